This is an optimization exercise on Yosys and OpenROAD, whose aim is small area and a short achievable clock period, not a production implementation.
RTL that was checked went through simulation tests only; none was proved equivalent to the original.
Runs are listed by start time; runs that overlapped did not see each other's results, and the first one shown may already differ from the original design.
Some runs may be left out. An edit can pass the tests and still lose a function that they never use.
Only the layout flow was run in runs 3 and 4; the RTL was not checked for function there.

===== flow/design.v =====
`default_nettype none
module rng_readout #(
    parameter  int DATA_W = 512,
    parameter  int SEG_W  = 8,
    parameter  int DEPTH  = 4,
    localparam int NSEG   = DATA_W / SEG_W,
    localparam int IW     = (NSEG > 1) ? $clog2(NSEG) : 1,
    localparam int CW     = $clog2(DEPTH + 1)
) (
    input  logic              clk,
    input  logic              rst_n,
    input  logic              in_valid,
    input  logic [DATA_W-1:0] in_data,
    input  logic              next_seg,
    input  logic              clear_ovf,
    output logic [SEG_W-1:0]  out_seg,
    output logic [IW-1:0]     seg_idx,
    output logic              word_avail,
    output logic [CW-1:0]     count,
    output logic              full,
    output logic              overflow
);
    localparam int              PW          = $clog2(DEPTH);
    localparam logic [0:0]      c_st_empty  = 1'b0;
    localparam logic [0:0]      c_st_show   = 1'b1;
    localparam logic [CW-1:0]   c_depth     = CW'(DEPTH);
    localparam logic [CW-1:0]   c_one       = CW'(1);
    localparam logic [IW-1:0]   c_last_seg  = IW'(NSEG - 1);
    generate
        if ((DATA_W % SEG_W) != 0) begin : g_chk_seg
            $error("rng_readout: DATA_W must be an integer multiple of SEG_W");
        end
        if ((DEPTH < 2) || ((DEPTH & (DEPTH - 1)) != 0)) begin : g_chk_depth
            $error("rng_readout: DEPTH must be a power of two and >= 2");
        end
    endgenerate
    logic [0:0]        r_state;
    logic [0:0]        w_state_nxt;
    logic              r_valid_q;
    logic [PW-1:0]     r_wr_ptr;
    logic [PW-1:0]     r_rd_ptr;
    logic [CW-1:0]     r_count;
    logic [CW-1:0]     w_count_nxt;
    logic              r_full;
    logic              r_avail;
    logic              r_ovf;
    logic [IW-1:0]     r_seg_idx;
    logic [SEG_W-1:0]  r_out_seg;
    logic [DATA_W-1:0] r_mem [DEPTH];
    logic              w_capture;
    logic              w_show;
    logic              w_adv;
    logic              w_pop;
    logic              w_push;
    logic              w_drop;
    logic [DATA_W-1:0] w_head;
    logic [SEG_W-1:0]  w_segs [NSEG];
    assign w_capture = in_valid & ~r_valid_q;
    assign w_head    = r_mem[r_rd_ptr];
    generate
        for (genvar gi = 0; gi < NSEG; gi++) begin : g_seg
            assign w_segs[gi] = w_head[gi*SEG_W +: SEG_W];
        end
    endgenerate
    always_ff @(posedge clk or negedge rst_n) begin
        if (!rst_n) begin
            r_state <= c_st_empty;
        end else begin
            r_state <= w_state_nxt;
        end
    end
    always_comb begin
        w_state_nxt = r_state;
        case (r_state)
            c_st_empty: if (w_push) w_state_nxt = c_st_show;
            c_st_show:  if (w_pop && !w_push && (r_count == c_one)) w_state_nxt = c_st_empty;
            default:    w_state_nxt = c_st_empty;
        endcase
    end
    always_comb begin
        w_show = (r_state == c_st_show);
        w_adv  = w_show & next_seg;
        w_pop  = w_adv & (r_seg_idx == c_last_seg);
        w_push = w_capture & (~r_full | w_pop);
        w_drop = w_capture & r_full & ~w_pop;
    end
    always_comb begin
        w_count_nxt = r_count;
        case ({w_push, w_pop})
            2'b10:   w_count_nxt = r_count + c_one;
            2'b01:   w_count_nxt = r_count - c_one;
            default: w_count_nxt = r_count;
        endcase
    end
    always_ff @(posedge clk or negedge rst_n) begin
        if (!rst_n) begin
            r_valid_q <= 1'b0;
            r_wr_ptr  <= '0;
            r_rd_ptr  <= '0;
            r_count   <= '0;
            r_full    <= 1'b0;
            r_avail   <= 1'b0;
            r_ovf     <= 1'b0;
            r_seg_idx <= '0;
            r_out_seg <= '0;
        end else begin
            r_valid_q <= in_valid;
            r_count   <= w_count_nxt;
            r_full    <= (w_count_nxt == c_depth);
            r_avail   <= (w_count_nxt != '0);
            if (w_push) r_wr_ptr <= r_wr_ptr + PW'(1);
            if (w_pop)  r_rd_ptr <= r_rd_ptr + PW'(1);
            if (w_pop) begin
                r_seg_idx <= '0;
            end else if (w_adv) begin
                r_seg_idx <= r_seg_idx + IW'(1);
            end
            if (w_drop) begin
                r_ovf <= 1'b1;
            end else if (clear_ovf) begin
                r_ovf <= 1'b0;
            end
            r_out_seg <= w_show ? w_segs[r_seg_idx] : '0;
        end
    end
    always_ff @(posedge clk) begin
        if (w_push) r_mem[r_wr_ptr] <= in_data;
    end
    assign out_seg    = r_out_seg;
    assign seg_idx    = r_seg_idx;
    assign word_avail = r_avail;
    assign count      = r_count;
    assign full       = r_full;
    assign overflow   = r_ovf;
endmodule
`default_nettype wire

===== flow/run.sh =====
#!/bin/bash
# synth_recipe.tcl (not shown) runs the flow's synth.tcl, then flattens the netlist and writes it again
# the make line also repeats each setting of config.mk as NAME=value (left out here)
make -C /OpenROAD-flow-scripts/flow DESIGN_CONFIG=/design/flow/config.mk WORK_HOME=/design/flow/orfs CLKGATE_MAP_FILE= SYNTH_SCRIPT=/design/flow/synth_recipe.tcl finish

===== flow/config.mk =====
export PLATFORM = sky130hd
export DESIGN_NAME = rng_readout
export DESIGN_NICKNAME = rng_readout
export VERILOG_FILES = /design/flow/design.v
export SDC_FILE = /design/flow/constraint.sdc
export NUM_CORES = 4
export LEC_CHECK = 0
export CAP_MARGIN = 20
export CORE_MARGIN = 2
export CORE_UTILIZATION = 45
export SLEW_MARGIN = 20

===== flow/constraint.sdc =====
create_clock -name core_clock -period 5.0 [get_ports {clk}]
set_input_delay 1.0000 -clock core_clock [delete_from_list [all_inputs] [get_ports {clk}]]
set_output_delay 1.0000 -clock core_clock [all_outputs]
set_load 0.01 [all_outputs]

==> results of run 1 <==
placed cells by master (no fill, tap or decap), types with 11 or more instances in the layout:
cell type,Yosys,routed
and3_1,27,23
nand3_1,399,399
buf_12,0,46
edfxtp_1,2048,2048
inv_1,15,15
clkdlybuf4s50_1,0,536
buf_4,26,116
clkbuf_16,0,211
dfrtp_1,26,23
ha_1,14,14
nand4_1,99,99
mux4_2,512,512
diode_2,0,37
clkbuf_1,96,36
nor2_1,13,11
nor4_1,17,17
bufinv_16,0,26
clkinv_2,0,49
clkinv_1,0,41
a31oi_1,30,30
o21ai_0,15,15
nand2_1,26,24
a22oi_1,19,19
layout make-up:
type	count	area, um2
diodes	37	92.6
clock buffers	247	5420
clock inverters	141	1540
fillers	13400	80200
inverters	15	56.3
multi-input cells	1309	16300
flip-flops and latches	2074	62200
well taps	2340	2930
repair buffers	698	7160
layer usage:
layer  up-vias  GRT usage [%]  routed length, um
li1      16900              -                  -
met1     21900           33.3              87700
met2      1939           41.2             115000
met3       444           5.20              17100
met4        34           9.34               7240
met5         -              0                215
sequential cells by signal, indices dropped and copies added, names as in the netlist:
name and count:
r_avail 1, r_count 3, r_full 1, r_mem 2048, r_out_seg 8, r_ovf 1
r_rd_ptr 2, r_seg_idx 6, r_state 1, r_valid_q 1, r_wr_ptr 2
critical path, delay by kind of cell, from the launching register on:
kind / cells / cell delay, ps
buffers and inverters: 2 / 690
flip-flops: 1 / 750
AND/OR/NAND/NOR: 4 / 1660
multiplexers: 1 / 530
AO/OA/AOI/OAI: 1 / 90
synthesized netlist by cell type, drive strengths merged, types with 3 or more instances:
library cell | count | area, um2
and2 | 8 | 50.1
a22oi | 19 | 143
and3b | 9 | 78.8
and3 | 27 | 169
o31ai | 8 | 60.1
nor2 | 13 | 48.8
dfrtp | 26 | 651
nor3b | 8 | 65.1
nor4 | 17 | 106
a21oi | 11 | 55.1
a31oi | 30 | 188
a22o | 6 | 52.6
o22ai | 3 | 18.8
buf | 135 | 805
edfxtp | 2048 | 61500
mux2i | 6 | 60.1
nor3 | 8 | 40.0
nor2b | 8 | 50.1
a32oi | 8 | 70.1
ha | 14 | 175
mux4 | 512 | 11500
or4 | 9 | 67.6
o211ai | 3 | 22.5
o21ai | 15 | 75.1
and4 | 3 | 26.3
nand2 | 26 | 97.6
nand3 | 399 | 2000
nand4 | 99 | 619
xnor2 | 5 | 43.8
mux2 | 4 | 45.0
or3 | 5 | 31.3
inv | 15 | 56.3
clkbuf | 96 | 360
through the flow:
stage               hold slack (ps)  instance area, um2
global placement                518               88600
global route                    540               95700
detailed placement              529               88600
floorplan                       558               79700
CTS                             519               95600
finish                          536               95700
logic make-up after synthesis:
logic type,synth area share (%)
flip-flops,78.1
AND/OR/NAND/NOR,4.38
AO/OA/AOI/OAI,1.07
XOR/XNOR,0.0770
multiplexers,14.6
buffers and inverters,1.53
adder cells (fa/ha/maj),0.220
worst paths after layout:
kind                                   from      endpoint  slack [ps]  cells past startpoint
worst min-delay path                  r_ovf         r_ovf         540                      2
worst min register to register        r_ovf         r_ovf         540                      2
worst max register to register  r_rd_ptr[0]  r_out_seg[6]        1070                      8
max in group asynchronous             rst_n   r_rd_ptr[0]        4070                      2
min in group asynchronous             rst_n     r_valid_q         560                      2
worst max-delay path            r_rd_ptr[0]  r_out_seg[6]        1070                      8
==> results.ini, run 1 <==
[clocking]
clock_latency_ps=850
tritoncts=built
cts_buffers=208
postCtsResizedCells=0
cts_hold_buf=0
clockBufferDepth=3
clockRootBuffer=clkbuf_16
clock_sinks=2074
post_cts_buffers=0
path_clk_slew_ps=60
htreeDepth=4

[flow_run]
maxCapViolations=0

[place]
pre_cts_slack_ps=1120
portBuffers=536
place_hpwl_mm=148
gp_congestion=0.799
dp_cells=6436

[floorplan]
die_area_um2=180000
io_pins=537
start_util_pct=45.2
rows=154
die_w_um=425
core-area_um2=176000
die_height_um=425

[yosys]
syn_area_um2=79600
postSynthAreaPerCell_um2=21.9
synth-main-ff-cell=edfxtp_1
synth-seq-cells=2074
syn_nets=4160
synthCells=3629
synth_edf_count=2048
ys_seq_area_share_pct=78.1
synth_cell_types=55
ys_async_sr_fraction_pct=1.25
yosys_warnings=2

[sta]
setup_violations=0
maxSlewHeadroom_pct=25.1
min_period_ps=3930
rsz0062_at_grt=no
finClkSkew_ps=37.3
max_freq_ghz=0.255
worst_slack_ps=1070
setup_tns_ps=0
min_period_over_period_pct=78.5
slew_viol_final=0
worst_pin_slew_ps=1110
hold_viol_final=0

[critical_path]
cp.required_ps=5720
slowest_stage=nor4_1
cp-end-kind=flop
worstPathArrival_ps=4640
startpoint_type=flop
critPathMaxFanout=33
cp_slowest_stage_delay_ps=960
path_cells=buf_12 -> buf_4 -> mux4_2 -> nand3_1 -> nand4_1 -> nor4_1 -> and3_1 -> a21oi_1
crit_type=flop to flop

[grt]
track_usage_pct=25.1
antenna_found_initial=123
grt_pass1_vias=41200
grt_pass1_wl_mm=317
gr-total-overflow=0
grt_start_max_net_pins=113

[route]
first_pass_iters=5
via_per_inst=6.01
drc=0
wl_mm=227
via_count=41200
initialDrtViolationCount=4647
wl_per_cell_um=33.1
drtAntennaViolNets=0

[final_layout]
stdcell_count=6861
syn2layout_area_growth_pct=20.2
layout-drive-gt1-share_pct=22.8
finish.utilization_pct=54.4
final_nets=4837

[hold_path]
hp-class=flop to flop

[status]
status=no timing/DRC/antenna violations

Power of run 1 is not shown: the default activity estimate is doubtful for this run.
==> run 2: changes to the inputs <==
==> flow/design.v (replaced) <==
`default_nettype none
module rng_readout #(
    parameter  int DATA_W = 512,
    parameter  int SEG_W  = 8,
    parameter  int DEPTH  = 4,
    localparam int NSEG   = DATA_W / SEG_W,
    localparam int IW     = (NSEG > 1) ? $clog2(NSEG) : 1,
    localparam int CW     = $clog2(DEPTH + 1)
) (
    input  logic              clk,
    input  logic              rst_n,
    input  logic              in_valid,
    input  logic [DATA_W-1:0] in_data,
    input  logic              next_seg,
    input  logic              clear_ovf,
    output logic [SEG_W-1:0]  out_seg,
    output logic [IW-1:0]     seg_idx,
    output logic              word_avail,
    output logic [CW-1:0]     count,
    output logic              full,
    output logic              overflow
);
    localparam logic [CW-1:0] c_depth    = CW'(DEPTH);
    localparam logic [IW-1:0] c_last_seg = IW'(NSEG - 1);
    logic              r_valid_q;
    logic [DEPTH-1:0]  r_wr_oh;      
    logic [DEPTH-1:0]  r_rd_oh;      
    logic [DEPTH-1:0]  r_rsel;       
    logic [CW-1:0]     r_count;
    logic              r_full;
    logic              r_avail;
    logic              r_ovf;
    logic [IW-1:0]     r_seg_idx;
    logic [SEG_W-1:0]  r_out_seg;
    logic [DATA_W-1:0] r_mem [DEPTH];
    logic              w_capture, w_last, w_adv, w_pop, w_push, w_drop;
    logic [CW-1:0]     w_count_nxt;
    logic [DEPTH-1:0]  w_rd_oh_nxt;
    assign w_capture = in_valid & ~r_valid_q;
    assign w_last    = (r_seg_idx == c_last_seg);
    assign w_adv     = r_avail & next_seg;
    assign w_pop     = w_adv & w_last;
    assign w_push    = w_capture & (~r_full | w_pop);
    assign w_drop    = w_capture & r_full & ~w_pop;
    always_comb begin
        w_count_nxt = r_count;
        case ({w_push, w_pop})
            2'b10:   w_count_nxt = r_count + CW'(1);
            2'b01:   w_count_nxt = r_count - CW'(1);
            default: w_count_nxt = r_count;
        endcase
    end
    assign w_rd_oh_nxt = w_pop ? {r_rd_oh[DEPTH-2:0], r_rd_oh[DEPTH-1]} : r_rd_oh;
    always_ff @(posedge clk or negedge rst_n) begin
        if (!rst_n) begin
            r_valid_q <= 1'b0;
            r_wr_oh   <= DEPTH'(1);
            r_rd_oh   <= DEPTH'(1);
            r_rsel    <= '0;
            r_count   <= '0;
            r_full    <= 1'b0;
            r_avail   <= 1'b0;
            r_ovf     <= 1'b0;
            r_seg_idx <= '0;
            r_out_seg <= '0;
        end else begin
            r_valid_q <= in_valid;
            r_count   <= w_count_nxt;
            r_full    <= (w_count_nxt == c_depth);
            r_avail   <= (w_count_nxt != '0);
            if (w_push) r_wr_oh <= {r_wr_oh[DEPTH-2:0], r_wr_oh[DEPTH-1]};
            r_rd_oh   <= w_rd_oh_nxt;
            r_rsel    <= (w_count_nxt != '0) ? w_rd_oh_nxt : '0;
            if (w_pop) begin
                r_seg_idx <= '0;
            end else if (w_adv) begin
                r_seg_idx <= r_seg_idx + IW'(1);
            end
            if (w_drop) begin
                r_ovf <= 1'b1;
            end else if (clear_ovf) begin
                r_ovf <= 1'b0;
            end
            r_out_seg <= w_sel;
        end
    end
    logic [DEPTH-1:0] w_wen_lo, w_wen_hi;
    assign w_wen_lo = r_wr_oh & {DEPTH{~r_full | w_last}};
    assign w_wen_hi = r_wr_oh & {DEPTH{~r_full | w_pop}};
    generate
        for (genvar w = 0; w < DEPTH; w++) begin : g_slot
            always_ff @(posedge clk) begin
                if (w_wen_lo[w]) r_mem[w][DATA_W-SEG_W-1:0] <= in_data[DATA_W-SEG_W-1:0];
                if (w_wen_hi[w]) r_mem[w][DATA_W-1:DATA_W-SEG_W] <= in_data[DATA_W-1:DATA_W-SEG_W];
            end
        end
    endgenerate
    logic [NSEG-1:0]  w_seg_oh;
    logic [SEG_W-1:0] w_word_sel [DEPTH];
    logic [SEG_W-1:0] w_sel;
    always_comb begin
        for (int s = 0; s < NSEG; s++) w_seg_oh[s] = (r_seg_idx == IW'(s));
    end
    always_comb begin
        for (int w = 0; w < DEPTH; w++) begin
            w_word_sel[w] = '0;
            for (int s = 0; s < NSEG; s++)
                w_word_sel[w] = w_word_sel[w] | (r_mem[w][s*SEG_W +: SEG_W] & {SEG_W{w_seg_oh[s]}});
        end
        w_sel = '0;
        for (int w = 0; w < DEPTH; w++)
            w_sel = w_sel | (w_word_sel[w] & {SEG_W{r_rsel[w]}});
    end
    assign out_seg    = r_out_seg;
    assign seg_idx    = r_seg_idx;
    assign word_avail = r_avail;
    assign count      = r_count;
    assign full       = r_full;
    assign overflow   = r_ovf;
endmodule
`default_nettype wire
==> run 2 against run 1 <==
Compared with the run above: synthesized area shrank 4.8%; worst hold slack got worse by 310 ps; wire length increased by 43%; critical path depth grew 3; global-route usage grew 12 points; via count is 20% higher; setup slack lost 520 ps; flip-flop and latch count rose by 7; clock-buffer cell count up 10; first-iteration DRC count grew 120%; utilization increased by 0.55 points; critical endpoint is now r_out_seg[2]; highest routed layer unchanged.
==> results.ini, run 2 <==
[yosys]
synth_top_area_cell=edfxtp_1
syn_area_um2=75800  ; -4.8%
synth-main-ff-cell=edfxtp_1
synth_edf_count=2048  ; unchanged
yosys_warnings=3  ; +1
synthCells=4111  ; +13%
synth_common_cells=edfxtp_1, a22oi_1, clkbuf_1
synth_cell_types=70  ; +27%
postSynthAreaPerCell_um2=18.4  ; -16%
synth_area_leaders=edfxtp_1, a22oi_1, and3_1
synth-seq-cells=2081  ; +0.34%
syn_nets=4634  ; +11%
yosysTopAreaCellShare_pct=81.2  ; +3.9 points
ys_async_sr_fraction_pct=1.59  ; +0.33 points
synth_most_common_cell=edfxtp_1
ys_seq_area_share_pct=82.3  ; +4.2 points

[route]
wl_met3_mm=42.0  ; +150%
wl_mm=325  ; +43%
via_per_inst=6.87  ; +14%
m1WireLength_mm=116  ; +33%
via_count=49600  ; +20%
drtAntennaViolNets=0  ; unchanged
drc=0  ; unchanged
routed.top_layer=met5
wl_per_cell_um=45.1  ; +36%
first_pass_iters=6  ; +1
initialDrtViolationCount=10500  ; +120%
wl_met2_mm=147  ; +28%

[sta]
setup_tns_ps=0  ; unchanged
worst_pin_slew_ps=1250  ; +133 ps
setup_violations=0  ; unchanged
rsz0062_at_grt=no
max_freq_ghz=0.225  ; -12%
slew_viol_final=0  ; unchanged
hold_viol_final=0  ; unchanged
min_period_over_period_pct=89.0  ; +10 points
finClkSkew_ps=51.5  ; +14.2 ps
min_period_ps=4450  ; +524 ps
maxSlewHeadroom_pct=16.7  ; -8.4 points

[floorplan]
die_area_um2=172000  ; -4.8%
die_w_um=414  ; -2.4%
die_height_um=414  ; -2.4%
start_util_pct=45.3  ; +0.061 points
io_pins=537  ; unchanged
core-area_um2=167000  ; -4.9%
rows=150  ; -2.6%

[clocking]
path_clk_slew_ps=60  ; about the same
cts_hold_buf=0  ; unchanged
clock_latency_ps=870  ; +20 ps
clockRootBuffer=clkbuf_16
cts_buffers=208  ; unchanged
tritoncts=built
clockBufferDepth=3  ; unchanged
post_cts_buffers=0  ; unchanged
htreeDepth=4  ; unchanged
postCtsResizedCells=0  ; unchanged
clock_sinks=2081  ; +0.34%

[critical_path]
cp.required_ps=5680  ; -40 ps
r2r_slack_ps=550  ; -520 ps
path_cells=inv_1 -> ha_4 -> buf_4 -> and3b_1 -> and3_1 -> a2111oi_0 -> buf_4 -> nand3_1 -> or4_1 -> o41ai_1 -> o2111ai_1
startpoint_type=flop
cp_num_buf_inv=3  ; +1
path_delay_family=compound AO/OA/AOI/OAI gates
cp-end-kind=flop
cp_slowest_stage_delay_ps=910  ; -50 ps
crit_type=flop to flop
worst_path_most_repeated_cell=buf_4
critPathMaxFanout=26  ; -21%
slowest_stage=a2111oi_0
worstPathArrival_ps=5130  ; +490 ps

[final_layout]
final_cell_mix=edfxtp_1, a22oi_1, clkdlybuf4s50_1
final_area_um2=91900  ; -4.0%
top_register=r_mem
final_nets=5337  ; +10%
largest_register_ff_count=2048  ; unchanged
largestRegisters=r_mem: 2048 flops, r_out_seg: 8 flops, r_seg_idx: 6 flops
layout-drive-gt1-share_pct=12.2  ; -11 points
final_common_cell=edfxtp_1
syn2layout_area_growth_pct=21.3

[grt]
track_usage_pct=37.2  ; +12 points
grt_pass1_wl_mm=425  ; +34%
grt_pass1_vias=46600  ; +13%
gr-total-overflow=0  ; unchanged
antenna_found_initial=56  ; -54%
grt_start_max_net_pins=121  ; +7.1%

[place]
placed_area_um2=85400  ; -3.7%
gp_congestion=0.953  ; +19%
place_hpwl_mm=225  ; +52%
portBuffers=536  ; unchanged

[hold_path]
hp-class=primary input to asynchronous set/reset pin

[flow_run]
maxCapViolations=0  ; unchanged

[status]
status=no timing/DRC/antenna violations

==> run 2: changes by cell type after synthesis, moves of 47 or more <==
| cell | before | now |
|---|---|---|
| clkbuf_1 | 96 | 183 |
| a21oi_1 | 11 | 58 |
| a22oi_1 | 19 | 783 |
| mux4_2 | 512 | 0 |
| and3_1 | 27 | 161 |
| nand2_1 | 26 | 97 |
| nand3_1 | 399 | 91 |
==> run 2: per-layer routing <==
metal	track usage (%)	up-vias
met2	56.7	4605
met5	0	-
met3	9.27	781
li1	-	18800
met1	49.6	25400
met4	19.7	20
==> run 2: layout make-up <==
type                       instances  area [um2]
inverter                          11        41.3
fill                           13100       75400
multi-input combinational       1764       12700
clock inverter                   125         973
tap                             2204        2760
antenna                           24        60.1
timing repair buffer             748        7540
sequential                      2081       62300
clock buffer                     257        5410
==> run 2: worst paths after layout <==
check,from,end,depth (start not counted)
worst max-delay path,r_seg_idx[0],r_out_seg[2],11
worst max register to register,r_seg_idx[0],r_out_seg[2],11
max in group asynchronous,rst_n,r_seg_idx[3],2
min in group core_clock,r_rd_oh[3],r_rd_oh[3],1
worst min register to register,r_rd_oh[3],r_rd_oh[3],1
worst min-delay path,rst_n,r_out_seg[5],1
==> run 2: logic make-up after synthesis <==
logic type	Yosys count	share of synthesized area, %
AOI/OAI and AO/OA	1102	11.2
xor gates and xnor gates	5	0.0578
adders and majority gates	6	0.109
buffers and inverters	266	1.44
DFF	2081	82.3
muxes	11	0.160
and+or+nand+nor	640	4.80
==> run 2: metrics by stage <==
stage	worst slack, ps	utilization, %	hold slack [ps]	cells
finish	550	54.9	230	7214
detailed placement	571	51.1	513	6807
CTS	521	54.9	206	7189
floorplan	-5360	-	485	4111
global route	602	54.9	258	7203
global placement	344	51.0	502	6805
==> run 2: worst reg2reg max path, cell delays in order, from the launching register on <==
cell	delay, ps
dfrtp_2	490
inv_1	170
ha_4	200
buf_4	230
and3b_1	510
and3_1	340
a2111oi_0	910
buf_4	270
nand3_1	110
or4_1	440
o41ai_1	400
o2111ai_1	190
Power of run 2 is not shown: the default activity estimate is doubtful for this run.
==> run 3: changes to the inputs <==
==> flow/design.v (replaced) <==
`default_nettype none
module rng_readout #(
    parameter  int DATA_W = 512,
    parameter  int SEG_W  = 8,
    parameter  int DEPTH  = 4,
    localparam int NSEG   = DATA_W / SEG_W,
    localparam int IW     = (NSEG > 1) ? $clog2(NSEG) : 1,
    localparam int CW     = $clog2(DEPTH + 1)
) (
    input  logic              clk,
    input  logic              rst_n,
    input  logic              in_valid,
    input  logic [DATA_W-1:0] in_data,
    input  logic              next_seg,
    input  logic              clear_ovf,
    output logic [SEG_W-1:0]  out_seg,
    output logic [IW-1:0]     seg_idx,
    output logic              word_avail,
    output logic [CW-1:0]     count,
    output logic              full,
    output logic              overflow
);
    logic              r_valid_q;
    logic [DEPTH:0]    r_cnt_oh;     
    logic [DEPTH-1:0]  r_wr_oh;      
    logic [DEPTH-1:0]  r_rd_oh;      
    logic [DEPTH-1:0]  r_rsel;       
    logic [NSEG-1:0]   r_seg_oh;     
    logic [DEPTH-1:0]  r_wfree;      
    logic [DEPTH-1:0]  r_wlast;      
    logic [DEPTH-1:0]  r_wen_lo;     
    logic [DATA_W-1:0] r_mem [DEPTH];
    logic [CW-1:0]     r_count;
    logic              r_full;
    logic              r_avail;
    logic              r_ovf;
    logic [IW-1:0]     r_seg_idx;
    logic [SEG_W-1:0]  r_out_seg;
    logic w_empty, w_isfull, w_last;
    logic w_capture, w_adv, w_pop, w_push, w_drop;
    logic [DEPTH:0]   w_cnt_nxt;
    logic [DEPTH-1:0] w_wr_nxt, w_rd_nxt;
    logic [NSEG-1:0]  w_seg_nxt;
    logic [SEG_W-1:0] w_sel;
    assign w_empty   = r_cnt_oh[0];
    assign w_isfull  = r_cnt_oh[DEPTH];
    assign w_last    = r_seg_oh[NSEG-1];
    assign w_capture = in_valid & ~r_valid_q;
    assign w_adv     = ~w_empty & next_seg;
    assign w_pop     = w_adv & w_last;
    assign w_push    = w_capture & (~w_isfull | w_pop);
    assign w_drop    = w_capture & w_isfull & ~w_pop;
    always_comb begin
        case ({w_push, w_pop})
            2'b10:   w_cnt_nxt = {r_cnt_oh[DEPTH-1:0], 1'b0};
            2'b01:   w_cnt_nxt = {1'b0, r_cnt_oh[DEPTH:1]};
            default: w_cnt_nxt = r_cnt_oh;
        endcase
    end
    assign w_wr_nxt  = w_push ? {r_wr_oh[DEPTH-2:0], r_wr_oh[DEPTH-1]} : r_wr_oh;
    assign w_rd_nxt  = w_pop  ? {r_rd_oh[DEPTH-2:0], r_rd_oh[DEPTH-1]} : r_rd_oh;
    assign w_seg_nxt = w_pop ? NSEG'(1)
                     : w_adv ? {r_seg_oh[NSEG-2:0], r_seg_oh[NSEG-1]}
                     : r_seg_oh;
    always_ff @(posedge clk or negedge rst_n) begin
        if (!rst_n) begin
            r_valid_q <= 1'b0;
            r_cnt_oh  <= (DEPTH+1)'(1);
            r_wr_oh   <= DEPTH'(1);
            r_rd_oh   <= DEPTH'(1);
            r_rsel    <= '0;
            r_seg_oh  <= NSEG'(1);
            r_wfree   <= DEPTH'(1);
            r_wlast   <= '0;
            r_wen_lo  <= DEPTH'(1);
        end else begin
            r_valid_q <= in_valid;
            r_cnt_oh  <= w_cnt_nxt;
            r_wr_oh   <= w_wr_nxt;
            r_rd_oh   <= w_rd_nxt;
            r_rsel    <= w_cnt_nxt[0] ? '0 : w_rd_nxt;
            r_seg_oh  <= w_seg_nxt;
            r_wfree   <= w_cnt_nxt[DEPTH] ? '0 : w_wr_nxt;
            r_wlast   <= (w_cnt_nxt[DEPTH] & w_seg_nxt[NSEG-1]) ? w_wr_nxt : '0;
            r_wen_lo  <= (~w_cnt_nxt[DEPTH] | w_seg_nxt[NSEG-1]) ? w_wr_nxt : '0;
        end
    end
    always_ff @(posedge clk or negedge rst_n) begin
        if (!rst_n) begin
            r_count   <= '0;
            r_full    <= 1'b0;
            r_avail   <= 1'b0;
            r_ovf     <= 1'b0;
            r_seg_idx <= '0;
            r_out_seg <= '0;
        end else begin
            r_count   <= CW'(w_cnt_nxt[1]) | CW'(2 * w_cnt_nxt[2]) | CW'(3 * w_cnt_nxt[3])
                       | CW'(4 * w_cnt_nxt[4]);
            r_full    <= w_cnt_nxt[DEPTH];
            r_avail   <= ~w_cnt_nxt[0];
            if (w_pop) begin
                r_seg_idx <= '0;
            end else if (w_adv) begin
                r_seg_idx <= r_seg_idx + IW'(1);
            end
            if (w_drop) begin
                r_ovf <= 1'b1;
            end else if (clear_ovf) begin
                r_ovf <= 1'b0;
            end
            r_out_seg <= w_sel;
        end
    end
    logic [DEPTH-1:0] w_wen_hi;
    assign w_wen_hi = r_wfree | (r_wlast & {DEPTH{next_seg}});
    generate
        for (genvar w = 0; w < DEPTH; w++) begin : g_slot
            always_ff @(posedge clk) begin
                if (r_wen_lo[w]) r_mem[w][DATA_W-SEG_W-1:0] <= in_data[DATA_W-SEG_W-1:0];
                if (w_wen_hi[w]) r_mem[w][DATA_W-1:DATA_W-SEG_W] <= in_data[DATA_W-1:DATA_W-SEG_W];
            end
        end
    endgenerate
    logic [SEG_W-1:0] w_word_sel [DEPTH];
    always_comb begin
        for (int w = 0; w < DEPTH; w++) begin
            w_word_sel[w] = '0;
            for (int s = 0; s < NSEG; s++)
                w_word_sel[w] = w_word_sel[w] | (r_mem[w][s*SEG_W +: SEG_W] & {SEG_W{r_seg_oh[s]}});
        end
        w_sel = '0;
        for (int w = 0; w < DEPTH; w++)
            w_sel = w_sel | (w_word_sel[w] & {SEG_W{r_rsel[w]}});
    end
    assign out_seg    = r_out_seg;
    assign seg_idx    = r_seg_idx;
    assign word_avail = r_avail;
    assign count      = r_count;
    assign full       = r_full;
    assign overflow   = r_ovf;
endmodule
`default_nettype wire
--- a/flow/config.mk
+++ b/flow/config.mk
@@ -7,5 +7,6 @@
 export LEC_CHECK = 0
 export CAP_MARGIN = 20
 export CORE_MARGIN = 2
-export CORE_UTILIZATION = 45
+export CORE_UTILIZATION = 60
+export SETUP_SLACK_MARGIN = 2.3
 export SLEW_MARGIN = 20
==> run 3 against run 2 <==
Compared with the run above: synthesized cell count shrank 4.3%; worst hold slack lost 16 ps; setup slack gained 1300 ps; global-route usage shrank 4.4 points; register-to-register slack gained 1300 ps; highest routed layer unchanged.
==> results.ini, run 3 <==
[yosys]
yosysTopAreaCellShare_pct=79.5  ; -1.7 points
synth-seq-cells=2160  ; +3.8%
synth_top_area_cell=edfxtp_1
ys_async_sr_fraction_pct=5.19  ; +3.6 points
postSynthAreaPerCell_um2=19.7  ; +6.8%
synthCells=3934  ; -4.3%
synth_common_cells=edfxtp_1, a221oi_1, a22o_1
synth-main-ff-cell=edfxtp_1
syn_nets=4454  ; -3.9%
ys_seq_area_share_pct=83.1  ; +0.81 points
synth_most_common_cell=edfxtp_1
synth_cell_types=32  ; -54%
synth_area_leaders=edfxtp_1, a221oi_1, a22o_1
synth_edf_count=2048  ; unchanged
syn_area_um2=77400  ; +2.2%
yosys_warnings=3  ; unchanged

[hold_path]
hp-class=primary input to asynchronous set/reset pin

[place]
portBuffers=536  ; unchanged
place_hpwl_mm=148  ; -34%
gp_congestion=0.891  ; -6.5%

[grt]
grt_start_max_net_pins=133  ; +9.9%
gr-total-overflow=0  ; unchanged
grt_pass1_wl_mm=303  ; -29%
track_usage_pct=32.9  ; -4.4 points
antenna_found_initial=69  ; +23%
grt_pass1_vias=41700  ; -11%

[critical_path]
crit_start=r_seg_oh[63]
cp.required_ps=5700  ; +20 ps
reg2reg_depth=7  ; -4
crit_type=flop to flop
critPathMaxFanout=11  ; -58%
r2r_slack_ps=1860  ; +1310 ps
r2r_end=r_out_seg[3]
startpoint_type=flop
reg2reg_from=r_seg_oh[63]
critPathCapture=r_out_seg[3]
worstPathArrival_ps=3840  ; -1290 ps
cp-end-kind=flop

[sta]
maxSlewHeadroom_pct=27.7  ; +11 points
min_period_over_period_pct=62.8  ; -26 points
rsz0062_at_grt=yes
whs_ps=213  ; -16.3 ps
max_freq_ghz=0.319  ; +42%
hold_viol_final=0  ; unchanged
worst_pin_slew_ps=1080  ; -162 ps
min_period_ps=3140  ; -1310 ps
finClkSkew_ps=27.0  ; -24.5 ps
slew_viol_final=0  ; unchanged
setup_tns_ps=0  ; unchanged
setup_violations=0  ; unchanged

[flow_run]
maxCapViolations=0  ; unchanged

[route]
wl_per_cell_um=34.2  ; -24%
initialDrtViolationCount=5219  ; -50%
via_per_inst=6.65  ; -3.2%
first_pass_iters=6  ; unchanged
wl_mm=219  ; -33%
via_count=42600  ; -14%
drtAntennaViolNets=0  ; unchanged
drc=0  ; unchanged

[clocking]
clock_latency_ps=830  ; -40 ps
clockBufferDepth=3  ; unchanged
clockRootBuffer=clkbuf_16
path_clk_slew_ps=60  ; about the same
htreeDepth=4  ; unchanged
cts_buffers=207  ; -0.48%
clock_sinks=2160  ; +3.8%
tritoncts=built

[final_layout]
layout-drive-gt1-share_pct=15.0  ; +2.9 points
final_common_cell=edfxtp_1
fillCellCount=7645  ; -41%
syn2layout_area_growth_pct=21.0
largest_register_ff_count=2048  ; unchanged
largestRegisters=r_mem: 2048 flops, r_seg_oh: 64 flops, r_out_seg: 8 flops
top_register=r_mem
final_nets=5058  ; -5.2%
final_cell_mix=edfxtp_1, clkdlybuf4s50_1, a22o_1

[floorplan]
die_height_um=363  ; -12%
io_pins=537  ; unchanged
die_w_um=363  ; -12%
start_util_pct=60.5  ; +15 points
die_area_um2=132000  ; -23%
core-area_um2=128000  ; -24%
rows=131  ; -13%

[status]
status=no timing/DRC/antenna violations

==> run 3: how the worst min path moves through the flow <==
stage	end	slack, ps	depth (start not counted)
2_1_floorplan	r_rd_oh[2]	490	1
3_3_place_gp	r_seg_oh[7]	460	2
3_5_place_dp	r_seg_oh[7]	470	2
4_1_cts	r_seg_oh[63]	220	1
5_1_grt	r_seg_oh[63]	260	1
6_report	r_seg_oh[63]	210	1
==> run 3: worst max-delay path, cell delays in order, from the launching register on <==
cell and delay (ps):
dfrtp_4 500, buf_12 160, a22o_1 210, a221oi_4 290, nand4_1 750, or4_4 790, a22oi_2 200, nand2_1 100
==> run 3: routing by layer <==
metal	share of wire [%]	wire [um]	global-route usage (%)
met4	3.6	7880	11.5
met5	0.15	324	0
met3	10	22800	9.84
met2	48	104000	51.3
met1	38	83800	44.6
==> run 3: cell families (layout without fill, tap and decap cells) <==
group                      count (synthesis)  in the layout  synth area share (%)
DFF                                     2160           2160                  83.1
AOI/OAI and AO/OA                       1128           1128                  12.3
and+or+nand+nor                          341            341                  2.47
buffers and inverters                    294           1075                  1.93
muxes                                      8              8                 0.110
adders and majority gates                  3              3                0.0485
other                                      0             36                     0
==> run 3: area by class of cell <==
type	count	area (um2)	area share, %
diodes	36	90.1	0.0962
well taps	1662	2080	2.22
inverters	10	37.5	0.0401
repair buffers	679	6920	7.39
multi-input cells	1480	13600	14.5
clock buffers	283	5710	6.09
flip-flops and latches	2160	64400	68.8
clock inverters	103	861	0.919
==> run 3: metrics by stage <==
step	worst slack, ps	util [%]	instance area [um2]	cells
after floorplan	858	-	77400	3934
after global placement	1030	66.0	84300	5944
after global routing	1920	73.2	93600	6385
after CTS	2040	72.5	92700	6347
final	1860	73.3	93700	6413
after detailed placement	1050	66.0	84300	5944
==> run 3: timing repair <==
action | CTS | global route
setup buffers | 17 | 28
hold buffers | 0 | 0
pin swaps | 83 | 50
gates cloned | 0 | 2
resized for setup | 304 | 97
endpoints found under the setup margin | 56 | 31
Power of run 3 is not shown: the default activity estimate is doubtful for this run.
==> run 4: changes to the inputs <==
==> flow/flow/run.sh (new file) <==
#!/bin/bash
set -euo pipefail
export BUFFER_PORTS_ARGS="-buffer_cell sky130_fd_sc_hd__buf_1"
bash standard.sh finish > standard_flow.log 2>&1
==> flow/standard.sh (new file) <==
#!/bin/bash
# synth_recipe.tcl (not shown) runs the flow's synth.tcl, then flattens the netlist and writes it again
# the make line also repeats each setting of config.mk as NAME=value (left out here)
make -C /OpenROAD-flow-scripts/flow DESIGN_CONFIG=/design/flow/config.mk WORK_HOME=/design/flow/orfs CLKGATE_MAP_FILE= SYNTH_SCRIPT=/design/flow/synth_recipe.tcl "${@:-finish}"
removed: flow/run.sh
==> run 4 against run 3 <==
Compared with the run above: die area is the same; synthesized cell count stayed put; critical path type unchanged; via count up 1.3%; setup slack better by 42 ps.
==> results.ini, run 4 <==
[floorplan]
start_util_pct=60.5  ; unchanged
die_height_um=363  ; unchanged
die_area_um2=132000  ; unchanged
rows=131  ; unchanged
die_w_um=363  ; unchanged
core-area_um2=128000  ; unchanged
io_pins=537  ; unchanged

[grt]
grt_pass1_vias=41400  ; -0.74%
antenna_found_initial=100  ; +45%
gr-total-overflow=0  ; unchanged
grt_pass1_wl_mm=314  ; +3.5%
grt_start_max_net_pins=122  ; -8.3%
track_usage_pct=34.3  ; +1.5 points

[yosys]
synth_common_cells=edfxtp_1, a221oi_1, a22o_1
synthMuxAreaShare_pct=0.110  ; unchanged
synth-seq-cells=2160  ; unchanged
synthAdderAreaFrac_pct=0.0485  ; unchanged
synth_compound_area_share_pct=12.3  ; unchanged
synth_xor_area_share_pct=0  ; unchanged
synthCells=3934  ; unchanged
yosys_warnings=3  ; unchanged
yosysTopAreaCellShare_pct=79.5  ; unchanged
synth_comb_area_leader=compound AO/OA/AOI/OAI gates
synth_edf_count=2048  ; unchanged
synth-main-ff-cell=edfxtp_1
synth_most_common_cell=edfxtp_1
syn_area_um2=77400  ; unchanged
ys_seq_area_share_pct=83.1  ; unchanged
synth-simple-area-share_pct=2.47  ; unchanged
ys_async_sr_fraction_pct=5.19  ; unchanged
synth_cell_types=32  ; unchanged
synth_area_leaders=edfxtp_1, a221oi_1, a22o_1
syn_nets=4454  ; unchanged
postSynthAreaPerCell_um2=19.7  ; unchanged
synth_top_area_cell=edfxtp_1

[sta]
rsz0062_at_grt=yes
worst_pin_slew_ps=1020  ; -68.2 ps
setup_tns_ps=0  ; unchanged
max_freq_ghz=0.323  ; +1.4%
finClkSkew_ps=16.8  ; -10.2 ps
min_period_over_period_pct=61.9  ; -0.84 points
hold_viol_final=0  ; unchanged
min_period_ps=3100  ; -42.1 ps
whs_ps=198  ; -15.1 ps
worst_slack_ps=1900  ; +42.1 ps
slew_viol_final=0  ; unchanged
maxSlewHeadroom_pct=32.2  ; +4.5 points
setup_violations=0  ; unchanged

[route]
wl_mm=227  ; +3.6%
drtAntennaViolNets=0  ; unchanged
wl_met2_mm=108  ; +3.7%
wl_met3_mm=24.3  ; +6.2%
drc=0  ; unchanged
first_pass_iters=6  ; unchanged
routed.top_layer=met5
via_count=43200  ; +1.3%
m1WireLength_mm=85.0  ; +1.4%
wl_per_cell_um=35.4  ; +3.5%
initialDrtViolationCount=6000  ; +15%
via_per_inst=6.73  ; +1.3%

[hold_path]
hp-class=primary input to asynchronous set/reset pin

[critical_path]
worstPathArrival_ps=3790  ; -50 ps
crit_type=flop to flop
cp-end-kind=flop
critPathMaxFanout=32  ; +21
startpoint_type=flop
cp.required_ps=5690  ; about the same

[final_layout]
layout-drive-gt1-share_pct=14.0  ; -1.1 points
syn2layout_area_growth_pct=16.5
fillCellCount=8153  ; +6.6%
largestRegisters=r_mem: 2048 flops, r_seg_oh: 64 flops, r_out_seg: 8 flops
ff_latch_area_um2=64400  ; about the same
largest_register_ff_count=2048  ; unchanged
final_nets=5044  ; -0.28%
top_register=r_mem
final_common_cell=edfxtp_1
multiInputGateArea_um2=13400  ; -1.5%
final_cell_mix=edfxtp_1, buf_1, a22o_1
final_area_um2=90100  ; -3.8%

[place]
gp_congestion=0.930  ; +4.3%
pre_cts_slack_ps=1330  ; +280 ps
portBuffers=536  ; unchanged
placed_area_um2=81100  ; -3.8%
place_hpwl_mm=156  ; +5.8%

[clocking]
cts_buffers=206  ; -0.48%
clockRootBuffer=clkbuf_16
tritoncts=built
clock_sinks=2160  ; unchanged
clock_latency_ps=820  ; about the same
path_clk_slew_ps=60  ; about the same
clockBufferDepth=3  ; unchanged
htreeDepth=4  ; unchanged

[flow_run]
maxCapViolations=0  ; unchanged

[status]
status=no timing/DRC/antenna violations

[run 4: cell counts after synthesis]
Identical to the previous run, type by type.
[run 4: layer usage]
layer,global-route usage (%),vias up
met3,9.93,424
met4,13.7,68
met1,46.1,22300
li1,-,18200
met2,53.7,2250
met5,0,-
[run 4: path summary, 6_finish.rpt]
kind,from,to,slack [ps],cells past startpoint
worst max-delay path,r_seg_oh[55],r_out_seg[4],1900,7
worst min-delay path,rst_n,r_wr_oh[2],200,1
worst max register to register,r_seg_oh[55],r_out_seg[4],1900,7
worst min register to register,r_seg_oh[28],r_seg_oh[28],480,2
max in group asynchronous,rst_n,r_seg_oh[62],3720,2
min in group core_clock,in_valid,r_valid_q,300,1
[run 4: stage by stage]
stage,cells,util [%]
after floorplan,3934,-
after global placement,5949,63.4
after detailed placement,5950,63.4
after CTS,6357,70.2
after global routing,6379,70.4
final,6416,70.5
[run 4: cells by family after synthesis]
logic type,Yosys count
AND/OR/NAND/NOR,341
buffers and inverters,294
adder cells (fa/ha/maj),3
AO/OA/AOI/OAI,1128
multiplexers,8
flip-flops,2160
[run 4: critical path, cell delays in order (launching register included)]
cell,delay [ps]
dfrtp_1,410
buf_4,270
a22o_1,270
a221oi_1,200
nand4_1,760
or4_1,720
a22oi_1,200
nand2_1,100
[run 4: timing repair]
| item | in CTS | in global routing |
|---|---|---|
| resized for setup | 279 | 29 |
| hold endpoints to repair | 0 | 0 |
| hold buffers | 0 | 0 |
| setup buffers | 24 | 4 |
| cloned | 0 | 0 |
| setup endpoints to repair | 21 | 22 |
| pin swaps | 109 | 18 |
[run 4: layout make-up]
cell class / count / area share [%]
clock buffers: 268 / 6.13
clock inverters: 115 / 1.23
well taps: 1662 / 2.31
multi-input cells: 1480 / 14.8
flip-flops and latches: 2160 / 71.4
repair buffers: 666 / 3.90
inverters: 10 / 0.0416
diodes: 55 / 0.153
Power of run 4 is not shown: the default activity estimate is doubtful for this run.
==> run 5: changes to the inputs <==
--- a/flow/design.v
+++ b/flow/design.v
@@ -24,7 +24,7 @@
     logic [DEPTH:0]    r_cnt_oh;     
     logic [DEPTH-1:0]  r_wr_oh;      
     logic [DEPTH-1:0]  r_rd_oh;      
-    logic [DEPTH-1:0]  r_rsel;       
+    logic [DEPTH-1:0]  r_rsel_n;     
     logic [NSEG-1:0]   r_seg_oh;     
     logic [DEPTH-1:0]  r_wfree;      
     logic [DEPTH-1:0]  r_wlast;      
@@ -68,7 +68,7 @@
             r_cnt_oh  <= (DEPTH+1)'(1);
             r_wr_oh   <= DEPTH'(1);
             r_rd_oh   <= DEPTH'(1);
-            r_rsel    <= '0;
+            r_rsel_n  <= '1;
             r_seg_oh  <= NSEG'(1);
             r_wfree   <= DEPTH'(1);
             r_wlast   <= '0;
@@ -78,7 +78,7 @@
             r_cnt_oh  <= w_cnt_nxt;
             r_wr_oh   <= w_wr_nxt;
             r_rd_oh   <= w_rd_nxt;
-            r_rsel    <= w_cnt_nxt[0] ? '0 : w_rd_nxt;
+            r_rsel_n  <= w_cnt_nxt[0] ? '1 : ~w_rd_nxt;
             r_seg_oh  <= w_seg_nxt;
             r_wfree   <= w_cnt_nxt[DEPTH] ? '0 : w_wr_nxt;
             r_wlast   <= (w_cnt_nxt[DEPTH] & w_seg_nxt[NSEG-1]) ? w_wr_nxt : '0;
@@ -121,17 +121,38 @@
             end
         end
     endgenerate
-    logic [SEG_W-1:0] w_word_sel [DEPTH];
-    always_comb begin
-        for (int w = 0; w < DEPTH; w++) begin
-            w_word_sel[w] = '0;
-            for (int s = 0; s < NSEG; s++)
-                w_word_sel[w] = w_word_sel[w] | (r_mem[w][s*SEG_W +: SEG_W] & {SEG_W{r_seg_oh[s]}});
+    logic [SEG_W-1:0] w_hit_n [DEPTH];
+    generate
+        for (genvar w = 0; w < DEPTH; w++) begin : g_rw
+            for (genvar b = 0; b < SEG_W; b++) begin : g_rb
+                logic [NSEG/8-1:0] l2;
+                logic [NSEG/16-1:0] l3;
+                logic [NSEG/32-1:0] l4;
+                for (genvar q = 0; q < NSEG/8; q++) begin : g_l2
+                    logic [7:0] d;
+                    for (genvar k = 0; k < 8; k++) begin : g_d
+                        assign d[k] = r_mem[w][(8*q+k)*SEG_W + b];
+                    end
+                    rng_readout_ao8 u_c (.s(r_seg_oh[8*q +: 8]), .d(d), .y(l2[q]));
+                end
+                for (genvar r = 0; r < NSEG/16; r++) begin : g_l3
+                    rng_readout_nor2 u_c (.a(l2[2*r]), .b(l2[2*r+1]), .y(l3[r]));
+                end
+                for (genvar u = 0; u < NSEG/32; u++) begin : g_l4
+                    rng_readout_nand2 u_c (.a(l3[2*u]), .b(l3[2*u+1]), .y(l4[u]));
+                end
+                rng_readout_nor2 u_top (.a(l4[0]), .b(l4[1]), .y(w_hit_n[w][b]));
+            end
         end
-        w_sel = '0;
-        for (int w = 0; w < DEPTH; w++)
-            w_sel = w_sel | (w_word_sel[w] & {SEG_W{r_rsel[w]}});
-    end
+        for (genvar b = 0; b < SEG_W; b++) begin : g_ob
+            logic p01, p23;
+            rng_readout_oai22 u_a (.a0(r_rsel_n[0]), .b0(w_hit_n[0][b]),
+                                   .a1(r_rsel_n[1]), .b1(w_hit_n[1][b]), .y(p01));
+            rng_readout_oai22 u_b (.a0(r_rsel_n[2]), .b0(w_hit_n[2][b]),
+                                   .a1(r_rsel_n[3]), .b1(w_hit_n[3][b]), .y(p23));
+            assign w_sel[b] = p01 | p23;
+        end
+    endgenerate
     assign out_seg    = r_out_seg;
     assign seg_idx    = r_seg_idx;
     assign word_avail = r_avail;
@@ -140,3 +161,15 @@
     assign overflow   = r_ovf;
 endmodule
 `default_nettype wire
+module rng_readout_ao8 (input wire [7:0] s, input wire [7:0] d, output wire y);
+    assign y = |(s & d);
+endmodule
+module rng_readout_oai22 (input wire a0, b0, a1, b1, output wire y);
+    assign y = ~((a0 | b0) & (a1 | b1));
+endmodule
+module rng_readout_nand2 (input wire a, b, output wire y);
+    assign y = ~(a & b);
+endmodule
+module rng_readout_nor2 (input wire a, b, output wire y);
+    assign y = ~(a | b);
+endmodule
==> flow/run.sh (new file) <==
#!/bin/bash
# synth_recipe.tcl (not shown) runs the flow's synth.tcl, then flattens the netlist and writes it again
# the make line also repeats each setting of config.mk as NAME=value (left out here)
make -C /OpenROAD-flow-scripts/flow DESIGN_CONFIG=/design/flow/config.mk WORK_HOME=/design/flow/orfs CLKGATE_MAP_FILE= SYNTH_SCRIPT=/design/flow/synth_recipe.tcl finish
--- a/flow/config.mk
+++ b/flow/config.mk
@@ -10,3 +10,5 @@
 export CORE_UTILIZATION = 60
 export SETUP_SLACK_MARGIN = 2.3
 export SLEW_MARGIN = 20
+export SYNTH_HIERARCHICAL = 1
+export SYNTH_MINIMUM_KEEP_SIZE = 0
removed: flow/flow/run.sh
removed: flow/standard.sh
==> run 5 against run 4 <==
Compared with the run above: still clean on timing, DRC and antenna; register-to-register slack improved by 430 ps; non-clock buffer count shrank 36; synthesized cell count rose by 1.8%; critical path type is now flop to output port; highest routed layer unchanged.
==> results.ini, run 5 <==
[grt]
gr-total-overflow=0  ; unchanged
grt_start_max_net_pins=129  ; +5.7%
antenna_found_initial=83  ; -17%
grt_pass1_wl_mm=284  ; -9.5%
track_usage_pct=30.4  ; -4.0 points
grt_pass1_vias=42400  ; +2.3%

[critical_path]
critPathMaxFanout=1  ; -97%
cp_num_buf_inv=1  ; unchanged
path_cells=clkdlybuf4s15_1
path_delay_family=flip-flops
reg2reg_from=r_seg_oh[43]
r2r_slack_ps=2330  ; +430 ps
slowest_stage=dfrtp_1
r2r_end=r_out_seg[0]
startpoint_type=flop
reg2reg_depth=7  ; unchanged
cp_slowest_stage_delay_ps=490  ; -270 ps
crit_type=flop to output port
cp.required_ps=4000  ; -1690 ps
worstPathArrival_ps=1670  ; -2120 ps
cp-end-kind=output port

[yosys]
ys_async_sr_fraction_pct=5.19  ; unchanged
syn_nets=4524  ; +1.6%
synth_most_common_cell=edfxtp_1
synth_top_area_cell=edfxtp_1
synth_common_cells=edfxtp_1, a22oi_1, nand4_1
synthCells=4004  ; +1.8%
yosysTopAreaCellShare_pct=80.6  ; +1.1 points
yosys_warnings=10  ; +7
synth_edf_count=2048  ; unchanged
ys_seq_area_share_pct=84.3  ; +1.2 points
synth-main-ff-cell=edfxtp_1
syn_area_um2=76300  ; -1.4%
synth_cell_types=40  ; +25%
synth-seq-cells=2160  ; unchanged
postSynthAreaPerCell_um2=19.1  ; -3.1%
synth_area_leaders=edfxtp_1, a22oi_1, dfrtp_1

[place]
portBuffers=536  ; unchanged
gp_congestion=0.871  ; -6.3%
place_hpwl_mm=133  ; -15%

[sta]
hold_viol_final=0  ; unchanged
min_period_ps=2670  ; -428 ps
rsz0062_at_grt=no
setup_violations=0  ; unchanged
max_freq_ghz=0.375  ; +16%
finClkSkew_ps=25.5  ; +8.64 ps
maxSlewHeadroom_pct=36.3  ; +4.0 points
setup_tns_ps=0  ; unchanged
worst_pin_slew_ps=956  ; -60.7 ps
min_period_over_period_pct=53.4  ; -8.6 points
slew_viol_final=0  ; unchanged

[clocking]
clock_latency_ps=820  ; about the same
cts_buffers=204  ; -0.97%
tritoncts=built
clock_sinks=2160  ; unchanged
htreeDepth=4  ; unchanged
path_clk_slew_ps=60  ; about the same
clockBufferDepth=3  ; unchanged
clockRootBuffer=clkbuf_16

[route]
wl_mm=199  ; -13%
wl_per_cell_um=29.8  ; -16%
via_count=42800  ; -0.97%
drtAntennaViolNets=0  ; unchanged
drc=0  ; unchanged
initialDrtViolationCount=5149  ; -14%
via_per_inst=6.42  ; -4.6%
first_pass_iters=6  ; unchanged

[final_layout]
final_common_cell=edfxtp_1
top_register=r_mem
final_cell_mix=edfxtp_1, a22oi_1, clkdlybuf4s50_1
layout-drive-gt1-share_pct=8.81  ; -5.2 points
final_nets=5333  ; +5.7%
largestRegisters=r_mem: 2048 flops, r_seg_oh: 64 flops, r_out_seg: 8 flops
syn2layout_area_growth_pct=19.5
ff_latch_area_um2=64400  ; about the same
largest_register_ff_count=2048  ; unchanged
fillCellCount=7802  ; -4.3%
multiInputGateArea_um2=11900  ; -11%

[floorplan]
die_area_um2=130000  ; -1.4%
die_height_um=361  ; -0.69%
io_pins=537  ; unchanged
start_util_pct=60.6  ; +0.087 points
rows=130  ; -0.76%
die_w_um=361  ; -0.69%
core-area_um2=126000  ; -1.5%

[hold_path]
hp-class=primary input to asynchronous set/reset pin

[status]
status=no timing/DRC/antenna violations

[flow_run]
maxCapViolations=0  ; unchanged

==> run 5: cell count changes after synthesis, sizes merged, moves of 89 or more <==
cell	change
a22oi	+1007
a22o	-512
a221oi	-511
clkbuf	-168
nor2	+149
nand4	+128
buf	-89
==> run 5: cell families after synthesis <==
group | synth area share, %
DFF | 84.3
xor gates and xnor gates | 0.0115
AOI/OAI and AO/OA | 11.0
muxes | 0.100
buffers and inverters | 0.233
adders and majority gates | 0.0492
and+or+nand+nor | 4.35
==> run 5: layout make-up <==
type | count | share of cell area (%)
well taps | 1650 | 2.26
repair buffers | 630 | 6.91
clock inverters | 101 | 0.949
clock buffers | 276 | 6.20
flip-flops and latches | 2160 | 70.6
diodes | 29 | 0.0796
inverters | 12 | 0.0494
multi-input cells | 1805 | 13.0
==> run 5: timing repair <==
action | CTS | global route
endpoints found under the hold margin | 0 | 0
endpoints found under the setup margin | 22 | 31
setup buffers | 4 | 1
gates resized for setup | 30 | 19
pin swaps | 0 | 0
hold buffers | 0 | 0
==> run 5: metal layers <==
layer  global-route usage (%)  share of wire [%]
met1                     40.3                 38
met2                     48.9                 49
met3                     8.27                9.3
met4                     10.8                3.4
met5                        0               0.28
==> run 5: Yosys stat by module, one instance, submodules excluded <==
| module | copies in the design | flops+latches | cells inside | area (um2) |
|---|---|---|---|---|
| rng_readout | 1 | 2160 | 2484 | 66100 |
| rng_readout_ao8 | 256 | 0 | 5 | 36.3 |
| rng_readout_oai22 | 16 | 0 | 1 | 6.26 |
| rng_readout_nand2 | 64 | 0 | 1 | 3.75 |
| rng_readout_nor2 | 160 | 0 | 1 | 3.75 |
==> run 5: how the worst max path moves through the flow <==
| stage | startpoint | endpoint | slack [ps] | depth (start not counted) |
|---|---|---|---|---|
| 6_report | r_out_seg[7] | out_seg[7] | 2330 | 1 |
| 5_1_grt | r_seg_oh[43] | r_out_seg[0] | 2300 | 7 |
| 4_1_cts | r_count[2] | full | 2200 | 1 |
| 3_5_place_dp | next_seg | r_wlast[0] | 1500 | 8 |
| 3_3_place_gp | next_seg | r_rsel_n[3] | 1540 | 8 |
| 2_1_floorplan | r_wen_lo[1] | r_mem[1][0] | 860 | 0 |
==> run 5: through the flow <==
step / cell area (um2) / setup WS (ps) / utilization, % / std cells / hold WS, ps
global route: 91200 / 2300 / 72.4 / 6653 / 225
finish: 91200 / 2330 / 72.5 / 6663 / 189
global placement: 84500 / 1540 / 67.2 / 6252 / 462
floorplan: 76300 / 858 / - / 4004 / 490
CTS: 91100 / 2200 / 72.3 / 6633 / 181
detailed placement: 84500 / 1500 / 67.2 / 6252 / 477
Power of run 5 is not shown: the default activity estimate is doubtful for this run.
==> run 6: changes to the inputs <==
==> flow/flow/run.sh (new file) <==
#!/bin/bash
set -euo pipefail
export BUFFER_PORTS_ARGS="-buffer_cell sky130_fd_sc_hd__buf_1"
bash standard.sh finish > standard_flow.log 2>&1
==> flow/standard.sh (new file) <==
#!/bin/bash
# synth_recipe.tcl (not shown) runs the flow's synth.tcl, then flattens the netlist and writes it again
# the make line also repeats each setting of config.mk as NAME=value (left out here)
make -C /OpenROAD-flow-scripts/flow DESIGN_CONFIG=/design/flow/config.mk WORK_HOME=/design/flow/orfs CLKGATE_MAP_FILE= SYNTH_SCRIPT=/design/flow/synth_recipe.tcl "${@:-finish}"
--- a/flow/config.mk
+++ b/flow/config.mk
@@ -8,6 +8,8 @@
 export CAP_MARGIN = 20
 export CORE_MARGIN = 2
 export CORE_UTILIZATION = 60
+export CTS_CLUSTER_DIAMETER = 100
+export CTS_CLUSTER_SIZE = 30
 export SETUP_SLACK_MARGIN = 2.3
 export SLEW_MARGIN = 20
 export SYNTH_HIERARCHICAL = 1
removed: flow/run.sh
==> run 6 against run 5 <==
Compared with the run above: setup slack got worse by 43 ps; clock skew is 5.7 ps higher; synthesized cell count unchanged; via count fell by 2.5%; die area did not move; worst hold slack improved by 220 ps; global-route usage fell by 0.058 points; clock-buffer cell count fell by 134; flip-flop and latch count did not move; wire length hardly changed; critical path type is now flop to flop.
==> results.ini, run 6 <==
[final_layout]
largest_register_ff_count=2048  ; unchanged
final_nets=5213  ; -2.3%
top_register=r_mem
final_common_cell=edfxtp_1
final_cell_mix=edfxtp_1, a22oi_1, buf_1
layout-drive-gt1-share_pct=5.43  ; -3.4 points
fillCellCount=8718  ; +12%
largestRegisters=r_mem: 2048 flops, r_seg_oh: 64 flops, r_out_seg: 8 flops
syn2layout_area_growth_pct=9.89

[floorplan]
start_util_pct=60.6  ; unchanged
core-area_um2=126000  ; unchanged
io_pins=537  ; unchanged
die_w_um=361  ; unchanged
rows=130  ; unchanged
die_height_um=361  ; unchanged
die_area_um2=130000  ; unchanged

[hold_path]
min_to=r_valid_q
hold_depth=1
hold_start=in_valid
hp-class=primary input to flop

[route]
via_per_inst=6.48  ; +0.87%
first_pass_iters=6  ; unchanged
wl_per_cell_um=30.8  ; +3.4%
via_count=41700  ; -2.5%
wl_mm=198  ; about the same
initialDrtViolationCount=5134  ; -0.29%
drc=0  ; unchanged
drtAntennaViolNets=0  ; unchanged

[grt]
grt_pass1_wl_mm=283  ; -0.41%
track_usage_pct=30.3  ; -0.058 points
antenna_found_initial=92  ; +11%
grt_start_max_net_pins=143  ; +11%
grt_pass1_vias=40900  ; -3.4%
gr-total-overflow=0  ; unchanged

[place]
place_hpwl_mm=136  ; +2.6%
gp_congestion=0.853  ; -2.1%
portBuffers=536  ; unchanged

[yosys]
synth_common_cells=edfxtp_1, a22oi_1, nand4_1
synth-main-ff-cell=edfxtp_1
synth_most_common_cell=edfxtp_1
synth_edf_count=2048  ; unchanged
synth_cell_types=40  ; unchanged
synth-seq-cells=2160  ; unchanged
yosysTopAreaCellShare_pct=80.6  ; unchanged
synthCells=4004  ; unchanged
yosys_warnings=10  ; unchanged
ys_async_sr_fraction_pct=5.19  ; unchanged
synth_area_leaders=edfxtp_1, a22oi_1, dfrtp_1
syn_area_um2=76300  ; unchanged
postSynthAreaPerCell_um2=19.1  ; unchanged
ys_seq_area_share_pct=84.3  ; unchanged
synth_top_area_cell=edfxtp_1
syn_nets=4524  ; unchanged

[sta]
finClkSkew_ps=31.2  ; +5.74 ps
slew_viol_final=0  ; unchanged
max_freq_ghz=0.369  ; -1.6%
min_period_over_period_pct=54.2  ; +0.86 points
hold_viol_final=0  ; unchanged
setup_tns_ps=0  ; unchanged
min_period_ps=2710  ; +42.9 ps
rsz0062_at_grt=yes
maxSlewHeadroom_pct=28.9  ; -7.4 points
setup_violations=0  ; unchanged
worst_pin_slew_ps=1070  ; +111 ps

[critical_path]
r2r_end=r_out_seg[1]
cp-end-kind=flop
worstPathArrival_ps=3310  ; +1640 ps
reg2reg_from=r_seg_oh[29]
r2r_slack_ps=2290  ; -40 ps
reg2reg_depth=8  ; +1
cp.required_ps=5590  ; +1590 ps
crit_type=flop to flop
startpoint_type=flop
critPathMaxFanout=21  ; +20

[flow_run]
maxCapViolations=0  ; unchanged

[clocking]
clockRootBuffer=clkbuf_16
tritoncts=built
clock_sinks=2160  ; unchanged
cts_buffers=81  ; -60%
cts_hold_buf=0  ; unchanged
htreeDepth=3  ; -1
path_clk_slew_ps=110  ; +50 ps
clockBufferDepth=3  ; unchanged
clock_latency_ps=720  ; -100 ps

[status]
status=no timing/DRC/antenna violations

-- run 6: layout make-up --
| cell class | count | area (um2) | area share [%] |
|---|---|---|---|
| Sequential cell | 2160 | 64400 | 76.7 |
| Multi-Input combinational cell | 1805 | 11900 | 14.2 |
| Timing Repair Buffer | 633 | 2980 | 3.55 |
| Clock buffer | 142 | 2380 | 2.84 |
| Tap cell | 1650 | 2060 | 2.46 |
| Antenna cell | 39 | 97.6 | 0.116 |
| Inverter | 12 | 45.0 | 0.0537 |
| Clock inverter | 1 | 8.76 | 0.0104 |
-- run 6: metal layers --
layer | GRT usage [%] | routed length [um] | vias up
li1 | - | - | 18300
met1 | 41.1 | 76000 | 21300
met2 | 49.7 | 97700 | 1643
met3 | 7.09 | 18700 | 311
met4 | 8.70 | 5430 | 86
met5 | 0 | 529 | -
-- run 6: worst max-delay path by stage --
stage	from	slack (ps)	end	cells after the start
floorplan	r_wen_lo[1]	860	r_mem[1][0]	0
global placement	next_seg	1840	r_wfree[1]	9
detailed placement	next_seg	1850	r_wen_lo[2]	8
CTS	r_seg_oh[60]	2220	r_out_seg[7]	8
global route	r_seg_oh[3]	2290	r_out_seg[7]	8
finish	r_seg_oh[29]	2290	r_out_seg[1]	8
-- run 6: critical path, cell delays in order (launching register included) --
cell	delay [ps]
dfrtp_1	580
buf_4	330
a22oi_1	250
nand4_1	210
nor2_1	550
nand2_1	120
nor2_1	140
o22ai_1	90
or2_2	290
-- run 6: per-module statistics from Yosys (local to each module, per instance) --
module | cell area, um2 | flops+latches | cells | times used
rng_readout_ao8 | 36.3 | 0 | 5 | 256
rng_readout | 66100 | 2160 | 2484 | 1
rng_readout_nand2 | 3.75 | 0 | 1 | 64
rng_readout_nor2 | 3.75 | 0 | 1 | 160
rng_readout_oai22 | 6.26 | 0 | 1 | 16
-- run 6: timing repair --
action / CTS / global route
resized for setup: 25 / 23
pin swaps: 0 / 2
setup buffers: 0 / 1
endpoints found under the setup margin: 8 / 23
-- run 6: logic make-up (layout without fill, tap and decap cells) --
family / Yosys count / after routing / share of synthesized area (%)
AO/OA/AOI/OAI: 1144 / 1144 / 11.0
XOR/XNOR: 1 / 1 / 0.0115
adder cells (fa/ha/maj): 3 / 3 / 0.0492
buffers and inverters: 39 / 788 / 0.233
flip-flops: 2160 / 2160 / 84.3
multiplexers: 7 / 7 / 0.100
other: 0 / 39 / 0
AND/OR/NAND/NOR: 650 / 650 / 4.35
-- run 6: metrics by stage --
step                      cell area (um2)  util (%)  hold WS (ps)  setup WS, ps  instances
after global placement              81200      64.5           490          1840       6259
after floorplan                     76300         -           490           858       4004
after CTS                           83700      66.5           372          2220       6402
after detailed placement            81200      64.5           502          1850       6259
final                               83900      66.6           413          2290       6442
after global routing                83800      66.6           390          2290       6427
Power of run 6 is not shown: the default activity estimate is doubtful for this run.
==> run 7: changes to the inputs <==
--- a/flow/design.v
+++ b/flow/design.v
@@ -24,7 +24,7 @@
     logic [DEPTH:0]    r_cnt_oh;     
     logic [DEPTH-1:0]  r_wr_oh;      
     logic [DEPTH-1:0]  r_rd_oh;      
-    logic [DEPTH-1:0]  r_rsel_n;     
+    logic [DEPTH-1:0]  r_rsel;       
     logic [NSEG-1:0]   r_seg_oh;     
     logic [DEPTH-1:0]  r_wfree;      
     logic [DEPTH-1:0]  r_wlast;      
@@ -68,7 +68,7 @@
             r_cnt_oh  <= (DEPTH+1)'(1);
             r_wr_oh   <= DEPTH'(1);
             r_rd_oh   <= DEPTH'(1);
-            r_rsel_n  <= '1;
+            r_rsel    <= '0;
             r_seg_oh  <= NSEG'(1);
             r_wfree   <= DEPTH'(1);
             r_wlast   <= '0;
@@ -78,7 +78,7 @@
             r_cnt_oh  <= w_cnt_nxt;
             r_wr_oh   <= w_wr_nxt;
             r_rd_oh   <= w_rd_nxt;
-            r_rsel_n  <= w_cnt_nxt[0] ? '1 : ~w_rd_nxt;
+            r_rsel    <= w_cnt_nxt[0] ? '0 : w_rd_nxt;
             r_seg_oh  <= w_seg_nxt;
             r_wfree   <= w_cnt_nxt[DEPTH] ? '0 : w_wr_nxt;
             r_wlast   <= (w_cnt_nxt[DEPTH] & w_seg_nxt[NSEG-1]) ? w_wr_nxt : '0;
@@ -141,16 +141,12 @@
                 for (genvar u = 0; u < NSEG/32; u++) begin : g_l4
                     rng_readout_nand2 u_c (.a(l3[2*u]), .b(l3[2*u+1]), .y(l4[u]));
                 end
-                rng_readout_nor2 u_top (.a(l4[0]), .b(l4[1]), .y(w_hit_n[w][b]));
+                rng_readout_oai21 u_top (.a0(l4[0]), .a1(l4[1]), .b(r_rsel[w]), .y(w_hit_n[w][b]));
             end
         end
         for (genvar b = 0; b < SEG_W; b++) begin : g_ob
-            logic p01, p23;
-            rng_readout_oai22 u_a (.a0(r_rsel_n[0]), .b0(w_hit_n[0][b]),
-                                   .a1(r_rsel_n[1]), .b1(w_hit_n[1][b]), .y(p01));
-            rng_readout_oai22 u_b (.a0(r_rsel_n[2]), .b0(w_hit_n[2][b]),
-                                   .a1(r_rsel_n[3]), .b1(w_hit_n[3][b]), .y(p23));
-            assign w_sel[b] = p01 | p23;
+            rng_readout_nand4 u_c (.a(w_hit_n[0][b]), .b(w_hit_n[1][b]), .c(w_hit_n[2][b]),
+                                   .d(w_hit_n[3][b]), .y(w_sel[b]));
         end
     endgenerate
     assign out_seg    = r_out_seg;
@@ -164,8 +160,11 @@
 module rng_readout_ao8 (input wire [7:0] s, input wire [7:0] d, output wire y);
     assign y = |(s & d);
 endmodule
-module rng_readout_oai22 (input wire a0, b0, a1, b1, output wire y);
-    assign y = ~((a0 | b0) & (a1 | b1));
+module rng_readout_oai21 (input wire a0, a1, b, output wire y);
+    assign y = ~((a0 | a1) & b);
+endmodule
+module rng_readout_nand4 (input wire a, b, c, d, output wire y);
+    assign y = ~(a & b & c & d);
 endmodule
 module rng_readout_nand2 (input wire a, b, output wire y);
     assign y = ~(a & b);
--- a/flow/config.mk
+++ b/flow/config.mk
@@ -10,7 +10,7 @@
 export CORE_UTILIZATION = 60
 export CTS_CLUSTER_DIAMETER = 100
 export CTS_CLUSTER_SIZE = 30
-export SETUP_SLACK_MARGIN = 2.3
+export SETUP_SLACK_MARGIN = 2.7
 export SLEW_MARGIN = 20
 export SYNTH_HIERARCHICAL = 1
 export SYNTH_MINIMUM_KEEP_SIZE = 0
==> run 7 against run 6 <==
Compared with the run above: register-to-register slack better by 420 ps; global-route usage is 0.40 points lower; design area is 0.33% higher; die area hardly changed; first-iteration DRC count is 6.9% higher; synthesized area hardly changed; sequential share of layout area is 0.21 points lower; largest cell class unchanged; highest routed layer unchanged.
==> results.ini, run 7 <==
[critical_path]
cp-end-kind=output port
critPathMaxFanout=1  ; -95%
cp_slowest_stage_delay_ps=520  ; -60 ps
path_delay_family=flip-flops
slowest_stage=dfrtp_2
path_cells=buf_6
crit_type=flop to output port
startpoint_type=flop
worstPathArrival_ps=1390  ; -1920 ps
cp_num_buf_inv=1  ; unchanged
cp.required_ps=4000  ; -1590 ps

[final_layout]
final_nets=5221  ; +0.15%
largestRegisters=r_mem: 2048 flops, r_seg_oh: 64 flops, r_out_seg: 8 flops
top_register=r_mem
final_cell_mix=edfxtp_1, a22oi_1, buf_1
final_common_cell=edfxtp_1
largest_register_ff_count=2048  ; unchanged
layout-drive-gt1-share_pct=6.78  ; +1.3 points
syn2layout_area_growth_pct=10.4

[floorplan]
die_w_um=361  ; about the same
io_pins=537  ; unchanged
die_area_um2=130000  ; about the same
rows=130  ; unchanged
die_height_um=361  ; about the same
start_util_pct=60.6  ; about the same
core-area_um2=126000  ; unchanged

[grt]
gr-total-overflow=0  ; unchanged
antenna_found_initial=75  ; -18%
grt_pass1_wl_mm=280  ; -1.1%
grt_pass1_vias=40500  ; -0.89%
grt_start_max_net_pins=118  ; -17%
track_usage_pct=29.9  ; -0.40 points

[clocking]
path_clk_slew_ps=110  ; about the same
cts_hold_buf=0  ; unchanged
tritoncts=built
htreeDepth=3  ; unchanged
clockBufferDepth=3  ; unchanged
clockRootBuffer=clkbuf_16
clock_sinks=2160  ; unchanged
cts_buffers=81  ; unchanged
clock_latency_ps=710  ; about the same

[yosys]
postSynthAreaPerCell_um2=19.1  ; +0.29%
ys_async_sr_fraction_pct=5.19  ; unchanged
yosys_warnings=10  ; unchanged
synth_cell_types=39  ; -2.5%
synth-main-ff-cell=edfxtp_1
synth_edf_count=2048  ; unchanged
ys_seq_area_share_pct=84.3  ; about the same
synth_common_cells=edfxtp_1, a22oi_1, nand4_1
synth_area_leaders=edfxtp_1, a22oi_1, dfrtp_1
synthCells=3989  ; -0.37%
syn_nets=4509  ; -0.33%
syn_area_um2=76300  ; about the same
synth_top_area_cell=edfxtp_1
synth-seq-cells=2160  ; unchanged
yosysTopAreaCellShare_pct=80.6  ; about the same
synth_most_common_cell=edfxtp_1

[sta]
min_period_over_period_pct=47.9  ; -6.3 points
finClkSkew_ps=33.9  ; +2.70 ps
min_period_ps=2390  ; -317 ps
hold_viol_final=0  ; unchanged
setup_tns_ps=0  ; unchanged
whs_ps=339  ; -73.7 ps
maxSlewHeadroom_pct=36.1  ; +7.2 points
rsz0062_at_grt=yes
slew_viol_final=0  ; unchanged
max_freq_ghz=0.418  ; +13%
worst_pin_slew_ps=958  ; -108 ps
setup_violations=0  ; unchanged

[place]
portBuffers=536  ; unchanged
place_hpwl_mm=132  ; -2.8%
gp_congestion=0.870  ; +2.0%

[route]
first_pass_iters=6  ; unchanged
wl_per_cell_um=30.6  ; -0.77%
wl_mm=196  ; -0.97%
drtAntennaViolNets=0  ; unchanged
drc=0  ; unchanged
initialDrtViolationCount=5489  ; +6.9%
via_per_inst=6.53  ; +0.80%
via_count=42000  ; +0.60%

[flow_run]
maxCapViolations=0  ; unchanged

[status]
status=no timing/DRC/antenna violations

[hold_path]
hp-class=primary input to asynchronous set/reset pin

run 7: logic make-up (layout without fill, tap and decap cells):
| group | after synthesis | count (layout) | synth area share (%) |
|---|---|---|---|
| xor gates and xnor gates | 1 | 1 | 0.0115 |
| other | 0 | 42 | 0 |
| AOI/OAI and AO/OA | 1160 | 1160 | 11.1 |
| buffers and inverters | 39 | 786 | 0.225 |
| adders and majority gates | 3 | 3 | 0.0492 |
| muxes | 7 | 7 | 0.100 |
| DFF | 2160 | 2160 | 84.3 |
| and+or+nand+nor | 619 | 620 | 4.20 |
run 7: final cells by class:
| type | count | area [um2] |
|---|---|---|
| flip-flops and latches | 2160 | 64400 |
| fillers | 8644 | 41700 |
| inverters | 12 | 45.0 |
| diodes | 42 | 105 |
| well taps | 1650 | 2060 |
| clock inverters | 2 | 17.5 |
| multi-input cells | 1791 | 11900 |
| repair buffers | 655 | 3340 |
| clock buffers | 117 | 2250 |
run 7: final timing paths:
kind	start	end	slack [ps]	cells past startpoint
worst min-delay path	rst_n	r_seg_oh[5]	340	1
worst max register to register	r_seg_oh[6]	r_out_seg[6]	2710	6
worst min register to register	r_seg_oh[58]	r_seg_oh[58]	490	2
min in group core_clock	in_valid	r_valid_q	410	1
max in group asynchronous	rst_n	r_wen_lo[0]	3780	2
worst max-delay path	r_out_seg[5]	out_seg[5]	2610	1
run 7: through the flow:
stage          area (um2)  util (%)  setup WS (ps)  cells
5_1_grt             84100      66.8           2560   6412
3_5_place_dp        81100      64.4           1780   6239
6_report            84100      66.8           2610   6429
2_1_floorplan       76300         -            858   3989
4_1_cts             83800      66.5           2570   6371
3_3_place_gp        81100      64.4           1810   6239
run 7: worst reg2reg max path: stages, from the launching register on:
cell,delay [ps]
dfrtp_4,690
a22oi_1,330
nand4_1,240
nor2_1,350
nand2_1,270
o21ai_1,200
nand4_1,100
run 7: modules after synthesis, one instance, submodules excluded:
module             copies in the design  cell area (um2)
rng_readout                           1            66000
rng_readout_ao8                     256             36.3
rng_readout_nand4                     8             6.26
rng_readout_oai21                    32             5.00
rng_readout_nand2                    64             3.75
rng_readout_nor2                    128             3.75
run 7: metal layers:
metal,GRT usage [%],part of all wire (%),vias to the layer above
met5,0,0.22,-
met4,8.00,2.6,68
met3,7.42,9.9,282
met2,46.6,47,1812
met1,42.9,40,21500
li1,-,-,18300
run 7: repair_timing:
item                       in CTS  in global routing
cloned                          0                  1
setup endpoints to repair     104                 70
pin swaps                       4                 10
resized for setup              95                 52
setup buffers                  13                 15
Power of run 7 is not shown: the default activity estimate is doubtful for this run.
==> run 8: changes to the inputs <==
--- a/flow/design.v
+++ b/flow/design.v
@@ -59,7 +59,7 @@
     end
     assign w_wr_nxt  = w_push ? {r_wr_oh[DEPTH-2:0], r_wr_oh[DEPTH-1]} : r_wr_oh;
     assign w_rd_nxt  = w_pop  ? {r_rd_oh[DEPTH-2:0], r_rd_oh[DEPTH-1]} : r_rd_oh;
-    assign w_seg_nxt = w_pop ? NSEG'(1)
+    assign w_seg_nxt = (w_empty | w_pop) ? NSEG'(1)
                      : w_adv ? {r_seg_oh[NSEG-2:0], r_seg_oh[NSEG-1]}
                      : r_seg_oh;
     always_ff @(posedge clk or negedge rst_n) begin
@@ -69,7 +69,6 @@
             r_wr_oh   <= DEPTH'(1);
             r_rd_oh   <= DEPTH'(1);
             r_rsel    <= '0;
-            r_seg_oh  <= NSEG'(1);
             r_wfree   <= DEPTH'(1);
             r_wlast   <= '0;
             r_wen_lo  <= DEPTH'(1);
@@ -79,11 +78,13 @@
             r_wr_oh   <= w_wr_nxt;
             r_rd_oh   <= w_rd_nxt;
             r_rsel    <= w_cnt_nxt[0] ? '0 : w_rd_nxt;
-            r_seg_oh  <= w_seg_nxt;
             r_wfree   <= w_cnt_nxt[DEPTH] ? '0 : w_wr_nxt;
             r_wlast   <= (w_cnt_nxt[DEPTH] & w_seg_nxt[NSEG-1]) ? w_wr_nxt : '0;
             r_wen_lo  <= (~w_cnt_nxt[DEPTH] | w_seg_nxt[NSEG-1]) ? w_wr_nxt : '0;
         end
+    end
+    always_ff @(posedge clk) begin
+        r_seg_oh <= w_seg_nxt;
     end
     always_ff @(posedge clk or negedge rst_n) begin
         if (!rst_n) begin
--- a/flow/config.mk
+++ b/flow/config.mk
@@ -7,10 +7,10 @@
 export LEC_CHECK = 0
 export CAP_MARGIN = 20
 export CORE_MARGIN = 2
-export CORE_UTILIZATION = 60
+export CORE_UTILIZATION = 70
 export CTS_CLUSTER_DIAMETER = 100
 export CTS_CLUSTER_SIZE = 30
-export SETUP_SLACK_MARGIN = 2.7
+export SETUP_SLACK_MARGIN = 2.8
 export SLEW_MARGIN = 20
 export SYNTH_HIERARCHICAL = 1
 export SYNTH_MINIMUM_KEEP_SIZE = 0
==> run 8 against run 7 <==
Compared with the run above: sequential share of layout area increased by 0.55 points; utilization increased by 11 points; via count rose by 0.96%; first-iteration DRC count rose by 8.3%; register-to-register slack gained 100 ps.
==> results.ini, run 8 <==
[status]
status=no timing/DRC/antenna violations

[yosys]
synth_edf_count=2048  ; unchanged
synthCells=3994  ; +0.13%
ys_async_sr_fraction_pct=2.22  ; -3.0 points
synth-main-ff-cell=edfxtp_1
synth_most_common_cell=edfxtp_1
syn_nets=4512  ; +0.067%
synth_top_area_cell=edfxtp_1
synth_common_cells=edfxtp_1, a22oi_1, nand4_1
ys_seq_area_share_pct=84.5  ; +0.16 points
postSynthAreaPerCell_um2=19.0  ; -0.81%
synth_area_leaders=edfxtp_1, a22oi_1, nand4_1
yosysTopAreaCellShare_pct=81.2  ; +0.55 points
synth-seq-cells=2160  ; unchanged
yosys_warnings=10  ; unchanged
syn_area_um2=75700  ; -0.68%
synth_cell_types=38  ; -2.6%

[clocking]
clockBufferDepth=3  ; unchanged
clockRootBuffer=clkbuf_16
path_clk_slew_ps=120  ; about the same
clock_latency_ps=720  ; about the same
cts_buffers=81  ; unchanged
tritoncts=built
clock_sinks=2160  ; unchanged
htreeDepth=3  ; unchanged

[floorplan]
die_area_um2=111000  ; -15%
start_util_pct=70.6  ; +10 points
io_pins=537  ; unchanged
die_w_um=333  ; -7.6%
rows=120  ; -7.7%
die_height_um=333  ; -7.6%
core-area_um2=107000  ; -15%

[sta]
slew_viol_final=0  ; unchanged
finClkSkew_ps=40.9  ; +7.03 ps
min_period_ps=2380  ; -12.9 ps
rsz0062_at_grt=yes
hold_viol_final=0  ; unchanged
maxSlewHeadroom_pct=42.2  ; +6.1 points
setup_violations=0  ; unchanged
min_period_over_period_pct=47.6  ; -0.26 points
max_freq_ghz=0.420  ; +0.54%
worst_pin_slew_ps=866  ; -92.0 ps
setup_tns_ps=0  ; unchanged

[critical_path]
path_cells=buf_6
cp-end-kind=output port
path_delay_family=flip-flops
crit_type=flop to output port
cp_slowest_stage_delay_ps=510  ; about the same
cp.required_ps=4000  ; about the same
critPathMaxFanout=1  ; unchanged
slowest_stage=dfrtp_2
startpoint_type=flop
worstPathArrival_ps=1380  ; about the same
reg2reg_from=r_seg_oh[56]
crit_start=r_out_seg[7]
cp_num_buf_inv=1  ; unchanged

[route]
drtAntennaViolNets=0  ; unchanged
wl_mm=185  ; -5.8%
via_per_inst=6.84  ; +4.7%
initialDrtViolationCount=5942  ; +8.3%
wl_per_cell_um=29.9  ; -2.2%
first_pass_iters=6  ; unchanged
drc=0  ; unchanged
via_count=42400  ; +0.96%

[final_layout]
largestRegisters=r_mem: 2048 flops, r_seg_oh: 64 flops, r_out_seg: 8 flops
final_nets=5207  ; -0.27%
final_common_cell=edfxtp_1
fillCellCount=6100  ; -29%
final_cell_mix=edfxtp_1, a22oi_1, buf_1
layout-drive-gt1-share_pct=5.25  ; -1.5 points
top_register=r_mem
syn2layout_area_growth_pct=9.70
largest_register_ff_count=2048  ; unchanged

[place]
place_hpwl_mm=124  ; -6.4%
portBuffers=536  ; unchanged
gp_congestion=0.889  ; +2.2%

[flow_run]
maxCapViolations=0  ; unchanged

[hold_path]
hp-class=primary input to asynchronous set/reset pin

[grt]
gr-total-overflow=0  ; unchanged
track_usage_pct=33.2  ; +3.3 points
grt_pass1_vias=40700  ; +0.44%
antenna_found_initial=94  ; +25%
grt_start_max_net_pins=124  ; +5.1%
grt_pass1_wl_mm=267  ; -4.5%

## run 8: cell types whose count changed after synthesis, moves of 8 or more
| cell | previous run | this run |
|---|---|---|
| a21oi_1 | 11 | 72 |
| clkbuf_1 | 15 | 7 |
| dfrtp_1 | 106 | 43 |
| dfxtp_1 | 0 | 64 |
| nand2_1 | 146 | 214 |
| nand2b_1 | 65 | 4 |
| nor2_1 | 130 | 144 |
| o21ai_0 | 69 | 6 |
## run 8: kinds of logic after synthesis
kind of cell               synth area share (%)
DFF                                        84.5
muxes                                    0.0661
and+or+nand+nor                            4.14
adders and majority gates                0.0165
buffers and inverters                     0.215
AOI/OAI and AO/OA                          11.1
xor gates and xnor gates                 0.0231
## run 8: per-layer routing
metal  vias up  global-route usage (%)  share of wire (%)
met2      2256                    50.4                 47
met1     21400                    48.1                 38
met4        82                    11.0                3.4
li1      18300                       -                  -
met3       345                    8.70                 12
met5         -                       0               0.25
## run 8: stage by stage
stage	setup WS (ps)	cells	utilization (%)	cell area (um2)	hold slack, ps
floorplan	858	3994	-	75800	457
global placement	1970	5993	74.9	80300	446
detailed placement	1930	5993	74.9	80300	456
CTS	2600	6136	77.3	82800	373
global route	2580	6179	77.5	83000	410
finish	2620	6197	77.5	83100	399
## run 8: worst paths after layout
path                            slack, ps      endpoint  cells past startpoint
worst max-delay path                 2620    out_seg[7]                      1
worst min-delay path                  400  r_out_seg[1]                      2
worst max register to register       2810  r_out_seg[0]                      7
worst min register to register        470  r_seg_oh[29]                      2
max in group asynchronous            4120   r_wen_lo[1]                      2
min in group core_clock               440     r_valid_q                      1
## run 8: final cells by class
class / instances / area [um2] / area share [%]
clock buffers: 131 / 2300 / 2.77
flip-flops and latches: 2160 / 64000 / 77.1
diodes: 55 / 138 / 0.166
multi-input cells: 1802 / 11600 / 14.0
repair buffers: 637 / 3170 / 3.82
well taps: 1403 / 1760 / 2.11
clock inverters: 2 / 17.5 / 0.0211
inverters: 7 / 26.3 / 0.0316
## run 8: timing repair
item,4_1_cts,5_1_grt
resized for setup,39,25
setup buffers,8,6
cloned,2,0
setup endpoints to repair,207,164
hold buffers,0,0
pin swaps,0,2
## run 8: Yosys stat by module, one instance, submodules excluded
module	flops+latches	cells	area, um2
rng_readout	2160	2482	65500
rng_readout_ao8	0	5	36.3
rng_readout_nand4	0	1	6.26
rng_readout_oai21	0	1	5.00
rng_readout_nand2	0	1	3.75
rng_readout_nor2	0	1	3.75
Power of run 8 is not shown: the default activity estimate is doubtful for this run.
==> run 9: changes to the inputs <==
--- a/flow/design.v
+++ b/flow/design.v
@@ -126,23 +126,26 @@
     generate
         for (genvar w = 0; w < DEPTH; w++) begin : g_rw
             for (genvar b = 0; b < SEG_W; b++) begin : g_rb
-                logic [NSEG/8-1:0] l2;
-                logic [NSEG/16-1:0] l3;
-                logic [NSEG/32-1:0] l4;
-                for (genvar q = 0; q < NSEG/8; q++) begin : g_l2
-                    logic [7:0] d;
-                    for (genvar k = 0; k < 8; k++) begin : g_d
-                        assign d[k] = r_mem[w][(8*q+k)*SEG_W + b];
-                    end
-                    rng_readout_ao8 u_c (.s(r_seg_oh[8*q +: 8]), .d(d), .y(l2[q]));
+                logic [20:0] m;
+                logic [6:0]  p;
+                logic [2:0]  n;
+                logic        hit;
+                for (genvar i = 0; i < 21; i++) begin : g_m
+                    rng_readout_aoi222 u_c (
+                        .a0(r_seg_oh[3*i]),   .b0(r_mem[w][(3*i)*SEG_W + b]),
+                        .a1(r_seg_oh[3*i+1]), .b1(r_mem[w][(3*i+1)*SEG_W + b]),
+                        .a2(r_seg_oh[3*i+2]), .b2(r_mem[w][(3*i+2)*SEG_W + b]),
+                        .y(m[i]));
                 end
-                for (genvar r = 0; r < NSEG/16; r++) begin : g_l3
-                    rng_readout_nor2 u_c (.a(l2[2*r]), .b(l2[2*r+1]), .y(l3[r]));
+                for (genvar j = 0; j < 7; j++) begin : g_p
+                    rng_readout_nand3 u_c (.a(m[3*j]), .b(m[3*j+1]), .c(m[3*j+2]), .y(p[j]));
                 end
-                for (genvar u = 0; u < NSEG/32; u++) begin : g_l4
-                    rng_readout_nand2 u_c (.a(l3[2*u]), .b(l3[2*u+1]), .y(l4[u]));
-                end
-                rng_readout_oai21 u_top (.a0(l4[0]), .a1(l4[1]), .b(r_rsel[w]), .y(w_hit_n[w][b]));
+                rng_readout_nor3 u_n0 (.a(p[0]), .b(p[1]), .c(p[2]), .y(n[0]));
+                rng_readout_nor3 u_n1 (.a(p[3]), .b(p[4]), .c(p[5]), .y(n[1]));
+                rng_readout_aoi21 u_n2 (.a0(r_seg_oh[63]), .a1(r_mem[w][63*SEG_W + b]), .b(p[6]),
+                                        .y(n[2]));
+                rng_readout_nand3 u_h (.a(n[0]), .b(n[1]), .c(n[2]), .y(hit));
+                rng_readout_nand2 u_s (.a(hit), .b(r_rsel[w]), .y(w_hit_n[w][b]));
             end
         end
         for (genvar b = 0; b < SEG_W; b++) begin : g_ob
@@ -158,18 +161,21 @@
     assign overflow   = r_ovf;
 endmodule
 `default_nettype wire
-module rng_readout_ao8 (input wire [7:0] s, input wire [7:0] d, output wire y);
-    assign y = |(s & d);
+module rng_readout_aoi222 (input wire a0, b0, a1, b1, a2, b2, output wire y);
+    assign y = ~((a0 & b0) | (a1 & b1) | (a2 & b2));
 endmodule
-module rng_readout_oai21 (input wire a0, a1, b, output wire y);
-    assign y = ~((a0 | a1) & b);
+module rng_readout_aoi21 (input wire a0, a1, b, output wire y);
+    assign y = ~((a0 & a1) | b);
 endmodule
 module rng_readout_nand4 (input wire a, b, c, d, output wire y);
     assign y = ~(a & b & c & d);
 endmodule
+module rng_readout_nand3 (input wire a, b, c, output wire y);
+    assign y = ~(a & b & c);
+endmodule
 module rng_readout_nand2 (input wire a, b, output wire y);
     assign y = ~(a & b);
 endmodule
-module rng_readout_nor2 (input wire a, b, output wire y);
-    assign y = ~(a | b);
+module rng_readout_nor3 (input wire a, b, c, output wire y);
+    assign y = ~(a | b | c);
 endmodule
==> run 9 against run 8 <==
Compared with the run above: still clean on timing, DRC and antenna; flip-flop and latch count unchanged; die area fell by 1.5%; design area down 0.42%; clock skew shrank 14 ps; critical path type unchanged; critical endpoint is now full; largest cell class unchanged; highest routed layer unchanged.
==> results.ini, run 9 <==
[flow_run]
maxCapViolations=0  ; unchanged

[grt]
grt_pass1_wl_mm=264  ; -1.2%
grt_start_max_net_pins=172  ; +39%
gr-total-overflow=0  ; unchanged
grt_pass1_vias=39000  ; -4.2%
track_usage_pct=33.9  ; +0.71 points
antenna_found_initial=86  ; -8.5%

[route]
wl_mm=190  ; +2.4%
initialDrtViolationCount=8490  ; +43%
via_per_inst=7.26  ; +6.2%
wl_per_cell_um=33.1  ; +11%
via_count=41600  ; -1.8%
first_pass_iters=10  ; +4
drc=0  ; unchanged
drtAntennaViolNets=0  ; unchanged

[sta]
hold_viol_final=0  ; unchanged
setup_tns_ps=0  ; unchanged
max_freq_ghz=0.433  ; +3.1%
slew_viol_final=0  ; unchanged
min_period_over_period_pct=46.2  ; -1.4 points
finClkSkew_ps=27.4  ; -13.6 ps
min_period_ps=2310  ; -72.3 ps
worst_pin_slew_ps=1040  ; +178 ps
whs_ps=416  ; +16.6 ps
rsz0062_at_grt=yes
maxSlewHeadroom_pct=30.4  ; -12 points
worst_slack_ps=2690  ; +72.3 ps
setup_violations=0  ; unchanged

[clocking]
tritoncts=built
clockBufferDepth=3  ; unchanged
cts_buffers=81  ; unchanged
htreeDepth=3  ; unchanged
clockRootBuffer=clkbuf_16
cts_hold_buf=0  ; unchanged
path_clk_slew_ps=110  ; about the same
clock_sinks=2160  ; unchanged
clock_latency_ps=710  ; about the same

[place]
place_hpwl_mm=125  ; +0.60%
portBuffers=536  ; unchanged
pre_cts_slack_ps=1820  ; -111 ps
gp_congestion=0.881  ; -0.90%

[final_layout]
final_cell_mix=edfxtp_1, a222oi_1, buf_1
largest_register_ff_count=2048  ; unchanged
syn2layout_area_growth_pct=10.9
top_register=r_mem
final_common_cell=edfxtp_1
finish.utilization_pct=78.4  ; +0.88 points
final_nets=4768  ; -8.4%
largestRegisters=r_mem: 2048 flops, r_seg_oh: 64 flops, r_out_seg: 8 flops
layout-drive-gt1-share_pct=9.52  ; +4.3 points

[floorplan]
core-area_um2=106000  ; -1.5%
start_util_pct=70.7  ; about the same
io_pins=537  ; unchanged
rows=119  ; -0.83%
die_area_um2=109000  ; -1.5%
die_w_um=330  ; -0.73%
die_height_um=330  ; -0.73%

[yosys]
synth-seq-cells=2160  ; unchanged
synth-main-ff-cell=edfxtp_1
ys_seq_area_share_pct=85.8  ; +1.3 points
synth_most_common_cell=edfxtp_1
syn_nets=4064  ; -9.9%
postSynthAreaPerCell_um2=21.0  ; +11%
synthCells=3546  ; -11%
synth_cell_types=39  ; +2.6%
synth_edf_count=2048  ; unchanged
yosysTopAreaCellShare_pct=82.4  ; +1.2 points
syn_area_um2=74600  ; -1.5%
synth_common_cells=edfxtp_1, a222oi_1, nand3_1
synth_top_area_cell=edfxtp_1
yosys_warnings=10  ; unchanged
ys_async_sr_fraction_pct=2.22  ; unchanged
synth_area_leaders=edfxtp_1, a222oi_1, nand3_1

[critical_path]
path_delay_family=flip-flops
cp_slowest_stage_delay_ps=470  ; -40 ps
cp_num_buf_inv=1  ; unchanged
critPathMaxFanout=3  ; +2
crit_type=flop to output port
startpoint_type=flop
path_cells=clkbuf_2
slowest_stage=dfrtp_2
worstPathArrival_ps=1310  ; -70 ps
cp.required_ps=4000  ; about the same
cp-end-kind=output port

[hold_path]
hp-class=primary input to asynchronous set/reset pin

[status]
status=no timing/DRC/antenna violations

## run 9: worst paths after layout
kind	start	end	slack, ps	depth (start not counted)
min in group core_clock	in_valid	r_valid_q	440	1
max in group asynchronous	rst_n	r_wen_lo[2]	4030	2
worst min register to register	r_seg_oh[59]	r_seg_oh[60]	470	2
worst max-delay path	r_count[2]	full	2690	1
worst max register to register	r_seg_oh[30]	r_out_seg[5]	2710	7
worst min-delay path	rst_n	r_out_seg[1]	420	2
## run 9: kinds of logic (layout without fill, tap and decap cells)
logic type / after synthesis / in the layout / synth area share (%)
other cells: 0 / 45 / 0
xor+xnor: 2 / 2 / 0.0235
compound gates: 797 / 797 / 10.1
buf+inv: 34 / 781 / 0.218
simple gates: 547 / 548 / 3.82
mux: 5 / 5 / 0.0671
fa+ha+maj: 1 / 1 / 0.0168
flops: 2160 / 2160 / 85.8
## run 9: final cells by class
| type | instances | area (um2) |
|---|---|---|
| flip-flops and latches | 2160 | 64100 |
| inverters | 7 | 26.3 |
| well taps | 1391 | 1740 |
| multi-input cells | 1353 | 11000 |
| fillers | 5753 | 22800 |
| clock buffers | 126 | 2320 |
| repair buffers | 647 | 3450 |
| clock inverters | 1 | 8.76 |
| diodes | 45 | 113 |
## run 9: per-layer routing
metal	routed length, um	GRT usage, %
met5	580	0
met3	26400	9.89
met1	67200	47.9
met4	6280	11.0
met2	89100	52.2
## run 9: modules after synthesis (local to each module, per instance)
| module | cells inside | flops+latches | times used |
|---|---|---|---|
| rng_readout_aoi222 | 1 | 0 | 672 |
| rng_readout_nand2 | 1 | 0 | 32 |
| rng_readout_nand3 | 1 | 0 | 256 |
| rng_readout_aoi21 | 1 | 0 | 32 |
| rng_readout_nand4 | 1 | 0 | 8 |
| rng_readout_nor3 | 1 | 0 | 64 |
| rng_readout | 2482 | 2160 | 1 |
## run 9: repair_timing
| item | 4_1_cts | 5_1_grt |
|---|---|---|
| gates cloned | 0 | 6 |
| setup buffers | 8 | 16 |
| setup endpoints to repair | 72 | 174 |
| pin swaps | 28 | 55 |
| gates resized for setup | 119 | 101 |
## run 9: per-stage QoR
step,std cells,area [um2]
finish,5730,82700
global placement,5527,79100
global route,5711,82700
floorplan,3546,74600
detailed placement,5527,79100
CTS,5662,81900
Power of run 9 is not shown: the default activity estimate is doubtful for this run.
==> run 10: changes to the inputs <==
--- a/flow/config.mk
+++ b/flow/config.mk
@@ -7,7 +7,7 @@
 export LEC_CHECK = 0
 export CAP_MARGIN = 20
 export CORE_MARGIN = 2
-export CORE_UTILIZATION = 70
+export CORE_UTILIZATION = 78
 export CTS_CLUSTER_DIAMETER = 100
 export CTS_CLUSTER_SIZE = 30
 export SETUP_SLACK_MARGIN = 2.8
==> run 10 against run 9 <==
Compared with the run above: still clean on timing, DRC and antenna; synthesized cell count stayed put; final cell count shrank 1.8%; critical path depth unchanged; clock-buffer cell count is 5 higher; worst hold slack about the same; die area is 10% lower; synthesized area unchanged; clock skew decreased by 8.6 ps; via count up 4.0%; setup slack lost 38 ps; design area shrank 0.41%; wire length is 3.4% higher; largest cell class unchanged.
==> results.ini, run 10 <==
[floorplan]
io_pins=537  ; unchanged
die_w_um=313  ; -5.2%
die_height_um=313  ; -5.2%
start_util_pct=78.6  ; +8.0 points
core-area_um2=94900  ; -10%
rows=113  ; -5.0%
die_area_um2=98100  ; -10%

[clocking]
tritoncts=built
cts_buffers=81  ; unchanged
clockRootBuffer=clkbuf_16
cts_hold_buf=0  ; unchanged
clock_sinks=2160  ; unchanged
htreeDepth=3  ; unchanged
clockBufferDepth=3  ; unchanged
path_clk_slew_ps=110  ; about the same
clock_latency_ps=710  ; about the same

[critical_path]
path_cells=buf_6
cp_num_buf_inv=1  ; unchanged
r2r_slack_ps=2690  ; -20 ps
crit_type=flop to output port
critPathMaxFanout=3  ; unchanged
cp-end-kind=output port
worstPathArrival_ps=1350  ; +40 ps
r2r_end=r_out_seg[4]
startpoint_type=flop
path_delay_family=flip-flops
cp.required_ps=4000  ; about the same
cp_slowest_stage_delay_ps=490  ; +20 ps
reg2reg_from=r_seg_oh[31]
reg2reg_depth=7  ; unchanged
slowest_stage=dfrtp_2

[route]
drtAntennaViolNets=0  ; unchanged
via_per_inst=7.70  ; +6.0%
wl_per_cell_um=34.9  ; +5.4%
first_pass_iters=11  ; +1
drc=0  ; unchanged
via_count=43300  ; +4.0%
wl_mm=196  ; +3.4%
initialDrtViolationCount=10200  ; +20%

[grt]
grt_pass1_wl_mm=272  ; +3.1%
track_usage_pct=39.0  ; +5.1 points
antenna_found_initial=101  ; +17%
gr-total-overflow=0  ; unchanged
grt_start_max_net_pins=148  ; -14%
grt_pass1_vias=40500  ; +3.7%

[yosys]
synth_area_leaders=edfxtp_1, a222oi_1, nand3_1
synth-seq-cells=2160  ; unchanged
synth_common_cells=edfxtp_1, a222oi_1, nand3_1
yosysTopAreaCellShare_pct=82.4  ; unchanged
ys_seq_area_share_pct=85.8  ; unchanged
synth_most_common_cell=edfxtp_1
synth-main-ff-cell=edfxtp_1
yosys_warnings=10  ; unchanged
postSynthAreaPerCell_um2=21.0  ; unchanged
synth_top_area_cell=edfxtp_1
synth_cell_types=39  ; unchanged
synth_edf_count=2048  ; unchanged
syn_area_um2=74600  ; unchanged
syn_nets=4064  ; unchanged
synthCells=3546  ; unchanged
ys_async_sr_fraction_pct=2.22  ; unchanged

[place]
place_hpwl_mm=124  ; -0.61%
gp_congestion=0.914  ; +3.7%
portBuffers=536  ; unchanged

[final_layout]
final_common_cell=edfxtp_1
final_cell_mix=edfxtp_1, a222oi_1, buf_1
layout-drive-gt1-share_pct=8.86  ; -0.67 points
final_nets=4758  ; -0.21%
largestRegisters=r_mem: 2048 flops, r_seg_oh: 64 flops, r_out_seg: 8 flops
top_register=r_mem
fillCellCount=3886  ; -32%
ff_latch_area_um2=64100  ; about the same
multiInputGateArea_um2=11000  ; -0.34%
largest_register_ff_count=2048  ; unchanged
syn2layout_area_growth_pct=10.4

[sta]
setup_tns_ps=0  ; unchanged
maxSlewHeadroom_pct=32.3  ; +1.9 points
setup_violations=0  ; unchanged
slew_viol_final=0  ; unchanged
min_period_over_period_pct=46.9  ; +0.76 points
rsz0062_at_grt=yes
finClkSkew_ps=18.7  ; -8.62 ps
max_freq_ghz=0.426  ; -1.6%
worst_pin_slew_ps=1020  ; -28.4 ps
hold_viol_final=0  ; unchanged
min_period_ps=2350  ; +37.8 ps

[hold_path]
hp-class=primary input to asynchronous set/reset pin

[status]
status=no timing/DRC/antenna violations

[flow_run]
maxCapViolations=0  ; unchanged

## run 10: cell counts after synthesis
No cell type changed its count.
## run 10: routing by layer
layer | global-route usage (%) | share of wire [%] | vias to the layer above
li1 | - | - | 17500
met1 | 53.1 | 31 | 21100
met2 | 60.8 | 48 | 4097
met3 | 11.3 | 15 | 565
met4 | 16.9 | 5.2 | 78
met5 | 0 | 0.24 | -
## run 10: stage by stage
| step | utilization, % | setup slack (ps) | cell area [um2] | cells | hold slack, ps |
|---|---|---|---|---|---|
| 2_1_floorplan | - | 858 | 74600 | 3546 | 457 |
| 3_3_place_gp | 83.2 | 1910 | 78900 | 5401 | 447 |
| 3_5_place_dp | 83.2 | 1830 | 78900 | 5401 | 463 |
| 4_1_cts | 86.3 | 2650 | 81800 | 5548 | 401 |
| 5_1_grt | 86.8 | 2620 | 82300 | 5605 | 412 |
| 6_report | 86.8 | 2650 | 82400 | 5624 | 416 |
## run 10: modules after synthesis (local to each module, per instance), excerpt
| module | cells | cell area [um2] | times used | flip-flops and latches |
|---|---|---|---|---|
| rng_readout | 2482 | 65500 | 1 | 2160 |
| rng_readout_aoi21 | 1 | 8.76 | 32 | 0 |
| rng_readout_aoi222 | 1 | 10.0 | 672 | 0 |
| rng_readout_nand3 | 1 | 5.00 | 256 | 0 |
| rng_readout_nand4 | 1 | 6.26 | 8 | 0 |
| rng_readout_nor3 | 1 | 10.0 | 64 | 0 |
## run 10: kinds of logic after synthesis
group,share of synthesized area [%]
compound gates,10.1
xor+xnor,0.0235
fa+ha+maj,0.0168
buf+inv,0.218
flops,85.8
mux,0.0671
simple gates,3.82
## run 10: worst max-delay path by stage
stage          cells past startpoint  slack, ps   startpoint            to
2_1_floorplan                      0        860  r_wen_lo[1]   r_mem[1][0]
3_3_place_gp                       5       1910     next_seg  r_seg_oh[33]
4_1_cts                            1       2650   r_count[2]          full
6_report                           1       2650   r_count[2]          full
5_1_grt                            1       2620   r_count[2]          full
3_5_place_dp                       5       1830     next_seg  r_seg_oh[29]
## run 10: layout make-up
type | instances | share of cell area, %
Clock inverter | 2 | 0.0213
Sequential cell | 2160 | 77.7
Clock buffer | 131 | 2.79
Antenna cell | 69 | 0.210
Inverter | 7 | 0.0319
Timing Repair Buffer | 635 | 3.99
Tap cell | 1265 | 1.92
Multi-Input combinational cell | 1355 | 13.3
## run 10: repair_timing
item	in CTS	in global routing
setup buffers	12	6
pin swaps	13	66
gates cloned	2	1
setup endpoints to repair	428	253
gates resized for setup	122	70
Power of run 10 is not shown: the default activity estimate is doubtful for this run.
==> run 11: changes to the inputs <==
--- a/flow/design.v
+++ b/flow/design.v
@@ -22,13 +22,12 @@
 );
     logic              r_valid_q;
     logic [DEPTH:0]    r_cnt_oh;     
+    logic [DEPTH-1:0]  r_cnt_lo;     
+    logic              r_nfull;      
     logic [DEPTH-1:0]  r_wr_oh;      
     logic [DEPTH-1:0]  r_rd_oh;      
     logic [DEPTH-1:0]  r_rsel;       
     logic [NSEG-1:0]   r_seg_oh;     
-    logic [DEPTH-1:0]  r_wfree;      
-    logic [DEPTH-1:0]  r_wlast;      
-    logic [DEPTH-1:0]  r_wen_lo;     
     logic [DATA_W-1:0] r_mem [DEPTH];
     logic [CW-1:0]     r_count;
     logic              r_full;
@@ -42,6 +41,7 @@
     logic [DEPTH-1:0] w_wr_nxt, w_rd_nxt;
     logic [NSEG-1:0]  w_seg_nxt;
     logic [SEG_W-1:0] w_sel;
+    assign r_cnt_oh  = {~r_nfull, r_cnt_lo};
     assign w_empty   = r_cnt_oh[0];
     assign w_isfull  = r_cnt_oh[DEPTH];
     assign w_last    = r_seg_oh[NSEG-1];
@@ -65,22 +65,18 @@
     always_ff @(posedge clk or negedge rst_n) begin
         if (!rst_n) begin
             r_valid_q <= 1'b0;
-            r_cnt_oh  <= (DEPTH+1)'(1);
+            r_cnt_lo  <= DEPTH'(1);
+            r_nfull   <= 1'b1;
             r_wr_oh   <= DEPTH'(1);
             r_rd_oh   <= DEPTH'(1);
             r_rsel    <= '0;
-            r_wfree   <= DEPTH'(1);
-            r_wlast   <= '0;
-            r_wen_lo  <= DEPTH'(1);
         end else begin
             r_valid_q <= in_valid;
-            r_cnt_oh  <= w_cnt_nxt;
+            r_cnt_lo  <= w_cnt_nxt[DEPTH-1:0];
+            r_nfull   <= ~w_cnt_nxt[DEPTH];
             r_wr_oh   <= w_wr_nxt;
             r_rd_oh   <= w_rd_nxt;
             r_rsel    <= w_cnt_nxt[0] ? '0 : w_rd_nxt;
-            r_wfree   <= w_cnt_nxt[DEPTH] ? '0 : w_wr_nxt;
-            r_wlast   <= (w_cnt_nxt[DEPTH] & w_seg_nxt[NSEG-1]) ? w_wr_nxt : '0;
-            r_wen_lo  <= (~w_cnt_nxt[DEPTH] | w_seg_nxt[NSEG-1]) ? w_wr_nxt : '0;
         end
     end
     always_ff @(posedge clk) begin
@@ -112,12 +108,13 @@
             r_out_seg <= w_sel;
         end
     end
-    logic [DEPTH-1:0] w_wen_hi;
-    assign w_wen_hi = r_wfree | (r_wlast & {DEPTH{next_seg}});
+    logic [DEPTH-1:0] w_wen_lo, w_wen_hi;
+    assign w_wen_lo = r_wr_oh & {DEPTH{~w_isfull | w_last}};
+    assign w_wen_hi = r_wr_oh & {DEPTH{~w_isfull | (w_last & next_seg)}};
     generate
         for (genvar w = 0; w < DEPTH; w++) begin : g_slot
             always_ff @(posedge clk) begin
-                if (r_wen_lo[w]) r_mem[w][DATA_W-SEG_W-1:0] <= in_data[DATA_W-SEG_W-1:0];
+                if (w_wen_lo[w]) r_mem[w][DATA_W-SEG_W-1:0] <= in_data[DATA_W-SEG_W-1:0];
                 if (w_wen_hi[w]) r_mem[w][DATA_W-1:DATA_W-SEG_W] <= in_data[DATA_W-1:DATA_W-SEG_W];
             end
         end
--- a/flow/config.mk
+++ b/flow/config.mk
@@ -7,7 +7,7 @@
 export LEC_CHECK = 0
 export CAP_MARGIN = 20
 export CORE_MARGIN = 2
-export CORE_UTILIZATION = 78
+export CORE_UTILIZATION = 70
 export CTS_CLUSTER_DIAMETER = 100
 export CTS_CLUSTER_SIZE = 30
 export SETUP_SLACK_MARGIN = 2.8
==> run 11 against run 10 <==
Compared with the run above: design area increased by 1.2%; final cell count increased by 1.6%; critical path type unchanged; setup slack improved by 16 ps; synthesized area about the same; maximum frequency increased by 0.67%; worst hold slack got worse by 18 ps; clock skew about the same; die area increased by 11%; still clean; non-clock buffer count increased by 31; synthesized cell count decreased by 1.0%; utilization decreased by 7.9 points.
==> results.ini, run 11 <==
[yosys]
yosysTopAreaCellShare_pct=82.4  ; about the same
synthCells=3510  ; -1.0%
synth_common_cells=edfxtp_1, a222oi_1, nand3_1
ys_async_sr_fraction_pct=1.72  ; -0.50 points
syn_nets=4030  ; -0.84%
yosys_warnings=10  ; unchanged
synth-seq-cells=2149  ; -0.51%
syn_area_um2=74700  ; about the same
ys_seq_area_share_pct=85.3  ; -0.41 points
synth_edf_count=2048  ; unchanged
synth_top_area_cell=edfxtp_1
synth_most_common_cell=edfxtp_1
postSynthAreaPerCell_um2=21.3  ; +1.1%
synth_area_leaders=edfxtp_1, a222oi_1, nand3_1
synth_cell_types=37  ; -5.1%
synth-main-ff-cell=edfxtp_1

[route]
wl_per_cell_um=33.9  ; -2.9%
first_pass_iters=10  ; -1
initialDrtViolationCount=8808  ; -13%
via_per_inst=7.33  ; -4.8%
drtAntennaViolNets=0  ; unchanged
via_count=41800  ; -3.4%
drc=0  ; unchanged
wl_mm=193  ; -1.3%

[critical_path]
cp_num_buf_inv=1  ; unchanged
path_delay_family=flip-flops
worstPathArrival_ps=1330  ; -20 ps
crit_type=flop to output port
cp-end-kind=output port
slowest_stage=dfrtp_1
critPathMaxFanout=2  ; -1
cp_slowest_stage_delay_ps=460  ; -30 ps
startpoint_type=flop
path_cells=buf_2
cp.required_ps=4000  ; about the same
r2r_slack_ps=2730  ; +40 ps

[final_layout]
final_nets=4749  ; -0.19%
top_register=r_mem
final_cell_mix=edfxtp_1, a222oi_1, buf_1
largest_register_ff_count=2048  ; unchanged
syn2layout_area_growth_pct=11.6
layout-drive-gt1-share_pct=10.8  ; +1.9 points
stdcell_count=5712  ; +1.6%
final_common_cell=edfxtp_1
largestRegisters=r_mem: 2048 flops, r_seg_oh: 64 flops, r_out_seg: 8 flops

[grt]
grt_pass1_vias=39300  ; -3.0%
gr-total-overflow=0  ; unchanged
grt_start_max_net_pins=139  ; -6.1%
grt_pass1_wl_mm=267  ; -1.8%
antenna_found_initial=73  ; -28%
track_usage_pct=34.4  ; -4.7 points

[clocking]
tritoncts=built
path_clk_slew_ps=110  ; about the same
clock_latency_ps=710  ; about the same
clock_sinks=2149  ; -0.51%
cts_buffers=81  ; unchanged
clockBufferDepth=3  ; unchanged
clockRootBuffer=clkbuf_16
htreeDepth=3  ; unchanged

[sta]
whs_ps=397  ; -18.3 ps
rsz0062_at_grt=yes
worst_pin_slew_ps=978  ; -38.3 ps
max_freq_ghz=0.429  ; +0.67%
min_period_ps=2330  ; -15.7 ps
setup_tns_ps=0  ; unchanged
maxSlewHeadroom_pct=34.8  ; +2.6 points
setup_violations=0  ; unchanged
hold_viol_final=0  ; unchanged
finClkSkew_ps=18.8  ; +0.0655 ps
slew_viol_final=0  ; unchanged
min_period_over_period_pct=46.6  ; -0.31 points

[place]
place_hpwl_mm=126  ; +2.0%
portBuffers=536  ; unchanged
gp_congestion=0.874  ; -4.4%
dp_cells=5494  ; +1.7%

[floorplan]
die_w_um=331  ; +5.5%
rows=119  ; +5.3%
io_pins=537  ; unchanged
die_height_um=331  ; +5.5%
core-area_um2=106000  ; +11%
die_area_um2=109000  ; +11%
start_util_pct=70.7  ; -7.9 points

[hold_path]
hp-class=primary input to flop

[flow_run]
maxCapViolations=0  ; unchanged

[status]
status=no timing/DRC/antenna violations

[run 11: cell types whose count changed in the layout (fill, tap and decap cells not counted), moves of 13 or more]
cell and delta:
diode_2 -30, nand3_2 +32, nand3_1 -33, buf_4 +16
nand3b_1 +61, nor2_1 -13, nand2b_1 +65, nand2_1 -142
[run 11: metrics by stage]
step | instance area, um2 | utilization (%) | setup slack (ps)
after detailed placement | 79200 | 75.0 | 1710
after global routing | 83300 | 78.9 | 2630
after floorplan | 74700 | - | -3900
after CTS | 82500 | 78.1 | 2640
final | 83300 | 79.0 | 2670
after global placement | 79200 | 75.0 | 1810
[run 11: cell families (layout without fill, tap and decap cells)]
family	Yosys count	in the layout	synth area share, %
flops	2149	2149	85.3
compound gates	783	783	9.96
simple gates	526	527	4.26
buf+inv	37	808	0.201
mux	11	11	0.164
fa+ha+maj	3	3	0.0503
xor+xnor	1	1	0.0117
other cells	0	39	0
[run 11: what timing repair did]
action                                   CTS  global route
endpoints found under the setup margin  1575           723
setup buffers                             16            14
gates resized for setup                  174            94
gates cloned                               3            10
pin swaps                                 35            97
hold buffers                               0             0
[run 11: Yosys stat by module (local to each module, per instance)]
module	times used	flops+latches	cell area (um2)	cells
rng_readout	1	2149	65600	2446
rng_readout_nand4	8	0	6.26	1
rng_readout_nor3	64	0	10.0	1
rng_readout_nand3	256	0	5.00	1
rng_readout_aoi21	32	0	8.76	1
rng_readout_nand2	32	0	3.75	1
rng_readout_aoi222	672	0	10.0	1
[run 11: path summary, 6_finish.rpt]
kind / start / endpoint / depth (start not counted)
min in group asynchronous: rst_n / r_out_seg[3] / 1
hold / removal: in_valid / r_valid_q / 1
max in group asynchronous: rst_n / r_ovf / 1
hold reg to reg: r_seg_oh[46] / r_seg_oh[46] / 2
setup reg to reg: r_seg_oh[42] / r_out_seg[7] / 7
setup / recovery: r_count[2] / count[2] / 1
[run 11: cell type report]
class / count / area, um2
tap: 1391 / 1740
antenna: 39 / 97.6
clock inverter: 2 / 25.0
sequential: 2149 / 63800
timing repair buffer: 666 / 3830
clock buffer: 134 / 2350
fill: 5551 / 22200
inverter: 6 / 22.5
multi-input combinational: 1325 / 11500
[run 11: layer usage]
metal	track usage (%)	wire, um	vias up
li1	-	-	17400
met1	49.3	68000	21100
met2	53.0	91600	2913
met3	8.51	27100	322
met4	11.7	6280	72
met5	0	459	-
Power of run 11 is not shown: the default activity estimate is doubtful for this run.
==> run 12: changes to the inputs <==
--- a/flow/config.mk
+++ b/flow/config.mk
@@ -10,7 +10,7 @@
 export CORE_UTILIZATION = 70
 export CTS_CLUSTER_DIAMETER = 100
 export CTS_CLUSTER_SIZE = 30
-export SETUP_SLACK_MARGIN = 2.8
+export SETUP_SLACK_MARGIN = 3.0
 export SLEW_MARGIN = 20
 export SYNTH_HIERARCHICAL = 1
 export SYNTH_MINIMUM_KEEP_SIZE = 0
==> run 12 against run 11 <==
Compared with the run above: still clean on timing, DRC and antenna; wire length increased by 2.4%; synthesized cell count is the same; clock skew is 7.4 ps higher; non-clock buffer count grew 28; critical path depth did not move; setup slack hardly changed.
==> results.ini, run 12 <==
[status]
status=no timing/DRC/antenna violations

[critical_path]
path_cells=buf_2
cp_num_buf_inv=1  ; unchanged
slowest_stage=dfrtp_1
path_delay_family=flip-flops
crit_type=flop to output port
critPathMaxFanout=2  ; unchanged
cp.required_ps=4000  ; about the same
cp_slowest_stage_delay_ps=450  ; about the same
startpoint_type=flop
cp-end-kind=output port
worstPathArrival_ps=1330  ; about the same

[yosys]
synthCells=3510  ; unchanged
syn_area_um2=74700  ; unchanged
synth-seq-cells=2149  ; unchanged
yosys_warnings=10  ; unchanged
synth_common_cells=edfxtp_1, a222oi_1, nand3_1
synth_top_area_cell=edfxtp_1
synth_edf_count=2048  ; unchanged
yosysTopAreaCellShare_pct=82.4  ; unchanged
ys_seq_area_share_pct=85.3  ; unchanged
synth_area_leaders=edfxtp_1, a222oi_1, nand3_1
synth_most_common_cell=edfxtp_1
synth-main-ff-cell=edfxtp_1
syn_nets=4030  ; unchanged
postSynthAreaPerCell_um2=21.3  ; unchanged
synth_cell_types=37  ; unchanged
ys_async_sr_fraction_pct=1.72  ; unchanged

[route]
drc=0  ; unchanged
via_per_inst=7.37  ; +0.58%
wl_per_cell_um=34.5  ; +2.0%
first_pass_iters=9  ; -1
drtAntennaViolNets=0  ; unchanged
wl_mm=198  ; +2.4%
initialDrtViolationCount=8951  ; +1.6%
via_count=42300  ; +1.0%

[grt]
grt_start_max_net_pins=121  ; -13%
grt_pass1_wl_mm=272  ; +1.6%
grt_pass1_vias=39500  ; +0.51%
gr-total-overflow=0  ; unchanged
track_usage_pct=35.1  ; +0.70 points
antenna_found_initial=77  ; +5.5%

[sta]
setup_tns_ps=0  ; unchanged
worst_pin_slew_ps=985  ; +6.70 ps
hold_viol_final=0  ; unchanged
maxSlewHeadroom_pct=34.4  ; -0.45 points
rsz0062_at_grt=yes
finClkSkew_ps=26.2  ; +7.41 ps
max_freq_ghz=0.429  ; about the same
setup_violations=0  ; unchanged
min_period_over_period_pct=46.6  ; about the same
min_period_ps=2330  ; +0.330 ps
slew_viol_final=0  ; unchanged

[clocking]
path_clk_slew_ps=110  ; about the same
clock_latency_ps=720  ; about the same
clockRootBuffer=clkbuf_16
tritoncts=built
htreeDepth=3  ; unchanged
cts_buffers=81  ; unchanged
clockBufferDepth=3  ; unchanged
cts_hold_buf=0  ; unchanged
clock_sinks=2149  ; unchanged

[final_layout]
final_cell_mix=edfxtp_1, a222oi_1, buf_1
syn2layout_area_growth_pct=12.7
top_register=r_mem
final_nets=4777  ; +0.59%
largestRegisters=r_mem: 2048 flops, r_seg_oh: 64 flops, r_out_seg: 8 flops
largest_register_ff_count=2048  ; unchanged
final_common_cell=edfxtp_1
fillCellCount=5449  ; -1.8%
layout-drive-gt1-share_pct=11.8  ; +1.0 points

[place]
place_hpwl_mm=126  ; unchanged
portBuffers=536  ; unchanged
gp_congestion=0.874  ; unchanged

[floorplan]
die_area_um2=109000  ; unchanged
core-area_um2=106000  ; unchanged
die_w_um=331  ; unchanged
io_pins=537  ; unchanged
rows=119  ; unchanged
start_util_pct=70.7  ; unchanged
die_height_um=331  ; unchanged

[hold_path]
hp-class=primary input to flop

[flow_run]
maxCapViolations=0  ; unchanged

[run 12: changes by cell type in the layout (fill, tap and decap cells not counted), moves of 3 or more]
cell       delta
buf_16       +15
buf_6         +7
diode_2       -3
dfxtp_4       +5
nand3_2      +15
clkbuf_16     +7
buf_8         +4
nand3_1      -15
dfxtp_1       -3
buf_4         -5
[run 12: cells by family after synthesis]
group           count (synthesis)  synth area share [%]
flops                        2149                  85.3
compound gates                783                  9.96
simple gates                  526                  4.26
buf+inv                        37                 0.201
mux                            11                 0.164
fa+ha+maj                       3                0.0503
xor+xnor                        1                0.0117
[run 12: layer usage]
| metal | track usage, % | up-vias | wire length, um | share of wire (%) |
|---|---|---|---|---|
| li1 | - | 17500 | - | - |
| met1 | 49.6 | 21200 | 68100 | 34 |
| met2 | 54.3 | 3133 | 93900 | 47 |
| met3 | 9.44 | 361 | 28600 | 14 |
| met4 | 11.9 | 78 | 7040 | 3.6 |
| met5 | 0 | - | 512 | 0.26 |
[run 12: path summary, 6_finish.rpt]
kind	startpoint	slack (ps)	to	depth (start not counted)
max	r_count[2]	2670	count[2]	1
min	in_valid	400	r_valid_q	1
max reg2reg	r_seg_oh[36]	2770	r_out_seg[5]	7
min reg2reg	r_seg_oh[58]	500	r_seg_oh[58]	2
max in group asynchronous	rst_n	3950	r_cnt_lo[3]	1
min in group asynchronous	rst_n	430	r_out_seg[3]	1
[run 12: area by class of cell]
class | count | area [um2] | share of cell area (%)
clock inverters | 2 | 25.0 | 0.0298
diodes | 36 | 90.1 | 0.107
multi-input cells | 1325 | 11600 | 13.7
clock buffers | 134 | 2350 | 2.80
inverters | 6 | 25.0 | 0.0298
well taps | 1391 | 1740 | 2.07
flip-flops and latches | 2149 | 63800 | 75.9
repair buffers | 694 | 4510 | 5.36
[run 12: Yosys stat by module (local to each module, per instance), excerpt]
module / times used / flops+latches / cells
rng_readout_aoi222: 672 / 0 / 1
rng_readout_nand4: 8 / 0 / 1
rng_readout_nand2: 32 / 0 / 1
rng_readout_nand3: 256 / 0 / 1
rng_readout_aoi21: 32 / 0 / 1
rng_readout: 1 / 2149 / 2446
[run 12: metrics by stage]
stage               setup slack [ps]  std cells  cell area, um2  hold WS, ps  utilization [%]
floorplan                      -3900       3510           74700          484                -
global placement                1810       5494           79200          455             75.0
detailed placement              1710       5494           79200          463             75.0
CTS                             2640       5669           83200          372             78.8
global route                    2630       5726           84100          389             79.6
finish                          2670       5737           84100          400             79.7
[run 12: repair_timing]
action,in CTS,in global routing
endpoints found under the setup margin,2047,1244
resized for setup,258,86
pin swaps,84,110
setup buffers,28,16
cloned,11,16
Power of run 12 is not shown: the default activity estimate is doubtful for this run.
==> run 13: changes to the inputs <==
==> flow/design.v: back to that of run 9 <==
--- a/flow/config.mk
+++ b/flow/config.mk
@@ -8,9 +8,9 @@
 export CAP_MARGIN = 20
 export CORE_MARGIN = 2
 export CORE_UTILIZATION = 70
-export CTS_CLUSTER_DIAMETER = 100
-export CTS_CLUSTER_SIZE = 30
-export SETUP_SLACK_MARGIN = 3.0
+export CTS_CLUSTER_DIAMETER = 80
+export CTS_CLUSTER_SIZE = 24
+export SETUP_SLACK_MARGIN = 2.8
 export SLEW_MARGIN = 20
 export SYNTH_HIERARCHICAL = 1
 export SYNTH_MINIMUM_KEEP_SIZE = 0
==> run 13 against run 12 <==
Compared with the run above: synthesized area is essentially flat; die area barely moved; sequential share of layout area rose by 1.3 points; critical path type unchanged; final cell count up 0.31%; wire length fell by 4.3%; clock-buffer cell count is 29 higher; largest cell class unchanged; utilization fell by 0.98 points; flip-flop and latch count rose by 11; non-clock buffer count fell by 52; highest routed layer unchanged; setup slack improved by 14 ps.
==> results.ini, run 13 <==
[status]
status=no timing/DRC/antenna violations

[critical_path]
critPathMaxFanout=3  ; +1
worstPathArrival_ps=1320  ; about the same
cp-end-kind=output port
crit_type=flop to output port
path_delay_family=flip-flops
path_cells=clkbuf_2
cp_slowest_stage_delay_ps=470  ; +20 ps
cp.required_ps=4000  ; about the same
cp_num_buf_inv=1  ; unchanged
slowest_stage=dfrtp_2
startpoint_type=flop

[final_layout]
final_nets=4781  ; +0.084%
largestRegisters=r_mem: 2048 flops, r_seg_oh: 64 flops, r_out_seg: 8 flops
final_common_cell=edfxtp_1
stdcell_count=5755  ; +0.31%
syn2layout_area_growth_pct=11.3
layout-drive-gt1-share_pct=9.50  ; -2.3 points
fillCellCount=5682  ; +4.3%
top_register=r_mem
final_cell_mix=edfxtp_1, a222oi_1, buf_1
largest_register_ff_count=2048  ; unchanged

[sta]
worst_pin_slew_ps=1230  ; +250 ps
worst_slack_ps=2680  ; +14.0 ps
whs_ps=408  ; +8.43 ps
hold_viol_final=0  ; unchanged
finClkSkew_ps=25.4  ; -0.821 ps
min_period_ps=2320  ; -14.0 ps
max_freq_ghz=0.432  ; +0.60%
setup_violations=0  ; unchanged
setup_tns_ps=0  ; unchanged
slew_viol_final=0  ; unchanged
min_period_over_period_pct=46.3  ; -0.28 points
rsz0062_at_grt=yes
maxSlewHeadroom_pct=17.7  ; -17 points

[place]
dp_cells=5527  ; +0.60%
place_hpwl_mm=125  ; -1.3%
gp_congestion=0.881  ; +0.84%
portBuffers=536  ; unchanged
pre_cts_slack_ps=1820  ; +105 ps

[floorplan]
rows=119  ; unchanged
die_w_um=330  ; about the same
start_util_pct=70.7  ; about the same
io_pins=537  ; unchanged
die_height_um=330  ; about the same
die_area_um2=109000  ; about the same
core-area_um2=106000  ; unchanged

[route]
wl_per_cell_um=32.9  ; -4.6%
via_count=41700  ; -1.3%
drtAntennaViolNets=0  ; unchanged
via_per_inst=7.25  ; -1.6%
drc=0  ; unchanged
first_pass_iters=10  ; +1
wl_mm=190  ; -4.3%
initialDrtViolationCount=8557  ; -4.4%

[yosys]
ys_seq_area_share_pct=85.8  ; +0.41 points
synth_most_common_cell=edfxtp_1
synthCells=3546  ; +1.0%
synth-seq-cells=2160  ; +0.51%
syn_area_um2=74600  ; about the same
synth_common_cells=edfxtp_1, a222oi_1, nand3_1
synth_edf_count=2048  ; unchanged
postSynthAreaPerCell_um2=21.0  ; -1.1%
synth-main-ff-cell=edfxtp_1
yosysTopAreaCellShare_pct=82.4  ; about the same
ys_async_sr_fraction_pct=2.22  ; +0.50 points
syn_nets=4064  ; +0.84%
synth_top_area_cell=edfxtp_1
yosys_warnings=10  ; unchanged
synth_cell_types=39  ; +5.4%
synth_area_leaders=edfxtp_1, a222oi_1, nand3_1

[clocking]
htreeDepth=3  ; unchanged
path_clk_slew_ps=90  ; -20 ps
clockBufferDepth=3  ; unchanged
clock_sinks=2160  ; +0.51%
clock_latency_ps=720  ; about the same
cts_buffers=99  ; +22%
clockRootBuffer=clkbuf_16
cts_hold_buf=0  ; unchanged
tritoncts=built

[grt]
grt_pass1_wl_mm=264  ; -2.7%
track_usage_pct=33.9  ; -1.1 points
grt_pass1_vias=39200  ; -0.67%
antenna_found_initial=87  ; +13%
gr-total-overflow=0  ; unchanged
grt_start_max_net_pins=172  ; +42%

[hold_path]
hp-class=primary input to asynchronous set/reset pin

[flow_run]
maxCapViolations=0  ; unchanged

[run 13: cell count changes after synthesis, sizes merged, moves of 4 or more]
cell,previous run,this run
a21oi,97,105
nor2b,16,2
nand2b,67,4
a21o,0,6
nor2,4,16
nor3,64,68
nand3b,65,4
dfrtp,33,43
nand2,40,182
mux2,10,0
mux2i,1,5
buf,9,20
clkbuf,22,7
[run 13: cells by family (layout without fill, tap and decap cells)]
kind of cell / after synthesis / in the layout / synth area share [%]
fa+ha+maj: 1 / 1 / 0.0168
compound gates: 797 / 797 / 10.1
buf+inv: 34 / 813 / 0.218
flops: 2160 / 2160 / 85.8
mux: 5 / 5 / 0.0671
simple gates: 547 / 548 / 3.82
xor+xnor: 2 / 2 / 0.0235
other cells: 0 / 38 / 0
[run 13: per-layer routing]
layer  routed length [um]  GRT usage (%)  vias to the layer above
met2                88500           51.9                     2853
met4                 6870           10.9                       96
li1                     -              -                    17500
met3                26300           10.4                      380
met5                  609              0                        -
met1                67400           47.9                    20900
[run 13: Yosys stat by module (local to each module, per instance)]
module / flops+latches / area, um2 / cells / copies in the design
rng_readout_nand4: 0 / 6.26 / 1 / 8
rng_readout_nand3: 0 / 5.00 / 1 / 256
rng_readout_nor3: 0 / 10.0 / 1 / 64
rng_readout_aoi222: 0 / 10.0 / 1 / 672
rng_readout: 2160 / 65500 / 2482 / 1
rng_readout_nand2: 0 / 3.75 / 1 / 32
rng_readout_aoi21: 0 / 8.76 / 1 / 32
[run 13: timing repair]
item | CTS | global route
setup buffers | 8 | 11
pin swaps | 25 | 53
endpoints found under the setup margin | 72 | 111
gates resized for setup | 124 | 73
cloned | 0 | 6
[run 13: final timing paths]
check	startpoint	endpoint	slack (ps)	cells after the start
max	r_count[2]	full	2680	1
min	rst_n	r_out_seg[1]	410	2
max reg2reg	r_seg_oh[30]	r_out_seg[5]	2690	7
min reg2reg	r_seg_oh[59]	r_seg_oh[60]	470	2
max in group asynchronous	rst_n	r_wen_lo[2]	4040	2
min in group core_clock	in_valid	r_valid_q	410	1
[run 13: stage by stage]
step / util, % / area [um2]
after global routing: 78.7 / 83000
final: 78.7 / 83100
after floorplan: - / 74600
after detailed placement: 74.9 / 79100
after CTS: 78.1 / 82400
after global placement: 74.9 / 79100
[run 13: layout make-up]
| cell class | count | area [um2] | share of cell area (%) |
|---|---|---|---|
| clock buffers | 163 | 2800 | 3.37 |
| clock inverters | 1 | 8.76 | 0.0105 |
| well taps | 1391 | 1740 | 2.10 |
| flip-flops and latches | 2160 | 64100 | 77.1 |
| repair buffers | 642 | 3390 | 4.08 |
| diodes | 38 | 95.1 | 0.114 |
| inverters | 7 | 26.3 | 0.0316 |
| multi-input cells | 1353 | 10900 | 13.2 |
[run 13: worst register-to-register path: cells and delay by family (launching register included)]
family                 cells  cell delay (ps)
and+or+nand+nor            5             1050
AOI/OAI and AO/OA          1              600
DFF                        1              360
buffers and inverters      1              150
Power of run 13 is not shown: the default activity estimate is doubtful for this run.

## separate check: timing with driven ports
In the flow no input, the clock included, has a driving cell. The finished layouts below were timed again as built, in two steps.
Step 1 sets driving cells, clkbuf_16 on the clock port and buf_2 on the other inputs (assumed; they add their load-dependent delay and slew).
Step 2, shift: input delay + t, output delay - t, t = (earliest + latest rising clock arrival at the registers) / 2. This alone moves slack from input paths to output paths.
Slacks: ideal ports / drivers / drivers and shift; pairs: ideal ports / drivers.
| run | t, ns | slack for setup (ns) | clock arrival spread, ns | cell pins on the clock port's net |
|---|---|---|---|---|
| run 1 | 0.920 | 1.074 / 1.074 / 1.074 | 0.043 / 0.044 | 1 |
| run 2 | 0.932 | 0.550 / 0.550 / 0.550 | 0.052 / 0.052 | 1 |
| run 3 | 0.897 | 1.862 / 1.862 / 1.776 | 0.029 / 0.029 | 1 |
| run 4 | 0.901 | 1.904 / 1.904 / 1.721 | 0.024 / 0.025 | 1 |
| run 5 | 0.890 | 2.332 / 2.246 / 1.786 | 0.027 / 0.026 | 1 |
| run 6 | 0.785 | 2.289 / 2.286 / 1.807 | 0.040 / 0.040 | 1 |
| run 7 | 0.776 | 2.606 / 2.528 / 2.049 | 0.036 / 0.036 | 1 |
| run 8 | 0.774 | 2.619 / 2.545 / 2.236 | 0.045 / 0.045 | 1 |
| run 9 | 0.770 | 2.691 / 2.617 / 2.205 | 0.034 / 0.034 | 1 |
| run 10 | 0.776 | 2.654 / 2.578 / 2.217 | 0.022 / 0.021 | 1 |
| run 11 | 0.780 | 2.669 / 2.593 / 2.158 | 0.027 / 0.027 | 1 |
| run 12 | 0.782 | 2.669 / 2.590 / 2.335 | 0.031 / 0.031 | 1 |
| run 13 | 0.786 | 2.683 / 2.607 / 2.207 | 0.028 / 0.029 | 1 |
After both steps every run listed still meets setup and hold. The setup slack of run 7, which loses most, moves by -0.078 ns with the drivers and by -0.557 ns with both steps.
